From an optimization exercise on the open Yosys and OpenROAD flow, aimed at small area and a short achievable clock period; shortcuts taken in it are not production practice. At most, simulation tests tie the RTL to the original design; equivalence was not proved. Order is by start time. A run may have started before the one above it ended, and the first run may already hold edits. Some runs may be left out. An edit can pass the tests and still lose a function that they never use. Function not checked in runs 1 and 5: the RTL went through the layout flow alone. Power figures rest on the tool's default switching activity, not on a simulated workload.

<file path="design/flow/constraint.sdc">
create_clock -name core_clock -period 9.0 [get_ports {clk_i}]
set_input_delay 1.8000 -clock core_clock [delete_from_list [all_inputs] [get_ports {clk_i}]]
set_output_delay 1.8000 -clock core_clock [all_outputs]
set_load 0.01 [all_outputs]
</file>
<file path="design/flow/run.sh">
#!/bin/bash
# synth_recipe.tcl (not shown) runs the flow's synth.tcl, then flattens the netlist and writes it again
# the make line also repeats each setting of config.mk as NAME=value (left out here)
make -C /OpenROAD-flow-scripts/flow DESIGN_CONFIG=/design/flow/config.mk WORK_HOME=/design/flow/orfs CLKGATE_MAP_FILE= SYNTH_SCRIPT=/design/flow/synth_recipe.tcl finish
</file>
<file path="design/flow/config.mk">
export PLATFORM = sky130hd
export DESIGN_NAME = anvil_shared_tlb
export DESIGN_NICKNAME = anvil_shared_tlb
export VERILOG_FILES = /design/flow/design.v
export SDC_FILE = /design/flow/constraint.sdc
export NUM_CORES = 4
export LEC_CHECK = 0
export CAP_MARGIN = 20
export CORE_MARGIN = 2
export CORE_UTILIZATION = 40
export SETUP_SLACK_MARGIN = 0.3
export SLEW_MARGIN = 20
</file>
<file path="design/flow/design.v">
module anvil_shared_tlb #(
  parameter int unsigned ENTRIES    = 16,
  parameter int unsigned VLEN       = 64,
  parameter int unsigned ASID_WIDTH = 16
) (
  input  logic                  clk_i,
  input  logic                  rst_i,
  input  logic                  flush_i,
  input  logic                  itlb_miss_i,
  input  logic                  dtlb_miss_i,
  input  logic [VLEN-1:0]       itlb_vaddr_i,
  input  logic [VLEN-1:0]       dtlb_vaddr_i,
  input  logic                  dtlb_is_store_i,
  input  logic [ASID_WIDTH-1:0] asid_i,
  output logic                  itlb_ack_o,
  output logic                  dtlb_ack_o,
  output logic                  ptw_access_o,
  output logic                  ptw_hit_o,
  output logic [VLEN-1:0]       ptw_vaddr_o,
  output logic                  ptw_itlb_req_o,
  output logic                  ptw_is_store_o,
  input  logic                  ptw_update_valid_i,
  input  logic [26:0]           ptw_update_vpn_i,
  input  logic [ASID_WIDTH-1:0] ptw_update_asid_i,
  input  logic [1:0]            ptw_update_is_page_i,
  input  logic [63:0]           ptw_update_content_i,
  input  logic                  ptw_error_i,
  output logic                  refill_valid_o,
  output logic                  refill_is_itlb_o,
  output logic [26:0]           refill_vpn_o,
  output logic [ASID_WIDTH-1:0] refill_asid_o,
  output logic [1:0]            refill_is_page_o,
  output logic [63:0]           refill_content_o,
  output logic [31:0]           perf_hit_cnt_o,
  output logic [31:0]           perf_miss_cnt_o
);
  localparam int unsigned IW = $clog2(ENTRIES);
  localparam int unsigned EW = 27 + ASID_WIDTH + 2 + 64;
  logic idle_q, lookup_q, wait_q;
  logic [ENTRIES-1:0]    valid_q;
  logic [26:0]           vpn_q     [ENTRIES];
  logic [ASID_WIDTH-1:0] asid_q    [ENTRIES];
  logic [1:0]            page_q    [ENTRIES];
  logic [63:0]           content_q [ENTRIES];
  logic [IW-1:0]         rr_q;
  logic [VLEN-1:0]       req_vaddr_q;
  logic                  req_itlb_q, req_store_q;
  logic                  ack;
  logic [VLEN-1:0]       sel_vaddr;
  logic [26:0]           lk_vpn;
  logic [ENTRIES-1:0]    match, first, sel_q, inv_first, rr_dec, we;
  logic                  hit_q, all_valid, fill_we;
  assign itlb_ack_o = idle_q && !flush_i && itlb_miss_i;
  assign dtlb_ack_o = idle_q && !flush_i && !itlb_miss_i && dtlb_miss_i;
  assign ack        = idle_q && !flush_i && (itlb_miss_i || dtlb_miss_i);
  assign sel_vaddr  = itlb_miss_i ? itlb_vaddr_i : dtlb_vaddr_i;
  assign lk_vpn     = sel_vaddr[38:12];
  always_comb begin
    for (int i = 0; i < int'(ENTRIES); i++) begin
      logic hi_eq, mid_eq, lo_eq;
      hi_eq  = (vpn_q[i][26:18] == lk_vpn[26:18]);
      mid_eq = (vpn_q[i][17:9]  == lk_vpn[17:9]);
      lo_eq  = (vpn_q[i][8:0]   == lk_vpn[8:0]);
      match[i] = valid_q[i] && (content_q[i][5] || asid_q[i] == asid_i) && hi_eq &&
                 (page_q[i][0] || mid_eq) && (page_q[i][0] || page_q[i][1] || lo_eq);
    end
  end
  always_comb begin
    for (int i = 0; i < int'(ENTRIES); i++) begin
      first[i] = match[i] && !(|(match & ((ENTRIES'(1) << i) - ENTRIES'(1))));
    end
  end
  always_ff @(posedge clk_i or posedge rst_i) begin
    if (rst_i) begin
      sel_q <= '0;
      hit_q <= 1'b0;
    end else begin
      sel_q <= ack ? first : '0;
      hit_q <= ack && (|match);
    end
  end
  logic [EW-1:0] rd;
  always_comb begin
    rd = '0;
    for (int i = 0; i < int'(ENTRIES); i++) begin
      rd = rd | ({EW{sel_q[i] && !flush_i}} &
                 {content_q[i], page_q[i], asid_q[i], vpn_q[i]});
    end
  end
  assign ptw_access_o     = lookup_q && !flush_i;
  assign ptw_hit_o        = hit_q && !flush_i;
  assign refill_valid_o   = ptw_hit_o;
  assign refill_is_itlb_o = ptw_hit_o && req_itlb_q;
  assign refill_vpn_o     = rd[26:0];
  assign refill_asid_o    = rd[27 +: ASID_WIDTH];
  assign refill_is_page_o = rd[27 + ASID_WIDTH +: 2];
  assign refill_content_o = rd[27 + ASID_WIDTH + 2 +: 64];
  assign ptw_vaddr_o    = req_vaddr_q;
  assign ptw_itlb_req_o = req_itlb_q;
  assign ptw_is_store_o = req_store_q;
  always_ff @(posedge clk_i or posedge rst_i) begin
    if (rst_i) begin
      idle_q   <= 1'b1;
      lookup_q <= 1'b0;
      wait_q   <= 1'b0;
    end else begin
      idle_q   <= flush_i || (idle_q && !itlb_miss_i && !dtlb_miss_i) || (lookup_q && hit_q) ||
                  (wait_q && (ptw_update_valid_i || ptw_error_i));
      lookup_q <= ack;
      wait_q   <= !flush_i && ((lookup_q && !hit_q) ||
                               (wait_q && !ptw_update_valid_i && !ptw_error_i));
    end
  end
  always_ff @(posedge clk_i or posedge rst_i) begin
    if (rst_i) begin
      req_vaddr_q <= '0;
      req_itlb_q  <= 1'b0;
      req_store_q <= 1'b0;
    end else if (ack) begin
      req_vaddr_q <= sel_vaddr;
      req_itlb_q  <= itlb_miss_i;
      req_store_q <= !itlb_miss_i && dtlb_is_store_i;
    end
  end
  always_comb begin
    logic below_valid;
    below_valid = 1'b1;
    for (int i = 0; i < int'(ENTRIES); i++) begin
      inv_first[i] = !valid_q[i] && below_valid;
      below_valid  = below_valid && valid_q[i];
      rr_dec[i]    = (rr_q == IW'(i));
    end
  end
  assign all_valid = &valid_q;
  assign fill_we   = wait_q && ptw_update_valid_i && !flush_i;
  assign we        = {ENTRIES{fill_we}} & (all_valid ? rr_dec : inv_first);
  always_ff @(posedge clk_i or posedge rst_i) begin
    if (rst_i) begin
      valid_q <= '0;
      rr_q    <= '0;
    end else if (flush_i) begin
      valid_q <= '0;
    end else if (fill_we) begin
      valid_q <= valid_q | we;
      if (all_valid) rr_q <= rr_q + 1'b1;
    end
  end
  always_ff @(posedge clk_i) begin
    for (int i = 0; i < int'(ENTRIES); i++) begin
      if (we[i]) begin
        vpn_q[i]     <= ptw_update_vpn_i;
        asid_q[i]    <= ptw_update_asid_i;
        page_q[i]    <= ptw_update_is_page_i;
        content_q[i] <= ptw_update_content_i;
      end
    end
  end
  logic [31:0] hit_cnt_q, miss_cnt_q;
  always_ff @(posedge clk_i or posedge rst_i) begin
    if (rst_i) begin
      hit_cnt_q  <= '0;
      miss_cnt_q <= '0;
    end else if (ptw_access_o) begin
      if (hit_q && hit_cnt_q != 32'hFFFF_FFFF)   hit_cnt_q  <= hit_cnt_q + 32'd1;
      if (!hit_q && miss_cnt_q != 32'hFFFF_FFFF) miss_cnt_q <= miss_cnt_q + 32'd1;
    end
  end
  assign perf_hit_cnt_o  = hit_cnt_q;
  assign perf_miss_cnt_o = miss_cnt_q;
endmodule
</file>
==> results.yml, run 1 <==
critical_path:
  crit_required_ns: 7.20
  worstSetupPathType: "in2out"
  worstPathCellList: "buf_2 > nor2b_4 > buf_4 > buf_4 > a22o_1 > a221oi_1 > nand4_1 > clkdlybuf4s50_1"
  r2r_end: "content_q[3][60]"
  cp_slowest_stage_delay_ns: 0.70
  r2r_slack_ns: 4.78
  r2r_start: "valid_q[0]"
  start_kind: "input pin"
  crit_arrival_ns: 5.14
  crit_path_max_fanout: 25
  end_kind: "primary output"
  slowest_stage: "nor2b_4"
  worstSetupStartpoint: "flush_i"
  r2r_cells: 8
  endpoint: "refill_asid_o[9]"
  cp_common_cell: "buf_4"
run:
  maxCapViolations: 0
synthesis:
  synthFlopType: "edfxtp_1"
  ys_seq_area_share_pct: 72.94
  synth.area.top_cells: "edfxtp_1, xnor2_1, dfrtp_1, a22o_1, a221oi_1"
  syn_nets: 4951
  synth_edf_count: 1744
  yosys.area.top_type: "edfxtp_1"
  synthesis.area_sq_um: 77630
  synth-seq-cells: 1914
  ys_async_sr_fraction_pct: 8.882
  syn_avg_cell_area_sq_um: 16.57
  synth_top_cell_area_share_pct: 67.46
  ys_warn_count: 5
  ys_types: 61
  synthCells: 4684
layout:
  nets: 5488
  utilization_pct: 47.89
  drive_gt1_share_pct: 8.487
  syn_to_final_growth_pct: 18.92
  layout_commonest_cell: "edfxtp_1"
  mostFrequentLayoutCells: "edfxtp_1, xnor2_1, clkdlybuf4s50_1"
grt:
  antenna_found_initial: 34
  grt_pass1_wl_um: 372200
  grt_start_max_net_pins: 111
  grtUsageTotal_pct: 26.57
  grt_overflow: 0
  grt_pass1_vias: 47650
clock_tree:
  cts_tree: "built"
  htreeDepth: 4
  cts_buffer_depth: 3
  holdBufCountCts: 0
  clkTransAtPathRegs_ns: 0.05
  clkLatencyLatePin_ns: 0.87
  cts-root-buf: "clkbuf_16"
  post_cts_buffers: 0
  ctsResizeCount: 0
  cts_made_buffers: 195
  cts.sinks: 1914
floorplan:
  std_cell_rows: 161
  ioPinCount: 506
  dieArea_sq_um: 197600
  die_w_um: 444.6
  start_util_pct: 40.27
  die_y_um: 444.6
  fp.coreArea_sq_um: 192800
route:
  num_vias: 48980
  drt-total-wl_um: 269600
  drt_iter0_drc: 6425
  wl_per_cell_um: 34.01
  drc: 0
  drtPass1Iterations: 6
  ant_nets: 0
  vias_per_cell: 6.179
power:
  ir_worst_vdd_mv: 0.1961
  comb_power_share_pct: 5.1
  power_frac_seq_pct: 52.6
  p_per_area_nw_per_um2: 202.6
  pwr-share-clk_pct: 42.4
  p_int_mw: 14.57
  switchingPower_mw: 4.129
  leakage_nw: 29.58
  swShare_pct: 22.08
sta:
  rsz0062_at_grt: "false"
  tightest_slew_ns: 1.257
  fmax_mhz: 144.2
  timing.final.crit_share_pct: 77.06
  setup_viol: 0
  slew-limit-headroom_pct: 16.23
  period_needed_ns: 6.935
  hold_violations: 0
  slew_violations: 0
  fin_skew_ns: 0.04091
  tns_ns: 0
worst_hold_path:
  hp-class: "reg2reg"
placement:
  port_buffers: 505
  gp_congestion: 0.9232
  dp_hpwl_um: 159400
outcome:
  outcome: "no timing/DRC/antenna violations"
[power groups by stage]
stage | combinational, mW | sequential, mW | clock, mW
finish | 0.951 | 9.83 | 7.92
global route | 1.01 | 9.83 | 8.36
CTS | 0.951 | 9.83 | 8.03
detailed placement | 0.947 | 10.0 | 0
global placement | 0.942 | 10.0 | 0
floorplan | 0.379 | 10.0 | 0
[worst max-delay path, delay by kind of cell]
family	cells	cell delay, ns
compound gates	2	0.26
simple gates	2	1.04
buf+inv	4	1.96
[final cells by class]
type,instances,area (sq um)
repair buffers,622,6178
flip-flops and latches,1914,56630
multi-input cells,2476,20060
well taps,2526,3161
clock inverters,117,1117
clock buffers,244,5085
fillers,16250,100500
diodes,15,37.54
inverters,12,52.55
[synthesized netlist by cell type, drive strengths merged, types with 12 or more instances]
master and number:
nor4 103, a221oi 436, xor2 239, inv 12, a21o 15, nor2 65
nor3 37, clkbuf 185, a41oi 19, edfxtp 1744, a22o 437, xnor2 513
nand3 32, mux2i 64, and3 18, o21ai 68, nor2b 25, and2 13
dfrtp 169, buf 97, a21oi 15, nand4 198, nand2 112
[logic make-up (layout without fill, tap and decap cells)]
family,Yosys count,after routing,share of synthesized area (%)
compound gates,1022,1022,11.12
xor+xnor,752,752,8.484
fa+ha+maj,6,6,0.09670
buf+inv,294,995,1.610
flops,1914,1914,72.94
mux,66,66,1.267
other cells,0,15,0
simple gates,630,630,4.480
[sequential cells by signal (all words and copies together) (netlist names), 4 cells and up]
name / cells
asid_q: 256
content_q: 1024
hit_cnt_q: 32
miss_cnt_q: 32
page_q: 32
req_vaddr_q: 64
rr_q: 4
sel_q: 16
valid_q: 16
vpn_q: 432
[stage by stage]
| step | power (mW) | hold WS [ns] | setup slack (ns) | area, sq um | std cells |
|---|---|---|---|---|---|
| floorplan | 10.41 | 0.4641 | 0.7367 | 77640 | 4684 |
| global placement | 10.95 | 0.4612 | 2.070 | 86030 | 7549 |
| detailed placement | 10.96 | 0.4707 | 2.072 | 86030 | 7549 |
| CTS | 18.81 | 0.4837 | 2.073 | 92230 | 7910 |
| global route | 19.20 | 0.4993 | 1.990 | 92310 | 7922 |
| finish | 18.70 | 0.4776 | 2.065 | 92320 | 7926 |
[how the worst min path moves through the flow]
stage / start / endpoint / slack [ns] / depth (start not counted)
after floorplan: idle_q / idle_q / 0.46 / 2
after global placement: req_vaddr_q[23] / req_vaddr_q[23] / 0.46 / 2
after detailed placement: req_vaddr_q[25] / req_vaddr_q[25] / 0.47 / 2
after CTS: req_vaddr_q[20] / req_vaddr_q[20] / 0.48 / 2
after global routing: req_vaddr_q[47] / req_vaddr_q[47] / 0.50 / 2
final: req_vaddr_q[39] / req_vaddr_q[39] / 0.48 / 2
[per-layer routing]
| layer | wire (um) | GRT usage [%] | vias to the layer above |
|---|---|---|---|
| li1 | - | - | 20130 |
| met1 | 106300 | 35.48 | 25140 |
| met2 | 122500 | 41.32 | 3064 |
| met3 | 26350 | 5.759 | 614 |
| met4 | 14200 | 12.92 | 30 |
| met5 | 181 | 0 | - |
==> run 2, diff against run 1 <==
--- a/design/flow/design.v
+++ b/design/flow/design.v
@@ -83,9 +83,10 @@
   always_comb begin
     rd = '0;
     for (int i = 0; i < int'(ENTRIES); i++) begin
-      rd = rd | ({EW{sel_q[i] && !flush_i}} &
-                 {content_q[i], page_q[i], asid_q[i], vpn_q[i]});
+      rd = rd | ({EW{sel_q[i]}} & {content_q[i], page_q[i], asid_q[i], 9'd0, vpn_q[i][17:0]});
     end
+    rd[26:18] = {9{hit_q}} & req_vaddr_q[38:30];
+    rd = rd & {EW{!flush_i}};
   end
   assign ptw_access_o     = lookup_q && !flush_i;
   assign ptw_hit_o        = hit_q && !flush_i;
--- a/design/flow/config.mk
+++ b/design/flow/config.mk
@@ -8,5 +8,5 @@
 export CAP_MARGIN = 20
 export CORE_MARGIN = 2
 export CORE_UTILIZATION = 40
-export SETUP_SLACK_MARGIN = 0.3
+export SETUP_SLACK_MARGIN = 4.0
 export SLEW_MARGIN = 20
==> run 2 against run 1 <==
  * Clock skew up 0.041 ns
  * First-iteration DRC count fell by 3.9%
  * Combinational power is 2% higher
  * Still clean
  * Utilization grew 1.0 points
  * Sequential power about the same
  * Highest routed layer unchanged
  * Design area grew 1.8%
  * Synthesized cell count is 0.15% lower
  * Worst hold slack barely moved
==> results.yml, run 2 <==
route:
  drc: 0
  drt_iter0_drc: 6175
  drtPass1Iterations: 5
  vias_per_cell: 6.169
  wl_per_cell_um: 34.50
  num_vias: 49140
  ant_nets: 0
  drt-total-wl_um: 274800
clock_tree:
  clkLatencyLatePin_ns: 0.88
  htreeDepth: 4
  clkTransAtPathRegs_ns: 0.05
  cts-root-buf: "clkbuf_16"
  cts_made_buffers: 198
  cts_buffer_depth: 3
  cts_tree: "built"
  cts.sinks: 1914
layout:
  top_register: "content_q"
  syn_to_final_growth_pct: 21.90
  stdcell_count: 7965
  utilization_pct: 48.93
  layout_commonest_cell: "edfxtp_1"
  mostFrequentLayoutCells: "edfxtp_1, clkdlybuf4s50_1, xnor2_1"
  drive_gt1_share_pct: 11.21
  largest_register_ff_count: 1024
  nets: 5537
  fin_area_sq_um: 93940
  reg_top3: "content_q x1024, vpn_q x432, asid_q x256"
placement:
  dpl.cell_count: 7514
  gp_congestion: 0.9750
  dp_slack_ns: 2.963
  place_area_sq_um: 85260
  dp_hpwl_um: 151000
  port_buffers: 505
critical_path:
  end_kind: "primary output"
  crit_required_ns: 7.20
  worstSetupPathType: "in2out"
  crit_path_max_fanout: 41
  start_kind: "input pin"
  crit_arrival_ns: 3.28
sta:
  setup_viol: 0
  slew_violations: 0
  rsz0062_at_grt: "true"
  setup_ws_ns: 3.921
  period_needed_ns: 5.079
  fmax_mhz: 196.9
  whs_ns: 0.4781
  tightest_slew_ns: 1.338
  hold_violations: 0
  timing.final.crit_share_pct: 56.43
  tns_ns: 0
  slew-limit-headroom_pct: 10.81
  fin_skew_ns: 0.08212
floorplan:
  dieArea_sq_um: 196200
  ioPinCount: 506
  die_w_um: 442.9
  die_y_um: 442.9
  fp.coreArea_sq_um: 192000
  std_cell_rows: 161
  start_util_pct: 40.14
grt:
  grt_pass1_vias: 47310
  grt_start_max_net_pins: 111
  antenna_found_initial: 38
  grt_pass1_wl_um: 380300
  grt_overflow: 0
  grtUsageTotal_pct: 27.37
outcome:
  outcome: "no timing/DRC/antenna violations"
synthesis:
  synth_common_cells: "edfxtp_1, xnor2_1, xor2_1"
  yosys.area.top_type: "edfxtp_1"
  synth_edf_count: 1744
  synth_top_cell_area_share_pct: 67.96
  ys_seq_area_share_pct: 73.48
  syn_avg_cell_area_sq_um: 16.48
  ys_async_sr_fraction_pct: 8.882
  post-synth-top-count-cell: "edfxtp_1"
  synthFlopType: "edfxtp_1"
  synthesis.area_sq_um: 77060
  synth-seq-cells: 1914
  synth.area.top_cells: "edfxtp_1, dfrtp_1, xnor2_1, xor2_1, a22o_1"
  ys_warn_count: 5
  synthCells: 4677
  syn_nets: 4944
  ys_types: 63
power:
  pwr-share-clk_pct: 42.4
  leakage_nw: 29.74
  p_int_mw: 14.61
  power_frac_seq_pct: 52.4
  p_per_area_nw_per_um2: 199.7
  ir_worst_vdd_mv: 0.1964
  comb_power_share_pct: 5.2
  swShare_pct: 22.13
  switchingPower_mw: 4.152
  power_mw: 18.76
worst_hold_path:
  hp-class: "reg2reg"
run:
  maxCapViolations: 0
-- run 2: changes by cell type in the layout (fill, tap and decap cells not counted), sizes merged, moves of 89 or more --
cell | previous run | this run
xnor2 | 513 | 424
a22o | 437 | 301
and3 | 18 | 112
nand4 | 198 | 58
a22oi | 1 | 200
a31oi | 5 | 103
a221oi | 436 | 300
xor2 | 239 | 329
-- run 2: what timing repair did --
action	4_1_cts	5_1_grt
endpoints found under the setup margin	119	36
setup buffers	69	4
resized for setup	232	25
hold buffers	0	0
pin swaps	2	1
cloned	6	2
-- run 2: cell families (layout without fill, tap and decap cells) --
logic type | after synthesis | in the layout | synth area share, %
xor+xnor | 753 | 753 | 8.558
fa+ha+maj | 6 | 6 | 0.09741
mux | 65 | 65 | 1.057
flops | 1914 | 1914 | 73.48
simple gates | 595 | 595 | 4.252
other cells | 0 | 13 | 0
compound gates | 1056 | 1056 | 10.97
buf+inv | 288 | 1037 | 1.591
-- run 2: final timing paths --
path / startpoint / endpoint / slack (ns) / depth (start not counted)
setup / recovery: flush_i / refill_vpn_o[11] / 3.92 / 3
hold / removal: req_vaddr_q[0] / req_vaddr_q[0] / 0.48 / 2
min in group asynchronous: rst_i / req_vaddr_q[32] / 1.49 / 2
max in group asynchronous: rst_i / sel_q[7] / 5.92 / 3
hold reg to reg: req_vaddr_q[0] / req_vaddr_q[0] / 0.48 / 2
setup reg to reg: valid_q[0] / content_q[13][60] / 4.49 / 10
-- run 2: cell type report --
type / count / area (sq um)
fillers: 16120 / 98040
flip-flops and latches: 1914 / 56690
multi-input cells: 2475 / 20270
repair buffers: 669 / 7467
clock buffers: 262 / 5319
well taps: 2526 / 3161
clock inverters: 94 / 949.7
inverters: 12 / 56.30
diodes: 13 / 32.53
-- run 2: worst max-delay path, cell delays in order --
cell             delay [ns]
buf_16                 0.19
a31oi_2                0.50
clkdlybuf4s50_1        0.63
-- run 2: routing by layer --
metal / vias up / share of wire (%) / track usage [%]
li1: 20010 / - / -
met1: 25530 / 39 / 36.71
met2: 2897 / 46 / 42.18
met3: 648 / 9.7 / 5.896
met4: 44 / 5.2 / 13.64
met5: - / 0.11 / 0
-- run 2: power groups by stage --
stage	clock network, mW	logic [mW]	registers (mW)
6_report	7.96	0.971	9.83
5_1_grt	8.40	1.03	9.83
4_1_cts	8.05	0.967	9.83
3_5_place_dp	0	0.941	10.0
3_3_place_gp	0	0.936	10.0
2_1_floorplan	0	0.376	10.0
==> run 3, diff against run 2 <==
--- a/design/flow/config.mk
+++ b/design/flow/config.mk
@@ -8,5 +8,8 @@
 export CAP_MARGIN = 20
 export CORE_MARGIN = 2
 export CORE_UTILIZATION = 40
+export CTS_BUF_LIST = sky130_fd_sc_hd__clkbuf_8
+export CTS_CLUSTER_SIZE = 30
 export SETUP_SLACK_MARGIN = 4.0
 export SLEW_MARGIN = 20
+export TNS_END_PERCENT = 5
==> run 3 against run 2 <==
  * Utilization down 0.39 points
  * Register-to-register slack better by 0.25 ns
  * Still clean on timing, DRC and antenna
  * Largest cell class unchanged
  * Sequential cell count unchanged
  * Clock-buffer cell count up 85
  * Wire length up 1.4%
  * Combinational power down 0.8%
  * Synthesized area unchanged
==> results.yml, run 3 <==
critical_path:
  start_kind: "input pin"
  r2r_slack_ns: 4.74
  cp_slowest_stage_delay_ns: 0.62
  r2r_start: "valid_q[0]"
  r2r_cells: 8
  slowest_stage: "clkdlybuf4s50_1"
  crit_required_ns: 7.20
  end_kind: "primary output"
  worstPathCellList: "buf_8 > buf_12 > a31oi_2 > clkdlybuf4s50_1"
  crit_path_max_fanout: 40
  worstSetupPathType: "in2out"
  crit_arrival_ns: 3.66
  r2r_end: "vpn_q[5][10]"
sta:
  slew_violations: 0
  setup_viol: 0
  timing.final.crit_share_pct: 60.61
  fmax_mhz: 183.3
  rsz0062_at_grt: "true"
  tightest_slew_ns: 1.265
  fin_skew_ns: 0.06188
  slew-limit-headroom_pct: 15.68
  tns_ns: 0
  period_needed_ns: 5.455
  hold_violations: 0
placement:
  dp_hpwl_um: 151500
  gp_congestion: 0.9739
  port_buffers: 505
worst_hold_path:
  whs_path_depth: 2
  min_from: "req_vaddr_q[12]"
  whs_endpoint: "req_vaddr_q[12]"
  hp-class: "reg2reg"
floorplan:
  die_y_um: 442.9
  ioPinCount: 506
  dieArea_sq_um: 196200
  fp.coreArea_sq_um: 192000
  start_util_pct: 40.14
  std_cell_rows: 161
  die_w_um: 442.9
clock_tree:
  cts.sinks: 1914
  cts_made_buffers: 335
  clkLatencyLatePin_ns: 1.06
  cts_tree: "built"
  holdBufCountCts: 0
  cts-root-buf: "clkbuf_8"
  clkTransAtPathRegs_ns: 0.06
  cts_buffer_depth: 4
  htreeDepth: 5
power:
  p_per_area_nw_per_um2: 194.9
  ir_worst_vdd_mv: 0.1662
  leakage_nw: 29.85
  power_mw: 18.16
route:
  vias_per_cell: 6.108
  ant_nets: 0
  drt_iter0_drc: 6500
  drc: 0
  drtPass1Iterations: 6
  num_vias: 49860
  wl_per_cell_um: 34.13
  drt-total-wl_um: 278600
synthesis:
  ys_types: 63
  synth.area.top_cells: "edfxtp_1, dfrtp_1, xnor2_1, xor2_1, a22o_1"
  synth_edf_count: 1744
  synthCells: 4677
  ys_warn_count: 5
  ys_async_sr_fraction_pct: 8.882
  synth-seq-cells: 1914
  syn_nets: 4944
  synth_common_cells: "edfxtp_1, xnor2_1, xor2_1"
  post-synth-top-count-cell: "edfxtp_1"
  synthFlopType: "edfxtp_1"
  synthesis.area_sq_um: 77060
  yosys.area.top_type: "edfxtp_1"
  synth_top_cell_area_share_pct: 67.96
  syn_avg_cell_area_sq_um: 16.48
  ys_seq_area_share_pct: 73.48
grt:
  grt_pass1_wl_um: 385300
  grt_start_max_net_pins: 171
  antenna_found_initial: 27
  grt_pass1_vias: 48960
  grt_overflow: 0
  grtUsageTotal_pct: 27.75
layout:
  reg_top3: "content_q x1024, vpn_q x432, asid_q x256"
  utilization_pct: 48.54
  mostFrequentLayoutCells: "edfxtp_1, clkdlybuf4s50_1, xnor2_1"
  nets: 5653
  seqCellArea_sq_um: 56690
  drive_gt1_share_pct: 11.95
  top_register: "content_q"
  largest_register_ff_count: 1024
  multi_input_area_sq_um: 19940
  layout_commonest_cell: "edfxtp_1"
  fillers: 16280
  syn_to_final_growth_pct: 20.93
run:
  maxCapViolations: 0
outcome:
  outcome: "no timing/DRC/antenna violations"
-- run 3: cell counts after synthesis --
Identical to the previous run, type by type.
-- run 3: per-layer routing --
layer,vias to the layer above,global-route usage [%],routed length [um]
met5,-,0,175
met4,26,12.18,12620
met3,649,5.925,27670
met2,3198,43.17,128000
met1,25690,37.55,110200
li1,20300,-,-
-- run 3: cells by family after synthesis --
logic type      count (synthesis)  share of synthesized area, %
xor+xnor                      753                         8.558
flops                        1914                         73.48
simple gates                  595                         4.252
buf+inv                       288                         1.591
fa+ha+maj                       6                       0.09741
compound gates               1056                         10.97
mux                            65                         1.057
-- run 3: how the worst max path moves through the flow --
stage,start,to,slack (ns),depth (start not counted)
floorplan,flush_i,asid_q[11][0],2.94,5
CTS,sel_q[5],refill_content_o[52],3.73,6
global placement,flush_i,content_q[3][42],3.04,5
finish,flush_i,refill_content_o[6],3.54,4
global route,flush_i,refill_content_o[27],3.68,4
detailed placement,itlb_miss_i,itlb_ack_o,3.00,5
-- run 3: layout make-up --
class                           count  area share, %
Sequential cell                  1914          60.83
Multi-Input combinational cell   2475          21.40
Clock inverter                    229          1.278
Clock buffer                      347          5.125
Timing Repair Buffer              648          7.900
Tap cell                         2526          3.391
Inverter                           12        0.05236
Antenna cell                       11        0.02954
-- run 3: stage by stage --
stage | std cells | cell area (sq um) | hold slack, ns | worst slack [ns]
finish | 8162 | 93190 | 0.4793 | 3.545
global route | 8156 | 93180 | 0.5056 | 3.682
CTS | 8148 | 93040 | 0.4828 | 3.726
detailed placement | 7519 | 85320 | 0.4699 | 3.002
global placement | 7516 | 85240 | 0.4638 | 3.043
floorplan | 4677 | 77140 | 0.4641 | 2.945
-- run 3: critical path: cells and delay by family --
kind	cells	cell delay (ns)
buffers and inverters	3	1.09
AO/OA/AOI/OAI	1	0.50
-- run 3: timing repair --
action / 4_1_cts / 5_1_grt
endpoints found under the setup margin: 115 / 113
pin swaps: 4 / 1
gates cloned: 9 / 2
gates resized for setup: 190 / 9
setup buffers: 44 / 0
-- run 3: power by group --
part,switching [mW],internal (mW)
Combinational,0.568,0.394
Sequential,0.0521,9.78
Clock,3.53,3.83
==> run 4, diff against run 3 <==
==> design/flow/flow/run.sh (new file) <==
#!/bin/bash
set -euo pipefail
export BUFFER_PORTS_ARGS="-buffer_cell sky130_fd_sc_hd__buf_2"
bash standard.sh > standard_flow.log 2>&1
==> design/flow/standard.sh (new file) <==
#!/bin/bash
# synth_recipe.tcl (not shown) runs the flow's synth.tcl, then flattens the netlist and writes it again
# the make line also repeats each setting of config.mk as NAME=value (left out here)
make -C /OpenROAD-flow-scripts/flow DESIGN_CONFIG=/design/flow/config.mk WORK_HOME=/design/flow/orfs CLKGATE_MAP_FILE= SYNTH_SCRIPT=/design/flow/synth_recipe.tcl "${@:-finish}"
--- a/design/flow/config.mk
+++ b/design/flow/config.mk
@@ -8,8 +8,5 @@
 export CAP_MARGIN = 20
 export CORE_MARGIN = 2
 export CORE_UTILIZATION = 40
-export CTS_BUF_LIST = sky130_fd_sc_hd__clkbuf_8
-export CTS_CLUSTER_SIZE = 30
 export SETUP_SLACK_MARGIN = 4.0
 export SLEW_MARGIN = 20
-export TNS_END_PERCENT = 5
removed: design/flow/run.sh
==> run 4 against run 3 <==
  * Still clean on timing, DRC and antenna
  * Cell count fell by 2.8%
  * Fmax up 8.8%
  * Sequential cell count did not move
  * Die area did not move
  * Critical path type unchanged
  * Critical endpoint is now refill_content_o[31]
  * Largest cell class unchanged
  * Highest routed layer unchanged
==> results.yml, run 4 <==
sta:
  timing.final.crit_share_pct: 55.70
  rsz0062_at_grt: "false"
  slew_violations: 0
  setup_ws_ns: 3.987
  setup_viol: 0
  hold_violations: 0
  fmax_mhz: 199.5
  slew-limit-headroom_pct: 18.38
  period_needed_ns: 5.013
  tns_ns: 0
  fin_skew_ns: 0.06282
  tightest_slew_ns: 1.224
grt:
  grt_start_max_net_pins: 139
  grt_pass1_wl_um: 370500
  grt_pass1_vias: 46690
  antenna_found_initial: 57
  grt_overflow: 0
  grtUsageTotal_pct: 26.67
power:
  switchingPower_mw: 4.147
  pwr-share-clk_pct: 42.8
  power_frac_seq_pct: 52.7
  p_per_area_nw_per_um2: 206.9
  swShare_pct: 22.26
  p_int_mw: 14.48
  ir_worst_vdd_mv: 0.2249
  leakage_nw: 29.42
  comb_power_share_pct: 4.5
layout:
  largest_register_ff_count: 1024
  seqCellArea_sq_um: 56690
  mostFrequentLayoutCells: "edfxtp_1, buf_2, xnor2_1"
  top_register: "content_q"
  drive_gt1_share_pct: 18.40
  layout_commonest_cell: "edfxtp_1"
  fillers: 16480
  reg_top3: "content_q x1024, vpn_q x432, asid_q x256"
  multi_input_area_sq_um: 19610
  syn_to_final_growth_pct: 16.83
  nets: 5493
  utilization_pct: 46.90
synthesis:
  synthesis.area_sq_um: 77060
  ys_seq_area_share_pct: 73.48
  synth_top_cell_area_share_pct: 67.96
  ys_warn_count: 5
  synth.area.top_cells: "edfxtp_1, dfrtp_1, xnor2_1, xor2_1, a22o_1"
  synthCells: 4677
  synthFlopType: "edfxtp_1"
  yosys.area.top_type: "edfxtp_1"
  synth_edf_count: 1744
  ys_types: 63
  synth_common_cells: "edfxtp_1, xnor2_1, xor2_1"
  syn_nets: 4944
  synth-seq-cells: 1914
  ys_async_sr_fraction_pct: 8.882
  syn_avg_cell_area_sq_um: 16.48
  post-synth-top-count-cell: "edfxtp_1"
critical_path:
  worstSetupStartpoint: "flush_i"
  endpoint: "refill_content_o[31]"
  r2r_start: "valid_q[0]"
  r2r_slack_ns: 4.71
  end_kind: "primary output"
  crit_arrival_ns: 3.21
  worstSetupPathType: "in2out"
  r2r_end: "asid_q[5][4]"
  r2r_cells: 9
  crit_path_max_fanout: 38
  crit_required_ns: 7.20
  start_kind: "input pin"
route:
  drt_iter0_drc: 6080
  vias_per_cell: 6.164
  drc: 0
  drt-total-wl_um: 269200
  drtPass1Iterations: 6
  ant_nets: 0
  wl_per_cell_um: 33.94
  num_vias: 48900
placement:
  dp_slack_ns: 3.133
  gp_congestion: 0.9447
  dp_hpwl_um: 147300
  port_buffers: 505
floorplan:
  die_y_um: 442.9
  fp.coreArea_sq_um: 192000
  dieArea_sq_um: 196200
  start_util_pct: 40.14
  ioPinCount: 506
  die_w_um: 442.9
  std_cell_rows: 161
worst_hold_path:
  hp-class: "reg2reg"
outcome:
  outcome: "no timing/DRC/antenna violations"
clock_tree:
  clkTransAtPathRegs_ns: 0.06
  holdBufCountCts: 0
  cts-root-buf: "clkbuf_16"
  cts_buffer_depth: 3
  clkLatencyLatePin_ns: 0.89
  cts.sinks: 1914
  cts_tree: "built"
  htreeDepth: 4
  cts_made_buffers: 194
run:
  maxCapViolations: 0
## run 4: metrics by stage
step | cells | total power [mW] | cell area, sq um | hold slack [ns]
global placement | 7503 | 10.81 | 82640 | 0.4575
detailed placement | 7504 | 10.82 | 82660 | 0.4654
global route | 7926 | 19.11 | 90020 | 0.4974
floorplan | 4677 | 10.41 | 77180 | 0.4641
finish | 7933 | 18.63 | 90040 | 0.4722
CTS | 7890 | 18.70 | 89730 | 0.4793
## run 4: power by group through the flow
stage,Combinational (mW),Sequential [mW],Clock [mW]
floorplan,0.376,10.0,0
detailed placement,0.811,10.0,0
finish,0.838,9.82,7.97
CTS,0.817,9.82,8.06
global route,0.894,9.82,8.39
global placement,0.804,10.0,0
## run 4: what timing repair did
item,CTS,global route
gates resized for setup,75,4
setup endpoints to repair,101,6
pin swaps,0,0
setup buffers,25,26
## run 4: metal layers
layer  wire length, um  track usage [%]
met1            105600            35.47
met2            124000            41.77
met3             25650            5.814
met4             13650            12.40
met5               287                0
## run 4: cells by family after synthesis
kind of cell | after synthesis | share of synthesized area [%]
flip-flops | 1914 | 73.48
AND/OR/NAND/NOR | 595 | 4.252
AO/OA/AOI/OAI | 1056 | 10.97
multiplexers | 65 | 1.057
adder cells (fa/ha/maj) | 6 | 0.09741
XOR/XNOR | 753 | 8.558
buffers and inverters | 288 | 1.591
## run 4: worst min path at each step
stage / startpoint / to / slack, ns / depth (start not counted)
after floorplan: idle_q / idle_q / 0.46 / 2
after global routing: req_vaddr_q[56] / req_vaddr_q[56] / 0.50 / 2
after global placement: req_vaddr_q[25] / req_vaddr_q[25] / 0.46 / 2
final: req_vaddr_q[8] / req_vaddr_q[8] / 0.47 / 2
after CTS: req_vaddr_q[18] / req_vaddr_q[18] / 0.48 / 2
after detailed placement: req_vaddr_q[8] / req_vaddr_q[8] / 0.47 / 2
## run 4: cell type report
cell class	count	share of cell area (%)
Sequential cell	1914	62.96
Multi-Input combinational cell	2475	21.78
Clock buffer	254	5.788
Timing Repair Buffer	629	4.646
Tap cell	2526	3.510
Clock inverter	107	1.212
Inverter	12	0.06254
Antenna cell	16	0.04447
## run 4: critical path: stages
cell and delay [ns]:
buf_6 0.21, buf_12 0.30, a31oi_1 0.54, buf_2 0.25
==> run 5, diff against run 4 <==
--- a/design/flow/design.v
+++ b/design/flow/design.v
@@ -134,7 +134,13 @@
   end
   assign all_valid = &valid_q;
   assign fill_we   = wait_q && ptw_update_valid_i && !flush_i;
-  assign we        = {ENTRIES{fill_we}} & (all_valid ? rr_dec : inv_first);
+  logic [ENTRIES-1:0] victim_q;
+  logic               all_valid_q;
+  always_ff @(posedge clk_i) begin
+    victim_q    <= all_valid ? rr_dec : inv_first;
+    all_valid_q <= all_valid;
+  end
+  assign we = {ENTRIES{fill_we}} & victim_q;
   always_ff @(posedge clk_i or posedge rst_i) begin
     if (rst_i) begin
       valid_q <= '0;
@@ -143,7 +149,7 @@
       valid_q <= '0;
     end else if (fill_we) begin
       valid_q <= valid_q | we;
-      if (all_valid) rr_q <= rr_q + 1'b1;
+      if (all_valid_q) rr_q <= rr_q + 1'b1;
     end
   end
   always_ff @(posedge clk_i) begin
--- a/design/flow/config.mk
+++ b/design/flow/config.mk
@@ -5,8 +5,12 @@
 export SDC_FILE = /design/flow/constraint.sdc
 export NUM_CORES = 4
 export LEC_CHECK = 0
+export ABC_AREA = 1
 export CAP_MARGIN = 20
 export CORE_MARGIN = 2
 export CORE_UTILIZATION = 40
-export SETUP_SLACK_MARGIN = 4.0
+export CTS_BUF_LIST = sky130_fd_sc_hd__clkbuf_16
+export CTS_CLUSTER_DIAMETER = 100
+export CTS_CLUSTER_SIZE = 25
+export SETUP_SLACK_MARGIN = 4.5
 export SLEW_MARGIN = 20
==> run 5 against run 4 <==
  * Power is 15% lower
  * Cell count grew 25%
  * Synthesized area rose by 6.0%
  * Clock skew down 0.014 ns
  * Clock power down 38%
  * Design area increased by 7.5%
  * Synthesized cell count increased by 42%
  * Global-route usage up 1.2 points
  * Critical path depth increased by 7
  * Utilization grew 0.90 points
  * Largest power group unchanged
==> results.yml, run 5 <==
outcome:
  outcome: "no timing/DRC/antenna violations"
placement:
  dpl.cell_count: 9585
  gp_congestion: 0.9316
  dp_hpwl_um: 164400
  port_buffers: 505
route:
  wl_per_cell_um: 30.56
  ant_nets: 0
  vias_per_cell: 5.859
  drc: 0
  drt_iter0_drc: 7665
  num_vias: 58270
  drtPass1Iterations: 6
  drt-total-wl_um: 303900
sta:
  setup_viol: 0
  hold_violations: 0
  fmax_mhz: 210.2
  slew_violations: 0
  rsz0062_at_grt: "true"
  fin_skew_ns: 0.04887
  period_needed_ns: 4.758
  tns_ns: 0
  tightest_slew_ns: 1.314
  slew-limit-headroom_pct: 12.42
  timing.final.crit_share_pct: 52.87
clock_tree:
  htreeDepth: 3
  clkTransAtPathRegs_ns: 0.11
  holdBufCountCts: 0
  cts-root-buf: "clkbuf_16"
  clkLatencyLatePin_ns: 0.84
  cts.sinks: 1931
  cts_tree: "built"
  cts_buffer_depth: 3
  cts_made_buffers: 92
synthesis:
  synth-compound-area-share_pct: 9.710
  yosys.area.top_type: "edfxtp_1"
  synth-seq-cells: 1931
  synth_mux_area_share_pct: 0
  ys_types: 50
  ys_async_sr_fraction_pct: 8.804
  synth.area.top_cells: "edfxtp_1, nand2_1, dfrtp_1, a221oi_1, a22o_1"
  synth_edf_count: 1744
  synthFlopType: "edfxtp_1"
  ys_seq_area_share_pct: 69.75
  syn_nets: 6906
  syn_avg_cell_area_sq_um: 12.30
  synth_top_cell_area_share_pct: 64.12
  synth_comb_area_leader: "simple AND/OR/NAND/NOR gates"
  ys_warn_count: 5
  post-synth-top-count-cell: "edfxtp_1"
  synth_fa_ha_area_share_pct: 0.09192
  yosys.area_share.simple_pct: 12.09
  synthXorXnorAreaFrac_pct: 3.839
  synthCells: 6639
  synthesis.area_sq_um: 81670
  synth_common_cells: "edfxtp_1, nand2_1, inv_1"
power:
  ir_worst_vdd_mv: 0.1984
  p_per_area_nw_per_um2: 162.8
  leakage_nw: 35.58
layout:
  seqCellArea_sq_um: 57030
  layout_commonest_cell: "edfxtp_1"
  nets: 7481
  drive_gt1_share_pct: 19.13
  top_register: "content_q"
  syn_to_final_growth_pct: 18.53
  reg_top3: "content_q x1024, vpn_q x432, asid_q x256"
  fillers: 17650
  mostFrequentLayoutCells: "edfxtp_1, nand2_1, inv_1"
  multi_input_area_sq_um: 24350
  stdcell_count: 9945
  largest_register_ff_count: 1024
critical_path:
  crit_arrival_ns: 2.96
  crit_path_max_fanout: 7
  worstSetupPathType: "reg2out"
  end_kind: "primary output"
  start_kind: "flip-flop"
  crit_required_ns: 7.20
floorplan:
  std_cell_rows: 165
  die_w_um: 455.9
  ioPinCount: 506
  dieArea_sq_um: 207800
  die_y_um: 455.9
  start_util_pct: 40.33
  fp.coreArea_sq_um: 202500
grt:
  grt_overflow: 0
  grtUsageTotal_pct: 27.84
  grt_pass1_vias: 54120
  antenna_found_initial: 65
  grt_pass1_wl_um: 413900
  grt_start_max_net_pins: 171
run:
  maxCapViolations: 0
worst_hold_path:
  hp-class: "reg2reg"
run 5: changes by cell type after synthesis, moves of 111 or more:
cell     previous run  this run
nand2_1           118      1688
xnor2_1           424       196
nor2_1             52       396
xor2_1            329       162
and3_1            112         1
nor4_1            129        11
nand3_1            26       177
inv_1              12       580
a22oi_1           200         0
run 5: critical path: stages (launching register included):
cell	delay (ns)
dfrtp_4	0.61
buf_6	0.17
buf_4	0.13
buf_12	0.12
buf_12	0.15
nand2_4	0.06
nand3_2	0.08
a221oi_2	0.18
nand2_1	0.10
a221oi_2	0.22
a41oi_2	0.15
buf_6	0.18
run 5: cell type report:
type                    count  area share (%)
multi-input cells        3800           25.16
diodes                     19         0.04912
clock buffers              94           2.430
well taps                2672           3.454
repair buffers            794           7.210
inverters                 595           2.369
clock inverters            40          0.4214
flip-flops and latches   1931           58.91
run 5: repair_timing:
action                                  in CTS  in global routing
pin swaps                                   91                117
resized for setup                          515                241
setup buffers                              109                 59
gates cloned                                23                 16
endpoints found under the setup margin     114                117
run 5: routing by layer:
| metal | vias up | routed length, um | global-route usage (%) |
|---|---|---|---|
| li1 | 24820 | - | - |
| met1 | 29260 | 116800 | 36.67 |
| met2 | 3486 | 139900 | 44.36 |
| met3 | 665 | 32340 | 6.321 |
| met4 | 42 | 14540 | 11.60 |
| met5 | - | 277 | 0 |
run 5: cell families after synthesis:
kind of cell,after synthesis
and+or+nand+nor,2444
DFF,1931
AOI/OAI and AO/OA,992
buffers and inverters,908
xor gates and xnor gates,358
adders and majority gates,6
run 5: path summary, 6_finish.rpt:
| path | from | endpoint | slack [ns] | depth (start not counted) |
|---|---|---|---|---|
| max in group asynchronous | rst_i | sel_q[11] | 6.93 | 3 |
| min in group asynchronous | rst_i | req_vaddr_q[8] | 1.30 | 3 |
| worst max register to register | wait_q | content_q[7][35] | 5.73 | 5 |
| worst min-delay path | req_vaddr_q[19] | req_vaddr_q[19] | 0.49 | 2 |
| worst min register to register | req_vaddr_q[19] | req_vaddr_q[19] | 0.49 | 2 |
| worst max-delay path | sel_q[2] | refill_is_page_o[1] | 4.24 | 11 |
run 5: metrics by stage:
stage          power [mW]  setup WS, ns  hold WS (ns)  utilization, %  area [sq um]
2_1_floorplan       10.57         3.329        0.4443               -         81730
3_3_place_gp        10.98         3.496        0.4639           42.97         87020
3_5_place_dp        11.00         3.496        0.4697           42.97         87020
4_1_cts             15.81         4.202        0.4907           46.67         94520
5_1_grt             16.19         4.162        0.4999           47.78         96780
6_report            15.76         4.242        0.4863           47.80         96800
run 5: where the power goes:
group | switching (mW) | total [mW] | leakage, nW | internal, mW
clock network | 2.96 | 4.92 | 1.42 | 1.97
registers | 0.0611 | 9.90 | 17.9 | 9.84
logic | 0.661 | 0.933 | 16.2 | 0.272
==> run 6, diff against run 5 <==
--- a/design/flow/design.v
+++ b/design/flow/design.v
@@ -134,13 +134,7 @@
   end
   assign all_valid = &valid_q;
   assign fill_we   = wait_q && ptw_update_valid_i && !flush_i;
-  logic [ENTRIES-1:0] victim_q;
-  logic               all_valid_q;
-  always_ff @(posedge clk_i) begin
-    victim_q    <= all_valid ? rr_dec : inv_first;
-    all_valid_q <= all_valid;
-  end
-  assign we = {ENTRIES{fill_we}} & victim_q;
+  assign we        = {ENTRIES{fill_we}} & (all_valid ? rr_dec : inv_first);
   always_ff @(posedge clk_i or posedge rst_i) begin
     if (rst_i) begin
       valid_q <= '0;
@@ -149,7 +143,7 @@
       valid_q <= '0;
     end else if (fill_we) begin
       valid_q <= valid_q | we;
-      if (all_valid_q) rr_q <= rr_q + 1'b1;
+      if (all_valid) rr_q <= rr_q + 1'b1;
     end
   end
   always_ff @(posedge clk_i) begin
--- a/design/flow/config.mk
+++ b/design/flow/config.mk
@@ -5,7 +5,6 @@
 export SDC_FILE = /design/flow/constraint.sdc
 export NUM_CORES = 4
 export LEC_CHECK = 0
-export ABC_AREA = 1
 export CAP_MARGIN = 20
 export CORE_MARGIN = 2
 export CORE_UTILIZATION = 40
==> run 6 against run 5 <==
  * Global-route usage grew 0.86 points
  * Largest power group unchanged
  * Clock power shrank 2%
  * Largest cell class unchanged
  * Die area shrank 5.6%
  * Critical endpoint is now refill_content_o[6]
  * Sequential cell count shrank 17
  * Still clean on timing, DRC and antenna
  * Design area shrank 4.6%
==> results.yml, run 6 <==
outcome:
  outcome: "no timing/DRC/antenna violations"
placement:
  port_buffers: 505
  place_area_sq_um: 82720
  dp_hpwl_um: 152200
  dp_slack_ns: 3.047
  gp_congestion: 0.9693
  dpl.cell_count: 7523
synthesis:
  synth_edf_count: 1744
  synth_common_cells: "edfxtp_1, xnor2_1, xor2_1"
  synth_top_cell_area_share_pct: 67.96
  synthCells: 4677
  synth_comb_area_leader: "compound AO/OA/AOI/OAI gates"
  ys_warn_count: 5
  post-synth-top-count-cell: "edfxtp_1"
  yosys.area_share.simple_pct: 4.252
  ys_async_sr_fraction_pct: 8.882
  ys_seq_area_share_pct: 73.48
  synthFlopType: "edfxtp_1"
  synth_fa_ha_area_share_pct: 0.09742
  synth-seq-cells: 1914
  synth.area.top_cells: "edfxtp_1, dfrtp_1, xnor2_1, xor2_1, a22o_1"
  syn_avg_cell_area_sq_um: 16.48
  syn_nets: 4944
  synthXorXnorAreaFrac_pct: 8.558
  synth-compound-area-share_pct: 10.97
  ys_types: 63
  yosys.area.top_type: "edfxtp_1"
  synthesis.area_sq_um: 77060
  synth_mux_area_share_pct: 1.057
grt:
  grt_overflow: 0
  grt_start_max_net_pins: 139
  antenna_found_initial: 48
  grtUsageTotal_pct: 28.70
  grt_pass1_wl_um: 393200
  grt_pass1_vias: 47070
power:
  leakage_nw: 30.31
  p_per_area_nw_per_um2: 168.4
  power_mw: 15.55
  ir_worst_vdd_mv: 0.1529
critical_path:
  start_kind: "flip-flop"
  worstPathCellList: "buf_12 > a22oi_1 > and3_4 > a31oi_4 > buf_2"
  r2r_slack_ns: 4.67
  path_buf_inv: 2
  crit_path_max_fanout: 44
  end_kind: "primary output"
  crit_arrival_ns: 2.77
  crit_family: "flip-flops"
  worstSetupPathType: "reg2out"
  cp_slowest_stage_delay_ns: 0.57
  crit_required_ns: 7.20
  slowest_stage: "dfrtp_4"
layout:
  fillers: 16140
  syn_to_final_growth_pct: 19.83
  top_register: "content_q"
  mostFrequentLayoutCells: "edfxtp_1, buf_2, xnor2_1"
  fin_area_sq_um: 92340
  largest_register_ff_count: 1024
  drive_gt1_share_pct: 24.98
  seqCellArea_sq_um: 56690
  layout_commonest_cell: "edfxtp_1"
  stdcell_count: 7958
  multi_input_area_sq_um: 21700
  reg_top3: "content_q x1024, vpn_q x432, asid_q x256"
  nets: 5643
  utilization_pct: 48.10
sta:
  whs_ns: 0.4809
  slew_violations: 0
  fmax_mhz: 219.0
  hold_violations: 0
  rsz0062_at_grt: "true"
  tns_ns: 0
  tightest_slew_ns: 1.210
  fin_skew_ns: 0.04047
  period_needed_ns: 4.567
  slew-limit-headroom_pct: 18.60
  setup_ws_ns: 4.433
  setup_viol: 0
  timing.final.crit_share_pct: 50.74
route:
  ant_nets: 0
  drt_iter0_drc: 7681
  wl_per_cell_um: 37.29
  num_vias: 50320
  drtPass1Iterations: 5
  drt-total-wl_um: 296800
  vias_per_cell: 6.323
  drc: 0
clock_tree:
  holdBufCountCts: 0
  cts_buffer_depth: 3
  cts-root-buf: "clkbuf_16"
  htreeDepth: 3
  clkTransAtPathRegs_ns: 0.11
  cts.sinks: 1914
  clkLatencyLatePin_ns: 0.80
  cts_tree: "built"
  cts_made_buffers: 90
floorplan:
  fp.coreArea_sq_um: 192000
  die_y_um: 442.9
  std_cell_rows: 161
  dieArea_sq_um: 196200
  die_w_um: 442.9
  start_util_pct: 40.14
  ioPinCount: 506
run:
  maxCapViolations: 0
worst_hold_path:
  hp-class: "reg2reg"
[run 6: worst paths after layout]
path | start | to | depth (start not counted)
worst max-delay path | sel_q[8] | refill_content_o[6] | 5
worst min-delay path | req_vaddr_q[40] | req_vaddr_q[40] | 2
worst max register to register | valid_q[2] | content_q[14][7] | 9
worst min register to register | req_vaddr_q[40] | req_vaddr_q[40] | 2
max in group asynchronous | rst_i | req_vaddr_q[21] | 3
min in group asynchronous | rst_i | miss_cnt_q[22] | 2
[run 6: timing repair]
action,in CTS,in global routing
resized for setup,348,194
gates cloned,40,14
setup buffers,118,114
endpoints found under the setup margin,191,219
pin swaps,51,95
[run 6: cell families (layout without fill, tap and decap cells)]
family	after synthesis	count (layout)
xor+xnor	753	753
simple gates	595	596
fa+ha+maj	6	6
buf+inv	288	1022
mux	65	65
flops	1914	1914
other cells	0	20
compound gates	1056	1056
[run 6: power by group]
group / switching [mW] / total [mW] / internal (mW) / leakage (nW)
clock: 2.88 / 4.80 / 1.92 / 1.34
combinational: 0.595 / 0.942 / 0.347 / 11.1
sequential: 0.0535 / 9.81 / 9.75 / 17.9
total: 3.53 / 15.6 / 12.0 / 30.3
[run 6: tightest hold or removal path, cell delays in order, from the launching register on]
cell and delay (ns):
dfrtp_1 0.35, nand2_1 0.04, o21ai_0 0.06
[run 6: routing by layer]
metal / global-route usage [%] / vias to the layer above / wire length, um
li1: - / 20150 / -
met1: 39.20 / 26240 / 114600
met2: 43.84 / 3239 / 133500
met3: 5.867 / 652 / 31730
met4: 13.93 / 42 / 16710
met5: 0 / - / 279
[run 6: cell type report]
class                      count  share of cell area (%)
multi-input combinational   2476                   23.50
timing repair buffer         882                   8.758
clock buffer                  92                   2.493
sequential                  1914                   61.38
tap                         2526                   3.423
clock inverter                36                  0.3238
antenna                       20                 0.05420
inverter                      12                 0.06097
==> run 7, diff against run 6 <==
--- a/design/flow/config.mk
+++ b/design/flow/config.mk
@@ -9,7 +9,7 @@
 export CORE_MARGIN = 2
 export CORE_UTILIZATION = 40
 export CTS_BUF_LIST = sky130_fd_sc_hd__clkbuf_16
-export CTS_CLUSTER_DIAMETER = 100
-export CTS_CLUSTER_SIZE = 25
-export SETUP_SLACK_MARGIN = 4.5
+export CTS_CLUSTER_DIAMETER = 80
+export CTS_CLUSTER_SIZE = 20
+export SETUP_SLACK_MARGIN = 5.0
 export SLEW_MARGIN = 20
==> run 7 against run 6 <==
  * Still clean on timing, DRC and antenna
  * Sequential power about the same
  * Clock power is 15% higher
  * Via count increased by 2.5%
  * Worst hold slack lost 0.0039 ns
  * Wire length grew 4.4%
  * Sequential cell count did not move
  * Highest routed layer unchanged
==> results.yml, run 7 <==
floorplan:
  die_y_um: 442.9
  start_util_pct: 40.14
  fp.coreArea_sq_um: 192000
  std_cell_rows: 161
  die_w_um: 442.9
  ioPinCount: 506
  dieArea_sq_um: 196200
power:
  p_per_area_nw_per_um2: 169.1
  p_int_mw: 12.52
  ir_worst_vdd_mv: 0.1611
  swShare_pct: 22.94
  power_frac_seq_pct: 60.4
  pwr-share-clk_pct: 33.9
  switchingPower_mw: 3.727
  leakage_nw: 31.66
  comb_power_share_pct: 5.8
synthesis:
  synth-seq-cells: 1914
  synth_common_cells: "edfxtp_1, xnor2_1, xor2_1"
  ys_types: 63
  synth_mux_area_share_pct: 1.057
  synthCells: 4677
  synthFlopType: "edfxtp_1"
  yosys.area_share.simple_pct: 4.252
  syn_nets: 4944
  synthesis.area_sq_um: 77060
  syn_avg_cell_area_sq_um: 16.48
  synth_top_cell_area_share_pct: 67.96
  synthXorXnorAreaFrac_pct: 8.558
  yosys.area.top_type: "edfxtp_1"
  synth.area.top_cells: "edfxtp_1, dfrtp_1, xnor2_1, xor2_1, a22o_1"
  ys_seq_area_share_pct: 73.48
  ys_async_sr_fraction_pct: 8.882
  synth_fa_ha_area_share_pct: 0.09742
  ys_warn_count: 5
  post-synth-top-count-cell: "edfxtp_1"
  synth_comb_area_leader: "compound AO/OA/AOI/OAI gates"
  synth-compound-area-share_pct: 10.97
  synth_edf_count: 1744
layout:
  fin_area_sq_um: 96060
  top_register: "content_q"
  stdcell_count: 8076
  layout_commonest_cell: "edfxtp_1"
  largest_register_ff_count: 1024
  fillers: 15730
  multi_input_area_sq_um: 22890
  drive_gt1_share_pct: 28.74
  seqCellArea_sq_um: 56690
  syn_to_final_growth_pct: 24.65
  mostFrequentLayoutCells: "edfxtp_1, buf_2, xnor2_1"
  nets: 5744
  reg_top3: "content_q x1024, vpn_q x432, asid_q x256"
critical_path:
  end_kind: "primary output"
  cp_slowest_stage_delay_ns: 0.54
  worstSetupPathType: "reg2out"
  r2r_slack_ns: 5.08
  crit_path_max_fanout: 4
  crit_required_ns: 7.20
  slowest_stage: "dfrtp_4"
  start_kind: "flip-flop"
  worstPathCellList: "buf_12 > clkbuf_16 > buf_4 > a22o_1 > a221oi_2 > a31oi_4 > buf_2"
  crit_arrival_ns: 2.85
clock_tree:
  cts_made_buffers: 114
  cts-root-buf: "clkbuf_16"
  htreeDepth: 3
  cts.sinks: 1914
  holdBufCountCts: 0
  clkLatencyLatePin_ns: 0.85
  cts_tree: "built"
  cts_buffer_depth: 3
  clkTransAtPathRegs_ns: 0.10
sta:
  rsz0062_at_grt: "true"
  tns_ns: 0
  fmax_mhz: 215.1
  timing.final.crit_share_pct: 51.66
  fin_skew_ns: 0.08020
  period_needed_ns: 4.649
  setup_ws_ns: 4.351
  slew_violations: 0
  hold_violations: 0
  tightest_slew_ns: 1.447
  slew-limit-headroom_pct: 3.523
  setup_viol: 0
grt:
  grtUsageTotal_pct: 30.04
  antenna_found_initial: 39
  grt_overflow: 0
  grt_pass1_wl_um: 409500
  grt_pass1_vias: 48130
  grt_start_max_net_pins: 139
placement:
  port_buffers: 505
  dpl.cell_count: 7522
  dp_hpwl_um: 152200
  place_area_sq_um: 82790
  gp_congestion: 0.9359
  dp_slack_ns: 3.106
route:
  vias_per_cell: 6.389
  num_vias: 51590
  wl_per_cell_um: 38.36
  drc: 0
  drt-total-wl_um: 309800
  drtPass1Iterations: 6
  ant_nets: 0
  drt_iter0_drc: 7636
worst_hold_path:
  hp-class: "reg2reg"
run:
  maxCapViolations: 0
outcome:
  outcome: "no timing/DRC/antenna violations"
## run 7: cell counts after synthesis
Identical to the previous run, type by type.
## run 7: metrics by stage
stage / utilization, % / total power [mW] / hold slack (ns)
after detailed placement: 43.13 / 10.81 / 0.4648
after global placement: 43.12 / 10.80 / 0.4628
after floorplan: - / 10.41 / 0.4641
final: 50.04 / 16.25 / 0.4770
after CTS: 48.73 / 16.24 / 0.4846
after global routing: 50.02 / 16.61 / 0.5086
## run 7: worst paths after layout
path / from / endpoint / cells past startpoint
worst max-delay path: sel_q[1] / refill_content_o[2] / 7
worst min-delay path: req_vaddr_q[8] / req_vaddr_q[8] / 2
worst max register to register: valid_q[0] / content_q[5][63] / 8
worst min register to register: req_vaddr_q[8] / req_vaddr_q[8] / 2
max in group asynchronous: rst_i / req_vaddr_q[19] / 3
min in group asynchronous: rst_i / miss_cnt_q[20] / 2
## run 7: final cells by class
type,instances,share of cell area [%]
multi-input combinational,2479,23.83
antenna,18,0.04689
inverter,12,0.05861
timing repair buffer,956,10.23
tap,2526,3.290
sequential,1914,59.01
clock inverter,54,0.4845
clock buffer,117,3.048
## run 7: cell families (layout without fill, tap and decap cells)
logic type                 count (synthesis)  after routing
buffers and inverters                    288           1139
muxes                                     65             65
and+or+nand+nor                          595            599
xor gates and xnor gates                 753            753
DFF                                     1914           1914
adders and majority gates                  6              6
AOI/OAI and AO/OA                       1056           1056
other                                      0             18
## run 7: per-layer routing
layer  vias to the layer above  share of wire [%]  GRT usage [%]  wire [um]
met4                        34                6.3          16.84      19600
li1                      20410                  -              -          -
met3                       753                 10          5.782      31490
met1                     26920                 38          39.61     116900
met2                      3484                 46          46.72     141600
met5                         -              0.071              0        221
## run 7: power by group through the flow
| stage | Clock (mW) | Sequential (mW) | Combinational, mW |
|---|---|---|---|
| CTS | 5.53 | 9.81 | 0.902 |
| floorplan | 0 | 10.0 | 0.376 |
| finish | 5.50 | 9.81 | 0.936 |
| global route | 5.81 | 9.82 | 0.990 |
| global placement | 0 | 10.0 | 0.798 |
| detailed placement | 0 | 10.0 | 0.805 |
## run 7: worst max-delay path: cells and delay by family, from the launching register on
kind,cells,cell delay [ns]
DFF,1,0.54
AOI/OAI and AO/OA,3,0.73
buffers and inverters,4,0.72
## run 7: timing repair
action	in CTS	in global routing
endpoints found under the hold margin	0	0
resized for setup	578	249
pin swaps	146	147
setup buffers	221	71
endpoints found under the setup margin	866	468
cloned	59	14
==> run 8, diff against run 7 <==
--- a/design/flow/design.v
+++ b/design/flow/design.v
@@ -134,7 +134,7 @@
   end
   assign all_valid = &valid_q;
   assign fill_we   = wait_q && ptw_update_valid_i && !flush_i;
-  assign we        = {ENTRIES{fill_we}} & (all_valid ? rr_dec : inv_first);
+  assign we        = {ENTRIES{wait_q && ptw_update_valid_i}} & (all_valid ? rr_dec : inv_first);
   always_ff @(posedge clk_i or posedge rst_i) begin
     if (rst_i) begin
       valid_q <= '0;
@@ -142,7 +142,7 @@
     end else if (flush_i) begin
       valid_q <= '0;
     end else if (fill_we) begin
-      valid_q <= valid_q | we;
+      valid_q <= valid_q | we;   
       if (all_valid) rr_q <= rr_q + 1'b1;
     end
   end
==> design/flow/flow/run.sh (replaced) <==
#!/bin/bash
set -euo pipefail
export BUFFER_PORTS_ARGS="-buffer_cell sky130_fd_sc_hd__buf_1"
bash standard.sh > standard_flow.log 2>&1
--- a/design/flow/config.mk
+++ b/design/flow/config.mk
@@ -9,7 +9,7 @@
 export CORE_MARGIN = 2
 export CORE_UTILIZATION = 40
 export CTS_BUF_LIST = sky130_fd_sc_hd__clkbuf_16
-export CTS_CLUSTER_DIAMETER = 80
-export CTS_CLUSTER_SIZE = 20
-export SETUP_SLACK_MARGIN = 5.0
+export CTS_CLUSTER_DIAMETER = 100
+export CTS_CLUSTER_SIZE = 25
+export SETUP_SLACK_MARGIN = 4.5
 export SLEW_MARGIN = 20
==> run 8 against run 7 <==
  * Still clean on timing, DRC and antenna
  * Power shrank 4.8%
  * Sequential power is essentially flat
  * Die area grew 0.39%
  * Non-clock buffer count shrank 64
  * Worst hold slack gained 0.0080 ns
  * Setup slack gained 0.022 ns
  * Synthesized cell count grew 0.41%
  * Cell count shrank 1.1%
  * Fmax grew 0.47%
  * Global-route usage shrank 1.8 points
  * Highest routed layer unchanged
==> results.yml, run 8 <==
grt:
  grt_overflow: 0
  grt_pass1_wl_um: 388300
  grtUsageTotal_pct: 28.25
  grt_start_max_net_pins: 114
  antenna_found_initial: 42
  grt_pass1_vias: 46380
synthesis:
  synth_top_cell_area_share_pct: 67.69
  synth-seq-cells: 1914
  synth.area.top_cells: "edfxtp_1, dfrtp_1, xnor2_1, a22o_1, a221oi_1"
  synthCells: 4696
  post-synth-top-count-cell: "edfxtp_1"
  synth_edf_count: 1744
  synth_common_cells: "edfxtp_1, xnor2_1, a22o_1"
  yosys.area.top_type: "edfxtp_1"
  syn_avg_cell_area_sq_um: 16.48
  ys_seq_area_share_pct: 73.19
  synthFlopType: "edfxtp_1"
  ys_warn_count: 5
  syn_nets: 4963
  synthesis.area_sq_um: 77370
  ys_async_sr_fraction_pct: 8.882
  ys_types: 62
sta:
  tns_ns: 0
  setup_viol: 0
  fmax_mhz: 216.1
  period_needed_ns: 4.627
  timing.final.crit_share_pct: 51.41
  slew_violations: 0
  tightest_slew_ns: 1.269
  hold_violations: 0
  slew-limit-headroom_pct: 14.63
  rsz0062_at_grt: "true"
  fin_skew_ns: 0.04753
  whs_ns: 0.4850
route:
  drt_iter0_drc: 7772
  ant_nets: 0
  vias_per_cell: 6.337
  drc: 0
  wl_met2_um: 133500
  num_vias: 50600
  wl_met1_um: 113400
  drt-total-wl_um: 294700
  top_layer_used: "met5"
  wl_met3_um: 31390
  wl_per_cell_um: 36.92
  drtPass1Iterations: 6
clock_tree:
  cts_made_buffers: 89
  cts-root-buf: "clkbuf_16"
  clkLatencyLatePin_ns: 0.79
  cts.sinks: 1914
  cts_tree: "built"
  htreeDepth: 3
  cts_buffer_depth: 3
  clkTransAtPathRegs_ns: 0.11
layout:
  drive_gt1_share_pct: 17.87
  syn_to_final_growth_pct: 19.40
  mostFrequentLayoutCells: "edfxtp_1, xnor2_1, buf_1"
  reg_top3: "content_q x1024, vpn_q x432, asid_q x256"
  top_register: "content_q"
  layout_commonest_cell: "edfxtp_1"
  nets: 5668
  largest_register_ff_count: 1024
  utilization_pct: 48.02
  stdcell_count: 7984
power:
  leakage_nw: 28.80
  switchingPower_mw: 3.494
  p_per_area_nw_per_um2: 167.5
  power_frac_seq_pct: 63.5
  pwr-share-clk_pct: 30.5
  ir_worst_vdd_mv: 0.1709
  swShare_pct: 22.59
  comb_power_share_pct: 6.0
  p_int_mw: 11.97
floorplan:
  ioPinCount: 506
  die_w_um: 443.8
  start_util_pct: 40.22
  fp.coreArea_sq_um: 192400
  dieArea_sq_um: 197000
  die_y_um: 443.8
  std_cell_rows: 161
run:
  maxCapViolations: 0
critical_path:
  end_kind: "primary output"
  start_kind: "flip-flop"
  crit_required_ns: 7.20
  crit_path_max_fanout: 43
  worstSetupPathType: "reg2out"
  crit_arrival_ns: 2.83
worst_hold_path:
  hp-class: "reg2reg"
placement:
  gp_congestion: 0.9537
  port_buffers: 505
  dpl.cell_count: 7536
  dp_hpwl_um: 149300
outcome:
  outcome: "no timing/DRC/antenna violations"
## run 8: power groups by stage
stage	Sequential (mW)	Clock [mW]	Combinational [mW]
3_3_place_gp	10.0	0	0.778
3_5_place_dp	10.0	0	0.787
2_1_floorplan	10.0	0	0.393
6_report	9.82	4.71	0.935
5_1_grt	9.83	5.03	0.988
4_1_cts	9.82	4.75	0.844
## run 8: layout make-up
class | instances | area (sq um)
Clock inverter | 32 | 251.5
Antenna cell | 24 | 60.06
Multi-Input combinational cell | 2486 | 22180
Timing Repair Buffer | 892 | 7671
Sequential cell | 1914 | 56690
Fill cell | 16100 | 100000
Clock buffer | 92 | 2302
Inverter | 18 | 71.32
Tap cell | 2526 | 3161
## run 8: final timing paths
check	startpoint	to	slack [ns]	cells after the start
setup reg to reg	valid_q[0]	content_q[1][30]	4.64	9
min in group asynchronous	rst_i	hit_cnt_q[13]	1.25	3
hold / removal	req_vaddr_q[50]	req_vaddr_q[50]	0.49	2
hold reg to reg	req_vaddr_q[50]	req_vaddr_q[50]	0.49	2
max in group asynchronous	rst_i	req_vaddr_q[18]	6.30	4
setup / recovery	sel_q[7]	refill_content_o[35]	4.37	5
## run 8: cell families (layout without fill, tap and decap cells)
kind of cell | count (synthesis) | count (layout) | synth area share, %
DFF | 1914 | 1914 | 73.19
AOI/OAI and AO/OA | 1037 | 1037 | 10.75
xor gates and xnor gates | 753 | 753 | 8.534
and+or+nand+nor | 624 | 624 | 4.478
buffers and inverters | 296 | 1034 | 1.658
muxes | 66 | 66 | 1.294
adders and majority gates | 6 | 6 | 0.09703
other | 0 | 24 | 0
## run 8: layer usage
metal | vias up | GRT usage, %
met4 | 36 | 12.53
met1 | 26360 | 38.12
met2 | 3317 | 44.17
met3 | 697 | 5.864
met5 | - | 0
li1 | 20190 | -
## run 8: stage by stage
stage                     instance area (sq um)  setup WS [ns]  power, mW
after floorplan                           77440          3.467      10.43
after global placement                    82220          2.792      10.80
after detailed placement                  82230          2.739      10.81
after CTS                                 89370          4.431      15.42
after global routing                      92340          4.409      15.85
final                                     92380          4.373      15.47
## run 8: timing repair
item / in CTS / in global routing
cloned: 31 / 18
endpoints found under the setup margin: 129 / 111
hold buffers: 0 / 0
pin swaps: 42 / 94
endpoints found under the hold margin: 0 / 0
gates resized for setup: 426 / 247
setup buffers: 118 / 132
## run 8: worst max-delay path: stages (launching register included)
cell and delay (ns):
dfrtp_4 0.67, buf_16 0.26, a22o_1 0.30, a221oi_2 0.27, a31oi_4 0.22, buf_2 0.19
==> run 9, diff against run 8 <==
==> design/flow/flow/run.sh (replaced) <==
#!/bin/bash
set -euo pipefail
export BUFFER_PORTS_ARGS="-buffer_cell sky130_fd_sc_hd__buf_2"
bash standard.sh > standard_flow.log 2>&1
==> run 9 against run 8 <==
  * Clock skew grew 0.0071 ns
  * Global-route usage about the same
  * Clock-buffer cell count fell by 2
  * Critical path type is now in2out
==> results.yml, run 9 <==
route:
  drt_iter0_drc: 7063
  wl_per_cell_um: 37.65
  drc: 0
  drt-total-wl_um: 295700
  wl_met1_um: 112300
  vias_per_cell: 6.359
  num_vias: 49930
  wl_met3_um: 32480
  ant_nets: 0
  drtPass1Iterations: 7
  top_layer_used: "met5"
  wl_met2_um: 133800
clock_tree:
  cts-root-buf: "clkbuf_16"
  htreeDepth: 3
  cts_tree: "built"
  holdBufCountCts: 0
  cts_buffer_depth: 3
  clkLatencyLatePin_ns: 0.78
  cts.sinks: 1914
  cts_made_buffers: 89
  clkTransAtPathRegs_ns: 0.10
critical_path:
  crit_path_max_fanout: 13
  crit_family: "buffers and inverters"
  start_kind: "input pin"
  worstSetupPathType: "in2out"
  worstPathCellList: "buf_16 > buf_16 > a31oi_2 > buf_2"
  path_buf_inv: 3
  crit_arrival_ns: 2.79
  end_kind: "primary output"
  slowest_stage: "a31oi_2"
  crit_required_ns: 7.20
  cp_common_cell: "buf_16"
  cp_slowest_stage_delay_ns: 0.33
sta:
  timing.final.crit_share_pct: 51.02
  tightest_slew_ns: 1.164
  slew_violations: 0
  period_needed_ns: 4.592
  fin_skew_ns: 0.05461
  slew-limit-headroom_pct: 22.41
  hold_violations: 0
  whs_ns: 0.4838
  fmax_mhz: 217.8
  rsz0062_at_grt: "true"
  tns_ns: 0
  setup_viol: 0
layout:
  stdcell_count: 7852
  largest_register_ff_count: 1024
  top_register: "content_q"
  layout_commonest_cell: "edfxtp_1"
  fillers: 16150
  syn_to_final_growth_pct: 19.15
  nets: 5540
  reg_top3: "content_q x1024, vpn_q x432, asid_q x256"
  drive_gt1_share_pct: 24.23
  mostFrequentLayoutCells: "edfxtp_1, buf_2, xnor2_1"
  utilization_pct: 47.92
power:
  ir_worst_vdd_mv: 0.2065
  p_per_area_nw_per_um2: 167.3
  leakage_nw: 29.67
synthesis:
  ys_async_sr_fraction_pct: 8.882
  synth.area.top_cells: "edfxtp_1, dfrtp_1, xnor2_1, a22o_1, a221oi_1"
  synthesis.area_sq_um: 77370
  ys_warn_count: 5
  ys_seq_area_share_pct: 73.19
  synth_top_cell_area_share_pct: 67.69
  synth_common_cells: "edfxtp_1, xnor2_1, a22o_1"
  yosys.area.top_type: "edfxtp_1"
  synth-seq-cells: 1914
  synthCells: 4696
  syn_avg_cell_area_sq_um: 16.48
  synth_edf_count: 1744
  syn_nets: 4963
  synthFlopType: "edfxtp_1"
  post-synth-top-count-cell: "edfxtp_1"
  ys_types: 62
floorplan:
  std_cell_rows: 161
  die_y_um: 443.8
  die_w_um: 443.8
  ioPinCount: 506
  start_util_pct: 40.22
  dieArea_sq_um: 197000
  fp.coreArea_sq_um: 192400
grt:
  grtUsageTotal_pct: 28.30
  grt_pass1_wl_um: 389500
  antenna_found_initial: 51
  grt_overflow: 0
  grt_pass1_vias: 46760
  grt_start_max_net_pins: 118
outcome:
  outcome: "no timing/DRC/antenna violations"
run:
  maxCapViolations: 0
placement:
  dpl.cell_count: 7515
  gp_congestion: 0.9234
  port_buffers: 505
  dp_hpwl_um: 146400
worst_hold_path:
  hp-class: "reg2reg"
-- run 9: kinds of logic (layout without fill, tap and decap cells) --
kind of cell	after synthesis	after routing	share of synthesized area [%]
other cells	0	18	0
buf+inv	296	908	1.658
compound gates	1037	1037	10.75
fa+ha+maj	6	6	0.09703
mux	66	66	1.294
xor+xnor	753	753	8.534
simple gates	624	624	4.478
flops	1914	1914	73.19
-- run 9: layer usage --
metal,vias to the layer above,GRT usage (%)
met2,3271,43.91
met3,692,6.164
met1,25970,37.74
met4,56,13.84
met5,-,0
li1,19940,-
-- run 9: through the flow --
step / instance area (sq um) / worst slack (ns) / power (mW)
global route: 92170 / 4.384 / 15.81
floorplan: 77440 / 3.467 / 10.43
global placement: 82760 / 3.105 / 10.82
detailed placement: 82770 / 3.126 / 10.83
finish: 92180 / 4.408 / 15.42
CTS: 89830 / 4.347 / 15.43
-- run 9: area by class of cell --
| class | instances | area, sq um | area share (%) |
|---|---|---|---|
| antenna | 18 | 45.04 | 0.04886 |
| clock buffer | 90 | 2252 | 2.443 |
| clock inverter | 36 | 300.3 | 0.3257 |
| inverter | 18 | 71.32 | 0.07736 |
| multi-input combinational | 2486 | 22300 | 24.19 |
| sequential | 1914 | 56690 | 61.49 |
| tap | 2526 | 3161 | 3.428 |
| timing repair buffer | 764 | 7373 | 7.998 |
-- run 9: final timing paths --
kind | startpoint | to | slack [ns] | cells past startpoint
worst max-delay path | flush_i | refill_asid_o[1] | 4.41 | 4
worst min-delay path | req_vaddr_q[43] | req_vaddr_q[43] | 0.48 | 2
worst min register to register | req_vaddr_q[43] | req_vaddr_q[43] | 0.48 | 2
max in group asynchronous | rst_i | req_vaddr_q[6] | 6.52 | 4
worst max register to register | valid_q[0] | content_q[7][19] | 4.66 | 9
min in group asynchronous | rst_i | hit_cnt_q[10] | 1.24 | 3
-- run 9: power breakdown --
part           switching, mW  internal (mW)
clock                   2.81           1.89
combinational          0.589          0.314
sequential            0.0539           9.76
total                   3.45           12.0
-- run 9: what timing repair did --
| action | 4_1_cts | 5_1_grt |
|---|---|---|
| pin swaps | 56 | 97 |
| setup endpoints to repair | 131 | 136 |
| resized for setup | 391 | 207 |
| setup buffers | 69 | 53 |
| gates cloned | 49 | 22 |
-- run 9: worst min-delay path: cells and delay by family (launching register included) --
| family | cells | cell delay, ns |
|---|---|---|
| AO/OA/AOI/OAI | 1 | 0.06 |
| flip-flops | 1 | 0.35 |
| AND/OR/NAND/NOR | 1 | 0.04 |
==> run 10, diff against run 9 <==
--- a/design/flow/config.mk
+++ b/design/flow/config.mk
@@ -7,7 +7,7 @@
 export LEC_CHECK = 0
 export CAP_MARGIN = 20
 export CORE_MARGIN = 2
-export CORE_UTILIZATION = 40
+export CORE_UTILIZATION = 55
 export CTS_BUF_LIST = sky130_fd_sc_hd__clkbuf_16
 export CTS_CLUSTER_DIAMETER = 100
 export CTS_CLUSTER_SIZE = 25
==> run 10 against run 9 <==
  * Still clean
  * Non-clock buffer count grew 31
  * Critical path depth grew 5
  * Sequential share of layout area grew 2.1 points
  * Critical endpoint is now sel_q[15]
==> results.yml, run 10 <==
outcome:
  outcome: "no timing/DRC/antenna violations"
sta:
  slew-limit-headroom_pct: 18.30
  fmax_mhz: 216.2
  period_needed_ns: 4.626
  rsz0062_at_grt: "true"
  setup_viol: 0
  hold_violations: 0
  tns_ns: 0
  tightest_slew_ns: 1.226
  whs_ns: 0.4833
  setup_ws_ns: 4.374
  slew_violations: 0
  fin_skew_ns: 0.04793
  timing.final.crit_share_pct: 51.40
synthesis:
  synthCells: 4696
  synth_comb_area_leader: "compound AO/OA/AOI/OAI gates"
  synth_edf_count: 1744
  synth.area.top_cells: "edfxtp_1, dfrtp_1, xnor2_1, a22o_1, a221oi_1"
  synth_common_cells: "edfxtp_1, xnor2_1, a22o_1"
  synthXorXnorAreaFrac_pct: 8.534
  synth_mux_area_share_pct: 1.294
  synthesis.area_sq_um: 77370
  synth-seq-cells: 1914
  ys_async_sr_fraction_pct: 8.882
  syn_nets: 4963
  yosys.area.top_type: "edfxtp_1"
  syn_avg_cell_area_sq_um: 16.48
  synth-compound-area-share_pct: 10.75
  ys_warn_count: 5
  synth_top_cell_area_share_pct: 67.69
  ys_seq_area_share_pct: 73.19
  ys_types: 62
  post-synth-top-count-cell: "edfxtp_1"
  synth_fa_ha_area_share_pct: 0.09703
  synthFlopType: "edfxtp_1"
  yosys.area_share.simple_pct: 4.478
layout:
  nets: 5569
  fillers: 10260
  syn_to_final_growth_pct: 15.15
  largest_register_ff_count: 1024
  drive_gt1_share_pct: 21.21
  reg_top3: "content_q x1024, vpn_q x432, asid_q x256"
  mostFrequentLayoutCells: "edfxtp_1, buf_2, xnor2_1"
  layout_commonest_cell: "edfxtp_1"
  utilization_pct: 63.85
  top_register: "content_q"
clock_tree:
  cts_tree: "built"
  clkLatencyLatePin_ns: 0.77
  cts_made_buffers: 87
  cts_buffer_depth: 3
  cts.sinks: 1914
  holdBufCountCts: 0
  htreeDepth: 3
  cts-root-buf: "clkbuf_16"
  clkTransAtPathRegs_ns: 0.11
critical_path:
  worstSetupPathType: "in2reg"
  cp_slowest_stage_delay_ns: 1.00
  cp_common_cell: "nor2b_1"
  r2r_cells: 9
  path_buf_inv: 1
  crit_required_ns: 9.61
  r2r_slack_ns: 4.92
  crit_path_max_fanout: 16
  start_kind: "input pin"
  slowest_stage: "nor4_1"
  r2r_end: "content_q[6][9]"
  r2r_start: "valid_q[1]"
  end_kind: "flip-flop"
  crit_arrival_ns: 5.24
  worstPathCellList: "buf_2 > xor2_1 > nor4_1 > a41oi_1 > nor4_2 > nor4_4 > nor2b_1 > nand4_1 > nor2b_1"
  crit_family: "simple AND/OR/NAND/NOR gates"
grt:
  antenna_found_initial: 32
  grt_pass1_vias: 46650
  grt_start_max_net_pins: 128
  grt_pass1_wl_um: 374800
  grt_overflow: 0
  grtUsageTotal_pct: 37.79
power:
  ir_worst_vdd_mv: 0.1879
  p_per_area_nw_per_um2: 172.5
  leakage_nw: 29.16
route:
  wl_per_cell_um: 38.36
  ant_nets: 0
  drtPass1Iterations: 6
  num_vias: 49610
  drt-total-wl_um: 277200
  vias_per_cell: 6.864
  drt_iter0_drc: 7300
  drc: 0
placement:
  dp_slack_ns: 3.039
  port_buffers: 505
  gp_congestion: 0.9748
  dp_hpwl_um: 143600
worst_hold_path:
  hp-class: "reg2reg"
  whs_path_depth: 2
  whs_endpoint: "req_vaddr_q[50]"
  min_from: "req_vaddr_q[50]"
floorplan:
  ioPinCount: 506
  dieArea_sq_um: 143700
  std_cell_rows: 137
  die_w_um: 379.1
  start_util_pct: 55.45
  die_y_um: 379.1
  fp.coreArea_sq_um: 139500
run:
  maxCapViolations: 0
run 10: changes by cell type in the layout (fill, tap and decap cells not counted), moves of 29 or more:
cell and delta:
buf_16 -31, a221oi_1 +94, buf_4 +66, a31oi_4 -47, and3_1 +31, a31oi_1 +52, and3_4 -29, a221oi_2 -85
run 10: worst max-delay path by stage:
stage                                   from              endpoint  slack [ns]  cells past startpoint
after detailed placement         itlb_miss_i             sel_q[11]        3.04                     11
final                              asid_i[9]             sel_q[15]        4.37                      9
after global placement           itlb_miss_i             sel_q[11]        3.13                     11
after CTS                           sel_q[8]   refill_content_o[1]        4.43                      6
after global routing                sel_q[0]  refill_content_o[32]        4.41                      6
after floorplan           ptw_update_valid_i         asid_q[12][0]        3.47                      3
run 10: layer usage:
layer | global-route usage (%) | wire length (um) | vias to the layer above
met3 | 8.477 | 31280 | 609
met1 | 52.76 | 106900 | 25830
met2 | 58.28 | 126300 | 3200
met4 | 14.38 | 12520 | 28
met5 | 0 | 189 | -
li1 | - | - | 19940
run 10: metrics by stage:
| step | area [sq um] | cells | total power [mW] |
|---|---|---|---|
| 5_1_grt | 89060 | 7217 | 15.73 |
| 2_1_floorplan | 77440 | 4696 | 10.43 |
| 4_1_cts | 87880 | 7172 | 15.37 |
| 3_5_place_dp | 81940 | 6872 | 10.84 |
| 3_3_place_gp | 81940 | 6872 | 10.83 |
| 6_report | 89090 | 7227 | 15.36 |
run 10: worst reg2reg max path, delay by kind of cell, from the launching register on:
kind	cells	cell delay, ns
AO/OA/AOI/OAI	1	0.19
buffers and inverters	2	1.59
AND/OR/NAND/NOR	6	1.32
flip-flops	1	0.56
run 10: kinds of logic (layout without fill, tap and decap cells):
group                    Yosys count  after routing
multiplexers                      66             66
other                              0             13
AO/OA/AOI/OAI                   1037           1037
buffers and inverters            296            938
AND/OR/NAND/NOR                  624            624
flip-flops                      1914           1914
adder cells (fa/ha/maj)            6              6
XOR/XNOR                         753            753
run 10: where the power goes:
part / internal, mW / switching, mW / total [mW]
registers: 9.76 / 0.0570 / 9.82
clock network: 1.81 / 2.79 / 4.60
logic: 0.352 / 0.598 / 0.950
total: 11.9 / 3.44 / 15.4
run 10: timing repair:
item	in CTS	in global routing
setup buffers	153	35
cloned	22	6
pin swaps	18	53
resized for setup	188	127
setup endpoints to repair	131	99
run 10: layout make-up:
| type | count | area (sq um) | share of cell area, % |
|---|---|---|---|
| Timing Repair Buffer | 795 | 6751 | 7.578 |
| Clock inverter | 37 | 280.3 | 0.3146 |
| Multi-Input combinational cell | 2486 | 20720 | 23.26 |
| Tap cell | 1876 | 2347 | 2.635 |
| Clock buffer | 88 | 2202 | 2.472 |
| Sequential cell | 1914 | 56690 | 63.63 |
| Inverter | 18 | 71.32 | 0.08005 |
| Antenna cell | 13 | 32.53 | 0.03652 |
==> run 11, diff against run 10 <==
--- a/design/flow/config.mk
+++ b/design/flow/config.mk
@@ -7,9 +7,10 @@
 export LEC_CHECK = 0
 export CAP_MARGIN = 20
 export CORE_MARGIN = 2
-export CORE_UTILIZATION = 55
+export CORE_UTILIZATION = 40
 export CTS_BUF_LIST = sky130_fd_sc_hd__clkbuf_16
 export CTS_CLUSTER_DIAMETER = 100
 export CTS_CLUSTER_SIZE = 25
 export SETUP_SLACK_MARGIN = 4.5
 export SLEW_MARGIN = 20
+export TNS_END_PERCENT = 30
==> run 11 against run 10 <==
  * Still clean
  * Fmax fell by 0.24%
  * Critical path depth shrank 2
  * Global-route usage decreased by 10 points
  * Power rose by 0.63%
  * Sequential cell count unchanged
  * Via count hardly changed
  * Sequential share of layout area down 1.4 points
  * Critical path type is now reg2out
  * Largest power group unchanged
  * Highest routed layer unchanged
==> results.yml, run 11 <==
sta:
  tns_ns: 0
  slew_violations: 0
  period_needed_ns: 4.638
  hold_violations: 0
  fin_skew_ns: 0.05444
  tightest_slew_ns: 1.282
  setup_viol: 0
  slew-limit-headroom_pct: 14.51
  setup_ws_ns: 4.362
  rsz0062_at_grt: "true"
  fmax_mhz: 215.6
  timing.final.crit_share_pct: 51.53
  whs_ns: 0.4835
floorplan:
  start_util_pct: 40.22
  dieArea_sq_um: 197000
  fp.coreArea_sq_um: 192400
  die_y_um: 443.8
  std_cell_rows: 161
  die_w_um: 443.8
  ioPinCount: 506
grt:
  antenna_found_initial: 49
  grtUsageTotal_pct: 27.75
  grt_pass1_wl_um: 383300
  grt_overflow: 0
  grt_start_max_net_pins: 118
  grt_pass1_vias: 46480
placement:
  port_buffers: 505
  gp_congestion: 0.9234
  dpl.cell_count: 7515
  dp_slack_ns: 3.126
  dp_hpwl_um: 146400
route:
  drtPass1Iterations: 5
  vias_per_cell: 6.287
  ant_nets: 0
  wl_per_cell_um: 36.61
  drt-total-wl_um: 289000
  drt_iter0_drc: 7215
  num_vias: 49630
  drc: 0
clock_tree:
  cts.sinks: 1914
  cts-root-buf: "clkbuf_16"
  cts_tree: "built"
  cts_made_buffers: 89
  cts_buffer_depth: 3
  clkTransAtPathRegs_ns: 0.11
  holdBufCountCts: 0
  clkLatencyLatePin_ns: 0.78
  htreeDepth: 3
critical_path:
  r2r_start: "valid_q[0]"
  start_kind: "flip-flop"
  worstSetupStartpoint: "sel_q[14]"
  worstSetupPathType: "reg2out"
  crit_arrival_ns: 2.84
  crit_path_max_fanout: 6
  crit_required_ns: 7.20
  end_kind: "primary output"
synthesis:
  synthesis.area_sq_um: 77370
  synthFlopType: "edfxtp_1"
  ys_seq_area_share_pct: 73.19
  ys_types: 62
  synth.area.top_cells: "edfxtp_1, dfrtp_1, xnor2_1, a22o_1, a221oi_1"
  synthCells: 4696
  synth_top_cell_area_share_pct: 67.69
  syn_nets: 4963
  syn_avg_cell_area_sq_um: 16.48
  ys_async_sr_fraction_pct: 8.882
  post-synth-top-count-cell: "edfxtp_1"
  synth-seq-cells: 1914
  synth_common_cells: "edfxtp_1, xnor2_1, a22o_1"
  ys_warn_count: 5
  yosys.area.top_type: "edfxtp_1"
  synth_edf_count: 1744
layout:
  layout_commonest_cell: "edfxtp_1"
  top_register: "content_q"
  largest_register_ff_count: 1024
  drive_gt1_share_pct: 22.37
  stdcell_count: 7893
  mostFrequentLayoutCells: "edfxtp_1, buf_2, xnor2_1"
  syn_to_final_growth_pct: 17.76
  reg_top3: "content_q x1024, vpn_q x432, asid_q x256"
  nets: 5578
power:
  p_per_area_nw_per_um2: 169.7
  ir_worst_vdd_mv: 0.2026
  leakage_nw: 29.45
run:
  maxCapViolations: 0
worst_hold_path:
  min_from: "req_vaddr_q[43]"
  hp-class: "reg2reg"
outcome:
  outcome: "no timing/DRC/antenna violations"
## run 11: path summary, 6_finish.rpt
| path | endpoint | slack [ns] | cells past startpoint |
|---|---|---|---|
| max reg2reg | content_q[15][7] | 4.65 | 9 |
| max | refill_vpn_o[9] | 4.36 | 7 |
| min | req_vaddr_q[43] | 0.48 | 2 |
| min in group asynchronous | hit_cnt_q[10] | 1.23 | 3 |
| max in group asynchronous | req_vaddr_q[6] | 6.51 | 4 |
| min reg2reg | req_vaddr_q[43] | 0.48 | 2 |
## run 11: critical path, cell delays in order, from the launching register on
cell       delay (ns)
dfrtp_4          0.58
buf_12           0.18
clkbuf_16        0.18
a22o_1           0.21
a221oi_1         0.26
and3_1           0.30
a31oi_1          0.12
buf_2            0.19
## run 11: what timing repair did
action / in CTS / in global routing
setup buffers: 61 / 114
cloned: 37 / 19
endpoints found under the setup margin: 131 / 165
pin swaps: 28 / 44
resized for setup: 257 / 140
## run 11: final cells by class
| type | count | area, sq um |
|---|---|---|
| tap | 2526 | 3161 |
| fill | 16290 | 101300 |
| multi-input combinational | 2486 | 21290 |
| clock buffer | 90 | 2252 |
| inverter | 18 | 71.32 |
| sequential | 1914 | 56690 |
| clock inverter | 36 | 300.3 |
| timing repair buffer | 802 | 7291 |
| antenna | 21 | 52.55 |
## run 11: cell families (layout without fill, tap and decap cells)
| family | count (synthesis) | in the layout | share of synthesized area, % |
|---|---|---|---|
| multiplexers | 66 | 66 | 1.294 |
| AND/OR/NAND/NOR | 624 | 624 | 4.478 |
| buffers and inverters | 296 | 946 | 1.658 |
| AO/OA/AOI/OAI | 1037 | 1037 | 10.75 |
| other | 0 | 21 | 0 |
| adder cells (fa/ha/maj) | 6 | 6 | 0.09703 |
| flip-flops | 1914 | 1914 | 73.19 |
| XOR/XNOR | 753 | 753 | 8.534 |
## run 11: report_power, final
group | total [mW] | internal, mW | switching, mW
sequential | 9.81 | 9.76 | 0.0538
combinational | 0.943 | 0.349 | 0.594
clock | 4.70 | 1.89 | 2.81
## run 11: metrics by stage
| step | util, % | power [mW] | cell area, sq um |
|---|---|---|---|
| 6_report | 47.36 | 15.46 | 91110 |
| 5_1_grt | 47.35 | 15.85 | 91090 |
| 4_1_cts | 46.09 | 15.41 | 88660 |
| 3_5_place_dp | 43.02 | 10.83 | 82770 |
| 3_3_place_gp | 43.02 | 10.82 | 82760 |
| 2_1_floorplan | - | 10.43 | 77440 |
## run 11: per-layer routing
layer	vias up	wire length, um	GRT usage, %
met5	-	295	0
met4	48	15140	13.23
met3	619	30700	5.796
met2	3145	132400	43.45
met1	25810	110400	36.96
li1	20000	-	-
==> run 12, diff against run 11 <==
--- a/design/flow/config.mk
+++ b/design/flow/config.mk
@@ -7,10 +7,10 @@
 export LEC_CHECK = 0
 export CAP_MARGIN = 20
 export CORE_MARGIN = 2
-export CORE_UTILIZATION = 40
+export CORE_UTILIZATION = 55
 export CTS_BUF_LIST = sky130_fd_sc_hd__clkbuf_16
 export CTS_CLUSTER_DIAMETER = 100
 export CTS_CLUSTER_SIZE = 25
+export PLACE_DENSITY = 0.75
 export SETUP_SLACK_MARGIN = 4.5
 export SLEW_MARGIN = 20
-export TNS_END_PERCENT = 30
==> run 12 against run 11 <==
  * Die area fell by 27%
  * Non-clock buffer count is 55 lower
  * Fmax is 0.40% higher
  * Sequential share of layout area grew 1.0 points
  * Utilization is 17 points higher
  * Clock-buffer cell count fell by 3
  * Register-to-register slack better by 0.25 ns
==> results.yml, run 12 <==
route:
  drtPass1Iterations: 17
  drt-total-wl_um: 268200
  drc: 0
  num_vias: 50490
  top_layer_used: "met5"
  wl_per_cell_um: 37.32
  drt_iter0_drc: 7959
  wl_met1_um: 93640
  ant_nets: 0
  wl_met3_um: 37420
  vias_per_cell: 7.026
  wl_met2_um: 120400
clock_tree:
  cts_made_buffers: 87
  clkTransAtPathRegs_ns: 0.11
  cts.sinks: 1914
  clkLatencyLatePin_ns: 0.77
  cts_tree: "built"
  htreeDepth: 3
  holdBufCountCts: 0
  cts-root-buf: "clkbuf_16"
  cts_buffer_depth: 3
layout:
  syn_to_final_growth_pct: 15.89
  seqCellArea_sq_um: 56690
  top_register: "content_q"
  mostFrequentLayoutCells: "edfxtp_1, buf_2, xnor2_1"
  largest_register_ff_count: 1024
  multi_input_area_sq_um: 21470
  layout_commonest_cell: "edfxtp_1"
  drive_gt1_share_pct: 22.32
  nets: 5521
  reg_top3: "content_q x1024, vpn_q x432, asid_q x256"
  fillers: 9749
floorplan:
  fp.coreArea_sq_um: 139500
  start_util_pct: 55.45
  die_w_um: 379.1
  std_cell_rows: 137
  dieArea_sq_um: 143700
  die_y_um: 379.1
  ioPinCount: 506
power:
  leakage_nw: 29.19
  swShare_pct: 22.33
  switchingPower_mw: 3.411
  p_int_mw: 11.86
  ir_worst_vdd_mv: 0.2309
  comb_power_share_pct: 5.7
  power_frac_seq_pct: 64.3
  p_per_area_nw_per_um2: 170.3
  pwr-share-clk_pct: 30.0
grt:
  grt_start_max_net_pins: 102
  grt_pass1_wl_um: 359700
  grt_overflow: 0
  grt_pass1_vias: 46740
  grtUsageTotal_pct: 35.80
  antenna_found_initial: 42
synthesis:
  syn_avg_cell_area_sq_um: 16.48
  synth_top_cell_area_share_pct: 67.69
  ys_async_sr_fraction_pct: 8.882
  ys_warn_count: 5
  synthFlopType: "edfxtp_1"
  synthCells: 4696
  synth.area.top_cells: "edfxtp_1, dfrtp_1, xnor2_1, a22o_1, a221oi_1"
  ys_types: 62
  syn_nets: 4963
  synth_common_cells: "edfxtp_1, xnor2_1, a22o_1"
  synthesis.area_sq_um: 77370
  yosys.area.top_type: "edfxtp_1"
  post-synth-top-count-cell: "edfxtp_1"
  synth_edf_count: 1744
  synth-seq-cells: 1914
  ys_seq_area_share_pct: 73.19
critical_path:
  end_kind: "primary output"
  worstSetupPathType: "reg2out"
  crit_required_ns: 7.20
  crit_path_max_fanout: 12
  start_kind: "flip-flop"
  r2r_cells: 8
  crit_arrival_ns: 2.82
placement:
  gp_congestion: 1.009
  port_buffers: 505
  dp_hpwl_um: 138800
worst_hold_path:
  whs_path_depth: 2
  hp-class: "reg2reg"
sta:
  setup_viol: 0
  period_needed_ns: 4.619
  slew-limit-headroom_pct: 10.43
  rsz0062_at_grt: "true"
  timing.final.crit_share_pct: 51.33
  fin_skew_ns: 0.04202
  slew_violations: 0
  hold_violations: 0
  fmax_mhz: 216.5
  tightest_slew_ns: 1.344
  tns_ns: 0
  whs_ns: 0.4844
run:
  maxCapViolations: 0
outcome:
  outcome: "no timing/DRC/antenna violations"
run 12: cells by family after synthesis:
| family | share of synthesized area [%] |
|---|---|
| AND/OR/NAND/NOR | 4.478 |
| multiplexers | 1.294 |
| buffers and inverters | 1.658 |
| flip-flops | 73.19 |
| AO/OA/AOI/OAI | 10.75 |
| XOR/XNOR | 8.534 |
| adder cells (fa/ha/maj) | 0.09703 |
run 12: path summary, 6_finish.rpt:
path / startpoint / to / slack (ns)
max in group asynchronous: rst_i / req_vaddr_q[4] / 6.29
min in group asynchronous: rst_i / hit_cnt_q[8] / 1.26
worst max register to register: valid_q[2] / content_q[7][21] / 4.90
worst max-delay path: sel_q[0] / refill_content_o[21] / 4.38
worst min register to register: req_vaddr_q[58] / req_vaddr_q[58] / 0.48
worst min-delay path: req_vaddr_q[58] / req_vaddr_q[58] / 0.48
run 12: through the flow:
step / std cells / area, sq um / power, mW / worst slack, ns / util, %
finish: 7187 / 89660 / 15.27 / 4.381 / 64.26
global route: 7179 / 89640 / 15.60 / 4.335 / 64.25
CTS: 7100 / 87700 / 15.23 / 4.417 / 62.85
detailed placement: 6865 / 81850 / 10.82 / 3.289 / 58.66
global placement: 6864 / 81830 / 10.81 / 3.273 / 58.64
floorplan: 4696 / 77440 / 10.43 / 3.467 / -
run 12: what timing repair did:
action / in CTS / in global routing
pin swaps: 43 / 93
cloned: 27 / 14
resized for setup: 259 / 187
setup endpoints to repair: 128 / 94
setup buffers: 78 / 57
run 12: critical path, stage by stage, from the launching register on:
cell and delay, ns:
dfrtp_4 0.55, buf_12 0.18, buf_16 0.17, a22o_1 0.23, a221oi_1 0.34, and3_4 0.28
a31oi_1 0.11, buf_2 0.17
run 12: layer usage:
metal  global-route usage, %  up-vias
met2                   53.79     4209
li1                        -    19870
met1                   48.59    25510
met5                       0        -
met4                   18.70       38
met3                   8.894      866
run 12: cell type report:
| cell class | count | share of cell area (%) |
|---|---|---|
| flip-flops and latches | 1914 | 63.22 |
| well taps | 1876 | 2.618 |
| clock buffers | 87 | 2.428 |
| clock inverters | 43 | 0.3586 |
| diodes | 16 | 0.04465 |
| repair buffers | 747 | 7.308 |
| inverters | 18 | 0.07954 |
| multi-input cells | 2486 | 23.94 |
run 12: power groups by stage:
stage               combinational, mW  clock, mW  sequential [mW]
detailed placement              0.800          0             10.0
floorplan                       0.393          0             10.0
finish                          0.871       4.58             9.82
global placement                0.786          0             10.0
global route                    0.924       4.84             9.83
CTS                             0.834       4.57             9.82
==> run 13, diff against run 12 <==
--- a/design/flow/config.mk
+++ b/design/flow/config.mk
@@ -7,10 +7,9 @@
 export LEC_CHECK = 0
 export CAP_MARGIN = 20
 export CORE_MARGIN = 2
-export CORE_UTILIZATION = 55
+export CORE_UTILIZATION = 68
 export CTS_BUF_LIST = sky130_fd_sc_hd__clkbuf_16
 export CTS_CLUSTER_DIAMETER = 100
 export CTS_CLUSTER_SIZE = 25
-export PLACE_DENSITY = 0.75
-export SETUP_SLACK_MARGIN = 4.5
+export SETUP_SLACK_MARGIN = 4.8
 export SLEW_MARGIN = 20
==> run 13 against run 12 <==
  * Non-clock buffer count grew 147
  * Cell count shrank 2.9%
  * Synthesized area is the same
  * Largest power group unchanged
==> results.yml, run 13 <==
layout:
  multi_input_area_sq_um: 22240
  largest_register_ff_count: 1024
  fillers: 5549
  layout_commonest_cell: "edfxtp_1"
  syn_to_final_growth_pct: 19.26
  reg_top3: "content_q x1024, vpn_q x432, asid_q x256"
  utilization_pct: 81.91
  mostFrequentLayoutCells: "edfxtp_1, buf_2, xnor2_1"
  seqCellArea_sq_um: 56690
  fin_area_sq_um: 92270
  top_register: "content_q"
  stdcell_count: 6979
  drive_gt1_share_pct: 26.08
  nets: 5668
clock_tree:
  cts_tree: "built"
  cts_buffer_depth: 3
  htreeDepth: 3
  holdBufCountCts: 0
  cts.sinks: 1914
  clkTransAtPathRegs_ns: 0.10
  clkLatencyLatePin_ns: 0.79
  cts-root-buf: "clkbuf_16"
  cts_made_buffers: 87
sta:
  period_needed_ns: 4.670
  timing.final.crit_share_pct: 51.89
  tightest_slew_ns: 1.346
  slew_violations: 0
  tns_ns: 0
  fin_skew_ns: 0.05896
  whs_ns: 0.4793
  setup_viol: 0
  rsz0062_at_grt: "true"
  setup_ws_ns: 4.330
  slew-limit-headroom_pct: 10.29
  fmax_mhz: 214.1
  hold_violations: 0
route:
  vias_per_cell: 7.655
  drt_iter0_drc: 10230
  drt-total-wl_um: 291900
  wl_per_cell_um: 41.83
  drc: 0
  ant_nets: 0
  drtPass1Iterations: 8
  num_vias: 53420
power:
  comb_power_share_pct: 6.3
  power_frac_seq_pct: 63.7
  p_int_mw: 11.95
  ir_worst_vdd_mv: 0.1980
  switchingPower_mw: 3.462
  swShare_pct: 22.46
  pwr-share-clk_pct: 30.0
  p_per_area_nw_per_um2: 167.0
  power_mw: 15.41
  leakage_nw: 30.49
placement:
  gp_congestion: 1.003
  dp_slack_ns: 3.201
  port_buffers: 505
  dp_hpwl_um: 137000
  place_area_sq_um: 81430
  dpl.cell_count: 6488
worst_hold_path:
  whs_path_depth: 2
  hp-class: "reg2reg"
synthesis:
  synthCells: 4696
  synth_top_cell_area_share_pct: 67.69
  synth_common_cells: "edfxtp_1, xnor2_1, a22o_1"
  ys_types: 62
  syn_nets: 4963
  ys_warn_count: 5
  post-synth-top-count-cell: "edfxtp_1"
  synth_edf_count: 1744
  ys_seq_area_share_pct: 73.19
  synthFlopType: "edfxtp_1"
  yosys.area.top_type: "edfxtp_1"
  syn_avg_cell_area_sq_um: 16.48
  synth-seq-cells: 1914
  ys_async_sr_fraction_pct: 8.882
  synthesis.area_sq_um: 77370
  synth.area.top_cells: "edfxtp_1, dfrtp_1, xnor2_1, a22o_1, a221oi_1"
critical_path:
  cp_common_cell: "buf_12"
  crit_path_max_fanout: 21
  path_buf_inv: 3
  crit_arrival_ns: 2.87
  cp_slowest_stage_delay_ns: 0.62
  worstPathCellList: "buf_12 > buf_12 > a22o_1 > a221oi_2 > a31oi_1 > buf_2"
  crit_family: "compound AO/OA/AOI/OAI gates"
  start_kind: "flip-flop"
  end_kind: "primary output"
  worstSetupPathType: "reg2out"
  path_depth: 6
  slowest_stage: "dfrtp_4"
  crit_required_ns: 7.20
  r2r_cells: 9
floorplan:
  ioPinCount: 506
  std_cell_rows: 123
  die_w_um: 341.3
  fp.coreArea_sq_um: 112700
  die_y_um: 341.3
  dieArea_sq_um: 116500
  start_util_pct: 68.68
grt:
  grt_pass1_wl_um: 375700
  grt_start_max_net_pins: 137
  grt_pass1_vias: 49400
  grtUsageMet2_pct: 69.26
  use_met1_pct: 62.62
  top_usage_layer: "met2"
  grt_overflow: 0
  grtUsageTotal_pct: 46.44
  antenna_found_initial: 37
  grt_use_met3_pct: 12.02
outcome:
  outcome: "no timing/DRC/antenna violations"
run:
  maxCapViolations: 0
run 13: changes by cell type in the layout (fill, tap and decap cells not counted), moves of 18 or more:
cell / delta
diode_2: +18
buf_12: +38
buf_6: +33
buf_4: +68
a221oi_2: +48
a221oi_1: -58
buf_16: +20
buf_2: -20
run 13: kinds of logic after synthesis:
kind of cell    after synthesis  share of synthesized area, %
xor+xnor                    753                         8.534
mux                          66                         1.294
flops                      1914                         73.19
compound gates             1037                         10.75
fa+ha+maj                     6                       0.09703
buf+inv                     296                         1.658
simple gates                624                         4.478
run 13: layer usage:
metal,vias up,share of wire [%]
li1,20190,-
met1,26180,31
met2,5673,44
met3,1359,17
met4,20,8.5
met5,-,0.048
run 13: worst paths after layout:
path / startpoint / slack, ns / to
worst max-delay path: sel_q[11] / 4.33 / refill_content_o[9]
worst min-delay path: req_vaddr_q[47] / 0.48 / req_vaddr_q[47]
worst max register to register: valid_q[0] / 4.88 / vpn_q[15][12]
worst min register to register: req_vaddr_q[47] / 0.48 / req_vaddr_q[47]
max in group asynchronous: rst_i / 6.50 / sel_q[2]
min in group asynchronous: rst_i / 1.17 / hit_cnt_q[1]
run 13: worst register-to-register path, cell delays in order (launching register included):
cell     delay, ns
dfrtp_1       0.54
nand3_1       0.18
nor2_1        0.23
nand3_1       0.19
nor3_1        0.37
nand4_1       0.25
or3b_2        0.53
a21oi_4       0.18
buf_4         0.38
buf_4         0.84
run 13: cell type report:
type | count | share of cell area, %
diodes | 34 | 0.09221
clock buffers | 89 | 2.414
clock inverters | 44 | 0.3282
inverters | 18 | 0.07729
multi-input cells | 2486 | 24.11
flip-flops and latches | 1914 | 61.43
well taps | 1500 | 2.034
repair buffers | 894 | 9.514
run 13: power groups by stage:
stage / combinational, mW / sequential [mW] / clock (mW)
floorplan: 0.394 / 10.0 / 0
global placement: 0.792 / 10.0 / 0
detailed placement: 0.804 / 10.0 / 0
CTS: 0.907 / 9.82 / 4.52
global route: 1.01 / 9.83 / 4.83
finish: 0.968 / 9.82 / 4.62
run 13: what timing repair did:
action,in CTS,in global routing
gates resized for setup,372,273
endpoints found under the setup margin,132,186
gates cloned,32,28
setup buffers,183,80
pin swaps,81,120
==> run 14, diff against run 13 <==
--- a/design/flow/config.mk
+++ b/design/flow/config.mk
@@ -11,5 +11,5 @@
 export CTS_BUF_LIST = sky130_fd_sc_hd__clkbuf_16
 export CTS_CLUSTER_DIAMETER = 100
 export CTS_CLUSTER_SIZE = 25
-export SETUP_SLACK_MARGIN = 4.8
+export SETUP_SLACK_MARGIN = 4.2
 export SLEW_MARGIN = 20
==> run 14 against run 13 <==
  * Critical path type unchanged
  * Wire length decreased by 15%
  * Sequential power about the same
  * Power decreased by 1.4%
==> results.yml, run 14 <==
outcome:
  outcome: "no timing/DRC/antenna violations"
synthesis:
  ys_types: 62
  syn_nets: 4963
  synthFlopType: "edfxtp_1"
  synth.area.top_cells: "edfxtp_1, dfrtp_1, xnor2_1, a22o_1, a221oi_1"
  syn_avg_cell_area_sq_um: 16.48
  post-synth-top-count-cell: "edfxtp_1"
  synth_edf_count: 1744
  ys_async_sr_fraction_pct: 8.882
  synth-seq-cells: 1914
  synth_common_cells: "edfxtp_1, xnor2_1, a22o_1"
  synth_top_cell_area_share_pct: 67.69
  synthCells: 4696
  synthesis.area_sq_um: 77370
  yosys.area.top_type: "edfxtp_1"
  ys_warn_count: 5
  ys_seq_area_share_pct: 73.19
placement:
  gp_congestion: 1.004
  dpl.cell_count: 6485
  dp_hpwl_um: 134300
  port_buffers: 505
  dp_slack_ns: 2.973
  place_area_sq_um: 81370
grt:
  top_usage_layer: "met2"
  grt_pass1_wl_um: 347000
  grt_use_met3_pct: 11.18
  use_met1_pct: 58.60
  grtUsageTotal_pct: 42.39
  grt_start_max_net_pins: 138
  grt_overflow: 0
  antenna_found_initial: 31
  grtUsageMet2_pct: 64.05
  grt_pass1_vias: 47520
clock_tree:
  cts.sinks: 1914
  cts-root-buf: "clkbuf_16"
  holdBufCountCts: 0
  cts_tree: "built"
  clkLatencyLatePin_ns: 0.76
  htreeDepth: 3
  clkTransAtPathRegs_ns: 0.10
  cts_made_buffers: 86
  cts_buffer_depth: 3
route:
  ant_nets: 0
  num_vias: 49870
  drt_iter0_drc: 7993
  vias_per_cell: 7.364
  drtPass1Iterations: 8
  drt-total-wl_um: 248900
  drc: 0
  wl_per_cell_um: 36.75
floorplan:
  start_util_pct: 68.68
  std_cell_rows: 123
  fp.coreArea_sq_um: 112700
  die_y_um: 341.3
  die_w_um: 341.3
  ioPinCount: 506
  dieArea_sq_um: 116500
layout:
  nets: 5477
  reg_top3: "content_q x1024, vpn_q x432, asid_q x256"
  stdcell_count: 6773
  syn_to_final_growth_pct: 10.93
  utilization_pct: 76.19
  largest_register_ff_count: 1024
  top_register: "content_q"
  fin_area_sq_um: 85830
  layout_commonest_cell: "edfxtp_1"
  drive_gt1_share_pct: 17.05
  fillers: 6656
  mostFrequentLayoutCells: "edfxtp_1, buf_2, xnor2_1"
sta:
  rsz0062_at_grt: "true"
  hold_violations: 0
  fmax_mhz: 206.0
  setup_viol: 0
  tns_ns: 0
  whs_ns: 0.4806
  fin_skew_ns: 0.04978
  slew_violations: 0
  setup_ws_ns: 4.145
  slew-limit-headroom_pct: 12.09
  timing.final.crit_share_pct: 53.95
  tightest_slew_ns: 1.307
  period_needed_ns: 4.855
critical_path:
  crit_path_max_fanout: 35
  start_kind: "flip-flop"
  crit_required_ns: 7.20
  worstSetupPathType: "reg2out"
  crit_arrival_ns: 3.06
  end_kind: "primary output"
  crit_family: "flip-flops"
  slowest_stage: "dfrtp_4"
  cp_slowest_stage_delay_ns: 0.79
  worstPathCellList: "buf_8 > a22o_1 > a221oi_1 > and3_1 > a31oi_1 > buf_2"
  path_buf_inv: 2
power:
  ir_worst_vdd_mv: 0.2109
  leakage_nw: 28.02
  power_mw: 15.21
  p_per_area_nw_per_um2: 177.2
worst_hold_path:
  hp-class: "reg2reg"
run:
  maxCapViolations: 0
run 14: repair_timing:
action                                  4_1_cts  5_1_grt
setup buffers                                62       74
endpoints found under the setup margin      125       32
resized for setup                            63       10
run 14: logic make-up (layout without fill, tap and decap cells):
family                   Yosys count  after routing  synth area share [%]
XOR/XNOR                         753            753                 8.534
flip-flops                      1914           1914                 73.19
AND/OR/NAND/NOR                  624            624                 4.478
other                              0             18                     0
buffers and inverters            296            855                 1.658
AO/OA/AOI/OAI                   1037           1037                 10.75
adder cells (fa/ha/maj)            6              6               0.09703
multiplexers                      66             66                 1.294
run 14: worst paths after layout:
path	startpoint	endpoint	slack (ns)	cells past startpoint
max in group asynchronous	rst_i	sel_q[0]	6.58	4
min in group asynchronous	rst_i	hit_cnt_q[18]	1.19	3
setup reg to reg	valid_q[2]	content_q[6][6]	4.92	9
hold / removal	req_vaddr_q[54]	req_vaddr_q[54]	0.48	2
hold reg to reg	req_vaddr_q[54]	req_vaddr_q[54]	0.48	2
setup / recovery	sel_q[15]	refill_content_o[28]	4.14	6
run 14: report_power, final:
group	leakage, nW	total [mW]	switching, mW	internal, mW
combinational	8.79	0.879	0.561	0.318
clock	1.35	4.50	2.71	1.79
sequential	17.9	9.82	0.0617	9.76
run 14: cell type report:
cell class / instances / area [sq um] / area share, %
clock inverters: 46 / 329.1 / 0.3834
flip-flops and latches: 1914 / 56690 / 66.05
multi-input cells: 2486 / 19670 / 22.92
diodes: 18 / 45.04 / 0.05248
repair buffers: 704 / 4967 / 5.788
inverters: 18 / 71.32 / 0.08310
well taps: 1500 / 1877 / 2.187
clock buffers: 87 / 2177 / 2.537
run 14: worst reg2reg max path: cells and delay by family (launching register included):
family / cells / cell delay [ns]
buf+inv: 2 / 1.59
simple gates: 6 / 1.36
flops: 1 / 0.54
compound gates: 1 / 0.20
run 14: routing by layer:
metal	vias to the layer above	share of wire, %
met2	4288	45
met3	843	15
li1	19720	-
met5	-	0.061
met1	25000	35
met4	24	5.6
==> run 15, diff against run 14 <==
--- a/design/flow/config.mk
+++ b/design/flow/config.mk
@@ -11,5 +11,5 @@
 export CTS_BUF_LIST = sky130_fd_sc_hd__clkbuf_16
 export CTS_CLUSTER_DIAMETER = 100
 export CTS_CLUSTER_SIZE = 25
-export SETUP_SLACK_MARGIN = 4.2
+export SETUP_SLACK_MARGIN = 4.5
 export SLEW_MARGIN = 20
==> run 15 against run 14 <==
  * Still clean on timing, DRC and antenna
  * Fmax up 5.9%
  * Die area did not move
  * Critical path depth grew 1
  * Worst hold slack improved by 0.00053 ns
  * Synthesized area stayed put
  * Clock power rose by 2%
  * Design area increased by 1.7%
  * Sequential cell count stayed put
  * Sequential power is essentially flat
  * Via count rose by 0.68%
  * Register-to-register slack got worse by 0.03 ns
  * Global-route usage is 0.94 points higher
  * Critical endpoint is now refill_content_o[62]
  * Largest power group unchanged
==> results.yml, run 15 <==
floorplan:
  die_w_um: 341.3
  std_cell_rows: 123
  dieArea_sq_um: 116500
  ioPinCount: 506
  start_util_pct: 68.68
  fp.coreArea_sq_um: 112700
  die_y_um: 341.3
placement:
  dp_slack_ns: 3.368
  dp_hpwl_um: 135200
  gp_congestion: 0.9932
  port_buffers: 505
critical_path:
  end_kind: "primary output"
  worstSetupPathType: "reg2out"
  crit_path_max_fanout: 19
  crit_arrival_ns: 2.78
  crit_required_ns: 7.20
  start_kind: "flip-flop"
worst_hold_path:
  hp-class: "reg2reg"
route:
  num_vias: 50210
  drtPass1Iterations: 6
  ant_nets: 0
  drt-total-wl_um: 259000
  drt_iter0_drc: 8377
  vias_per_cell: 7.359
  drc: 0
  wl_per_cell_um: 37.96
grt:
  grtUsageTotal_pct: 43.34
  grt_pass1_wl_um: 354100
  grt_pass1_vias: 48020
  grt_start_max_net_pins: 133
  grt_overflow: 0
  antenna_found_initial: 29
power:
  p_per_area_nw_per_um2: 175.5
  leakage_nw: 28.61
  comb_power_share_pct: 6.1
  swShare_pct: 22.17
  ir_worst_vdd_mv: 0.1863
  switchingPower_mw: 3.397
  pwr-share-clk_pct: 29.8
  power_frac_seq_pct: 64.1
  p_int_mw: 11.92
synthesis:
  synth_mux_area_share_pct: 1.294
  synthFlopType: "edfxtp_1"
  synth_common_cells: "edfxtp_1, xnor2_1, a22o_1"
  post-synth-top-count-cell: "edfxtp_1"
  ys_types: 62
  yosys.area.top_type: "edfxtp_1"
  syn_nets: 4963
  yosys.area_share.simple_pct: 4.478
  synth_fa_ha_area_share_pct: 0.09703
  synth_comb_area_leader: "compound AO/OA/AOI/OAI gates"
  syn_avg_cell_area_sq_um: 16.48
  synthCells: 4696
  synth-compound-area-share_pct: 10.75
  synth_edf_count: 1744
  ys_async_sr_fraction_pct: 8.882
  ys_seq_area_share_pct: 73.19
  synth.area.top_cells: "edfxtp_1, dfrtp_1, xnor2_1, a22o_1, a221oi_1"
  synthXorXnorAreaFrac_pct: 8.534
  synth_top_cell_area_share_pct: 67.69
  ys_warn_count: 5
  synth-seq-cells: 1914
  synthesis.area_sq_um: 77370
clock_tree:
  clkLatencyLatePin_ns: 0.76
  cts.sinks: 1914
  htreeDepth: 3
  cts_buffer_depth: 3
  cts_made_buffers: 87
  cts_tree: "built"
  clkTransAtPathRegs_ns: 0.11
  cts-root-buf: "clkbuf_16"
sta:
  tns_ns: 0
  hold_violations: 0
  slew_violations: 0
  fmax_mhz: 218.1
  setup_viol: 0
  setup_ws_ns: 4.415
  tightest_slew_ns: 1.351
  fin_skew_ns: 0.05564
  timing.final.crit_share_pct: 50.94
  slew-limit-headroom_pct: 9.902
  rsz0062_at_grt: "true"
  period_needed_ns: 4.585
layout:
  nets: 5518
  drive_gt1_share_pct: 18.78
  largest_register_ff_count: 1024
  top_register: "content_q"
  layout_commonest_cell: "edfxtp_1"
  mostFrequentLayoutCells: "edfxtp_1, buf_2, xnor2_1"
  fillers: 6497
  syn_to_final_growth_pct: 12.81
  reg_top3: "content_q x1024, vpn_q x432, asid_q x256"
outcome:
  outcome: "no timing/DRC/antenna violations"
run:
  maxCapViolations: 0
-- run 15: cell families (layout without fill, tap and decap cells) --
kind of cell | Yosys count | in the layout
DFF | 1914 | 1914
AOI/OAI and AO/OA | 1037 | 1037
xor gates and xnor gates | 753 | 753
and+or+nand+nor | 624 | 624
buffers and inverters | 296 | 903
muxes | 66 | 66
adders and majority gates | 6 | 6
other | 0 | 20
-- run 15: layout make-up --
type	count	area, sq um	share of cell area (%)
inverter	18	71.32	0.08171
sequential	1914	56690	64.95
tap	1500	1877	2.150
clock inverter	53	371.6	0.4258
multi-input combinational	2486	20140	23.07
timing repair buffer	744	5887	6.745
clock buffer	88	2202	2.523
antenna	20	50.05	0.05734
-- run 15: critical path, cell delays in order, from the launching register on --
cell	delay [ns]
dfrtp_4	0.63
buf_4	0.21
buf_12	0.18
a22o_1	0.26
a221oi_1	0.29
and3_1	0.22
a31oi_1	0.07
buf_2	0.17
-- run 15: routing by layer --
layer  wire, um  vias to the layer above  GRT usage, %
li1           -                    19850             -
met1      87720                    24960         59.01
met2     115400                     4455         64.63
met3      38660                      933         11.57
met4      17140                       18         23.70
met5        103                        -             0
-- run 15: repair_timing --
action | in CTS | in global routing
pin swaps | 3 | 17
setup endpoints to repair | 129 | 92
gates resized for setup | 119 | 50
hold buffers | 0 | 0
setup buffers | 127 | 30
cloned | 4 | 16
-- run 15: metrics by stage --
stage	power [mW]	util [%]	area, sq um	hold slack (ns)	instances
after global placement	10.81	72.24	81380	0.4590	6484
final	15.32	77.48	87280	0.4811	6823
after CTS	15.24	76.64	86340	0.4859	6757
after detailed placement	10.83	72.25	81400	0.4645	6485
after floorplan	10.43	-	77440	0.4641	4696
after global routing	15.66	77.46	87260	0.5021	6813
-- run 15: final timing paths --
path / end / depth (start not counted) / start / slack [ns]
setup / recovery: refill_content_o[62] / 7 / sel_q[1] / 4.42
hold / removal: req_vaddr_q[11] / 2 / req_vaddr_q[11] / 0.48
setup reg to reg: content_q[0][45] / 8 / valid_q[2] / 4.89
hold reg to reg: req_vaddr_q[11] / 2 / req_vaddr_q[11] / 0.48
max in group asynchronous: sel_q[14] / 4 / rst_i / 6.55
min in group asynchronous: hit_cnt_q[19] / 3 / rst_i / 1.20
-- run 15: power groups by stage --
stage	Combinational, mW	Sequential [mW]	Clock [mW]
floorplan	0.393	10.0	0
global placement	0.790	10.0	0
detailed placement	0.804	10.0	0
CTS	0.873	9.82	4.55
global route	0.979	9.83	4.84
finish	0.930	9.83	4.57
==> run 16, diff against run 15 <==
--- a/design/flow/config.mk
+++ b/design/flow/config.mk
@@ -7,7 +7,7 @@
 export LEC_CHECK = 0
 export CAP_MARGIN = 20
 export CORE_MARGIN = 2
-export CORE_UTILIZATION = 68
+export CORE_UTILIZATION = 72
 export CTS_BUF_LIST = sky130_fd_sc_hd__clkbuf_16
 export CTS_CLUSTER_DIAMETER = 100
 export CTS_CLUSTER_SIZE = 25
==> run 16 against run 15 <==
  * Sequential cell count stayed put
  * Worst hold slack gained 0.0025 ns
  * Setup slack gained 0.019 ns
  * Clock power decreased by 2%
  * Power fell by 0.46%
  * Synthesized area unchanged
  * Cell count shrank 1.2%
  * Fmax up 0.43%
  * Utilization is 4.2 points higher
  * Design area barely moved
  * Critical path depth fell by 2
  * Clock skew grew 0.00065 ns
  * Largest cell class unchanged
==> results.yml, run 16 <==
critical_path:
  crit_arrival_ns: 2.77
  end_kind: "primary output"
  worstSetupPathType: "reg2out"
  crit_required_ns: 7.20
  crit_path_max_fanout: 38
  start_kind: "flip-flop"
floorplan:
  fp.coreArea_sq_um: 106800
  die_w_um: 331.8
  std_cell_rows: 120
  dieArea_sq_um: 110100
  start_util_pct: 72.47
  ioPinCount: 506
  die_y_um: 331.8
sta:
  timing.final.crit_share_pct: 50.73
  period_needed_ns: 4.565
  slew_violations: 0
  fmax_mhz: 219.0
  whs_ns: 0.4836
  tns_ns: 0
  tightest_slew_ns: 1.465
  hold_violations: 0
  fin_skew_ns: 0.05629
  slew-limit-headroom_pct: 2.306
  setup_viol: 0
  setup_ws_ns: 4.435
  rsz0062_at_grt: "true"
layout:
  drive_gt1_share_pct: 19.08
  mostFrequentLayoutCells: "edfxtp_1, buf_2, xnor2_1"
  syn_to_final_growth_pct: 12.72
  top_register: "content_q"
  nets: 5533
  layout_commonest_cell: "edfxtp_1"
  fin_area_sq_um: 87210
  largest_register_ff_count: 1024
  reg_top3: "content_q x1024, vpn_q x432, asid_q x256"
grt:
  grt_overflow: 0
  grt_pass1_wl_um: 353700
  grtUsageTotal_pct: 45.63
  grt_start_max_net_pins: 137
  grt_pass1_vias: 48200
  antenna_found_initial: 32
placement:
  dp_hpwl_um: 135500
  gp_congestion: 0.9936
  port_buffers: 505
  dp_slack_ns: 2.967
  place_area_sq_um: 81220
power:
  ir_worst_vdd_mv: 0.1986
  p_per_area_nw_per_um2: 174.9
  leakage_nw: 28.61
  power_mw: 15.25
route:
  ant_nets: 0
  drt-total-wl_um: 257900
  num_vias: 51270
  drc: 0
  vias_per_cell: 7.610
  wl_per_cell_um: 38.27
  drtPass1Iterations: 6
  drt_iter0_drc: 9370
run:
  maxCapViolations: 0
synthesis:
  synth_comb_area_leader: "compound AO/OA/AOI/OAI gates"
  synthesis.area_sq_um: 77370
  synth_mux_area_share_pct: 1.294
  synthFlopType: "edfxtp_1"
  synth_edf_count: 1744
  post-synth-top-count-cell: "edfxtp_1"
  ys_types: 62
  synth-seq-cells: 1914
  synthCells: 4696
  ys_async_sr_fraction_pct: 8.882
  yosys.area_share.simple_pct: 4.478
  synth_common_cells: "edfxtp_1, xnor2_1, a22o_1"
  synth.area.top_cells: "edfxtp_1, dfrtp_1, xnor2_1, a22o_1, a221oi_1"
  synthXorXnorAreaFrac_pct: 8.534
  ys_seq_area_share_pct: 73.19
  syn_nets: 4963
  synth_top_cell_area_share_pct: 67.69
  syn_avg_cell_area_sq_um: 16.48
  ys_warn_count: 5
  yosys.area.top_type: "edfxtp_1"
  synth_fa_ha_area_share_pct: 0.09703
  synth-compound-area-share_pct: 10.75
outcome:
  outcome: "no timing/DRC/antenna violations"
clock_tree:
  cts_made_buffers: 86
  clkLatencyLatePin_ns: 0.74
  cts-root-buf: "clkbuf_16"
  holdBufCountCts: 0
  cts.sinks: 1914
  cts_tree: "built"
  cts_buffer_depth: 3
  htreeDepth: 3
  clkTransAtPathRegs_ns: 0.10
worst_hold_path:
  hp-class: "reg2reg"
==> run 16: cell counts after synthesis <==
Identical to the previous run, type by type.
==> run 16: logic make-up after synthesis <==
kind of cell	Yosys count
DFF	1914
AOI/OAI and AO/OA	1037
xor gates and xnor gates	753
and+or+nand+nor	624
buffers and inverters	296
muxes	66
adders and majority gates	6
==> run 16: timing repair <==
| item | 4_1_cts | 5_1_grt |
|---|---|---|
| cloned | 3 | 9 |
| setup buffers | 122 | 64 |
| resized for setup | 137 | 42 |
| pin swaps | 2 | 10 |
| endpoints found under the setup margin | 130 | 74 |
==> run 16: final cells by class <==
type / instances / area [sq um]
flip-flops and latches: 1914 / 56690
multi-input cells: 2486 / 20220
fillers: 5398 / 19550
repair buffers: 760 / 5922
clock buffers: 88 / 2202
well taps: 1403 / 1755
clock inverters: 44 / 290.3
inverters: 18 / 71.32
diodes: 25 / 62.56
==> run 16: per-stage QoR <==
step | utilization [%] | cells
after floorplan | - | 4696
after global placement | 76.09 | 6383
after detailed placement | 76.09 | 6383
after CTS | 80.63 | 6640
after global routing | 81.66 | 6727
final | 81.69 | 6738
==> run 16: path summary, 6_finish.rpt <==
path	endpoint	depth (start not counted)	start	slack (ns)
min reg2reg	req_vaddr_q[59]	2	req_vaddr_q[59]	0.48
max in group asynchronous	sel_q[0]	4	rst_i	6.51
min in group asynchronous	hit_cnt_q[24]	3	rst_i	1.20
min	req_vaddr_q[59]	2	req_vaddr_q[59]	0.48
max	refill_content_o[48]	5	sel_q[8]	4.43
max reg2reg	content_q[6][8]	8	valid_q[2]	4.77
==> run 16: where the power goes <==
part	switching (mW)	total, mW	internal [mW]
combinational	0.589	0.946	0.357
clock	2.68	4.48	1.80
sequential	0.0635	9.82	9.76
total	3.33	15.3	11.9
==> run 16: per-layer routing <==
| layer | vias up | wire [um] | global-route usage, % |
|---|---|---|---|
| met5 | - | 171 | 0 |
| met4 | 26 | 17610 | 24.50 |
| met1 | 25260 | 83960 | 61.81 |
| li1 | 19860 | - | - |
| met3 | 1034 | 41470 | 12.23 |
| met2 | 5094 | 114700 | 68.74 |
==> run 16: critical path, cell delays in order (launching register included) <==
cell	delay, ns
dfrtp_4	0.60
buf_8	0.27
a22o_1	0.31
a221oi_1	0.38
a31oi_1	0.20
buf_4	0.20
==> run 17, diff against run 16 <==
--- a/design/flow/config.mk
+++ b/design/flow/config.mk
@@ -7,7 +7,7 @@
 export LEC_CHECK = 0
 export CAP_MARGIN = 20
 export CORE_MARGIN = 2
-export CORE_UTILIZATION = 72
+export CORE_UTILIZATION = 64
 export CTS_BUF_LIST = sky130_fd_sc_hd__clkbuf_16
 export CTS_CLUSTER_DIAMETER = 100
 export CTS_CLUSTER_SIZE = 25
==> run 17 against run 16 <==
  * First-iteration DRC count is 10% lower
  * Sequential power hardly changed
  * Via count is 1.6% lower
  * Sequential cell count stayed put
  * Clock-buffer cell count is 2 lower
  * Critical path type is now in2reg
  * Worst hold slack worse by 0.0013 ns
  * Register-to-register slack better by 0.19 ns
==> results.yml, run 17 <==
route:
  vias_per_cell: 7.236
  drtPass1Iterations: 8
  ant_nets: 0
  drc: 0
  num_vias: 50460
  drt-total-wl_um: 260700
  wl_per_cell_um: 37.39
  drt_iter0_drc: 8411
critical_path:
  cp_slowest_stage_delay_ns: 0.74
  start_kind: "input pin"
  worstSetupPathType: "in2reg"
  slowest_stage: "nor4_1"
  r2r_cells: 8
  worstPathCellList: "buf_12 > mux2i_4 > buf_4 > xor2_1 > nand4_1 > nor4_1 > a41oi_1 > nor3_1 > nand4b_2 > nor2_1 > and3_1"
  crit_arrival_ns: 5.18
  end_kind: "flip-flop"
  crit_path_max_fanout: 32
  crit_required_ns: 9.61
layout:
  syn_to_final_growth_pct: 13.00
  reg_top3: "content_q x1024, vpn_q x432, asid_q x256"
  drive_gt1_share_pct: 19.18
  layout_commonest_cell: "edfxtp_1"
  largest_register_ff_count: 1024
  fillers: 7617
  stdcell_count: 6973
  seqCellArea_sq_um: 56690
  fin_area_sq_um: 87420
  mostFrequentLayoutCells: "edfxtp_1, buf_2, xnor2_1"
  nets: 5554
  multi_input_area_sq_um: 20110
  top_register: "content_q"
sta:
  tightest_slew_ns: 1.215
  slew_violations: 0
  setup_viol: 0
  rsz0062_at_grt: "true"
  slew-limit-headroom_pct: 18.24
  hold_violations: 0
  tns_ns: 0
  period_needed_ns: 4.572
  fin_skew_ns: 0.03780
  fmax_mhz: 218.7
  timing.final.crit_share_pct: 50.80
synthesis:
  ys_types: 62
  synthesis.area_sq_um: 77370
  yosys.area_share.simple_pct: 4.478
  synth_comb_area_leader: "compound AO/OA/AOI/OAI gates"
  synthXorXnorAreaFrac_pct: 8.534
  synth_mux_area_share_pct: 1.294
  synth_fa_ha_area_share_pct: 0.09703
  ys_warn_count: 5
  post-synth-top-count-cell: "edfxtp_1"
  synthCells: 4696
  yosys.area.top_type: "edfxtp_1"
  ys_seq_area_share_pct: 73.19
  syn_avg_cell_area_sq_um: 16.48
  synth-seq-cells: 1914
  ys_async_sr_fraction_pct: 8.882
  synthFlopType: "edfxtp_1"
  synth_common_cells: "edfxtp_1, xnor2_1, a22o_1"
  syn_nets: 4963
  synth.area.top_cells: "edfxtp_1, dfrtp_1, xnor2_1, a22o_1, a221oi_1"
  synth_edf_count: 1744
  synth_top_cell_area_share_pct: 67.69
  synth-compound-area-share_pct: 10.75
clock_tree:
  htreeDepth: 3
  cts_buffer_depth: 3
  cts.sinks: 1914
  cts_made_buffers: 86
  holdBufCountCts: 0
  cts_tree: "built"
  cts-root-buf: "clkbuf_16"
  clkLatencyLatePin_ns: 0.74
  clkTransAtPathRegs_ns: 0.10
grt:
  grtUsageTotal_pct: 41.47
  grt_overflow: 0
  antenna_found_initial: 31
  grt_start_max_net_pins: 132
  grt_pass1_wl_um: 356200
  grt_pass1_vias: 46210
floorplan:
  die_y_um: 351.7
  dieArea_sq_um: 123700
  std_cell_rows: 127
  die_w_um: 351.7
  fp.coreArea_sq_um: 120000
  start_util_pct: 64.49
  ioPinCount: 506
placement:
  place_area_sq_um: 81570
  gp_congestion: 1.017
  dp_hpwl_um: 141500
  port_buffers: 505
  dpl.cell_count: 6608
power:
  leakage_nw: 28.71
  ir_worst_vdd_mv: 0.1659
  p_per_area_nw_per_um2: 174.3
worst_hold_path:
  whs_path_depth: 2
  hp-class: "reg2reg"
run:
  maxCapViolations: 0
outcome:
  outcome: "no timing/DRC/antenna violations"
## run 17: cell types whose count changed in the layout (fill, tap and decap cells not counted), moves of 5 or more
cell       delta
a31oi_2       +6
clkbuf_16     -5
inv_1         +7
a31oi_4       -6
buf_6         +5
a221oi_1     +10
buf_12        -6
a221oi_2     -11
buf_4        +24
## run 17: kinds of logic after synthesis
| logic type | after synthesis |
|---|---|
| AOI/OAI and AO/OA | 1037 |
| DFF | 1914 |
| muxes | 66 |
| buffers and inverters | 296 |
| adders and majority gates | 6 |
| and+or+nand+nor | 624 |
| xor gates and xnor gates | 753 |
## run 17: repair_timing
action                     4_1_cts  5_1_grt
pin swaps                        1       10
cloned                           5        7
setup buffers                  131       59
gates resized for setup        134       43
setup endpoints to repair      131       50
## run 17: worst paths after layout
path | from | endpoint | slack (ns)
setup / recovery | itlb_miss_i | sel_q[11] | 4.43
hold / removal | req_vaddr_q[60] | req_vaddr_q[60] | 0.48
setup reg to reg | valid_q[0] | content_q[7][22] | 4.96
hold reg to reg | req_vaddr_q[60] | req_vaddr_q[60] | 0.48
max in group asynchronous | rst_i | req_vaddr_q[12] | 6.53
min in group asynchronous | rst_i | hit_cnt_q[7] | 1.21
## run 17: critical path, delay by kind of cell
kind / cells / cell delay [ns]
simple gates: 6 / 1.77
compound gates: 1 / 0.23
buf+inv: 2 / 0.68
xor+xnor: 1 / 0.16
mux: 1 / 0.43
## run 17: power breakdown
group | switching, mW | internal, mW | total, mW | leakage (nW)
Combinational | 0.587 | 0.355 | 0.942 | 9.47
Sequential | 0.0612 | 9.76 | 9.82 | 17.9
Clock | 2.71 | 1.77 | 4.48 | 1.35
Total | 3.36 | 11.9 | 15.2 | 28.7
## run 17: area by class of cell
| class | count | share of cell area, % |
|---|---|---|
| Sequential cell | 1914 | 64.84 |
| Multi-Input combinational cell | 2486 | 23.01 |
| Timing Repair Buffer | 781 | 6.913 |
| Clock buffer | 86 | 2.462 |
| Tap cell | 1612 | 2.307 |
| Clock inverter | 53 | 0.3234 |
| Inverter | 18 | 0.08158 |
| Antenna cell | 23 | 0.06583 |
## run 17: metrics by stage
step | hold slack, ns | setup slack (ns) | power, mW | util, %
2_1_floorplan | 0.4641 | 3.467 | 10.43 | -
5_1_grt | 0.5066 | 4.461 | 15.58 | 72.84
3_3_place_gp | 0.4584 | 3.358 | 10.82 | 67.99
3_5_place_dp | 0.4650 | 3.308 | 10.83 | 67.99
4_1_cts | 0.4875 | 4.467 | 15.18 | 72.02
6_report | 0.4823 | 4.428 | 15.24 | 72.87
## run 17: per-layer routing
layer / GRT usage (%) / wire, um / share of wire, % / vias to the layer above
met1: 57.84 / 93700 / 36 / 25630
li1: - / - / - / 19940
met5: 0 / 155 / 0.059 / -
met2: 62.29 / 117000 / 45 / 4082
met4: 19.72 / 14460 / 5.5 / 24
met3: 9.974 / 35480 / 14 / 786

==> port drivers added, routing unchanged <==
The flow's constraints put no driver on any port. The routed layouts listed below were extracted and timed again, unchanged, in two steps. Step 1 sets driving cells, clkbuf_16 on the clock port and buf_2 on the other inputs (assumed; they add their load-dependent delay and slew). Step 2 adds t to the input delays and takes it off the output delays; t is the mean of the earliest and latest rising clock arrival at the registers after step 1. Input paths then give back, and output paths get back, about the clock's delay inside the block. a / b / c = no drivers / after step 1 / after step 2; a / b = the first two.
run | t, ns | setup slack, ns | worst hold slack (ns)
run 1 | 0.941 | 2.065 / 2.004 / 2.004 | 0.478 / 0.478 / 0.478
run 2 | 0.915 | 3.921 / 3.678 / 3.048 | 0.478 / 0.478 / 0.478
run 3 | 1.124 | 3.545 / 3.500 / 2.978 | 0.479 / 0.479 / 0.479
run 4 | 0.950 | 3.987 / 3.908 / 3.157 | 0.472 / 0.472 / 0.472
run 5 | 0.892 | 4.242 / 4.069 / 3.720 | 0.486 / 0.486 / 0.486
run 6 | 0.879 | 4.433 / 4.184 / 3.465 | 0.481 / 0.481 / 0.481
run 7 | 0.900 | 4.351 / 3.954 / 3.649 | 0.477 / 0.477 / 0.477
run 8 | 0.860 | 4.373 / 4.238 / 3.547 | 0.485 / 0.485 / 0.485
run 9 | 0.855 | 4.408 / 4.145 / 3.484 | 0.484 / 0.484 / 0.484
run 10 | 0.827 | 4.374 / 4.235 / 3.605 | 0.483 / 0.483 / 0.483
run 11 | 0.851 | 4.362 / 4.185 / 3.758 | 0.484 / 0.484 / 0.484
run 12 | 0.825 | 4.381 / 4.128 / 3.610 | 0.484 / 0.484 / 0.484
run 13 | 0.847 | 4.330 / 4.012 / 3.813 | 0.479 / 0.479 / 0.479
run 14 | 0.811 | 4.145 / 4.067 / 3.444 | 0.481 / 0.481 / 0.481
run 15 | 0.814 | 4.415 / 4.088 / 3.797 | 0.481 / 0.481 / 0.481
run 16 | 0.789 | 4.435 / 4.202 / 3.652 | 0.484 / 0.484 / 0.484
run 17 | 0.798 | 4.428 / 4.340 / 3.638 | 0.482 / 0.482 / 0.482
After both steps setup and hold are still met in every run listed. For run 6, which loses most, drivers alone change the setup slack by -0.249 ns; drivers and shift together by -0.968 ns.
